Context: an optimization exercise on an open-source flow, tuned for a short achievable clock period and few clock cycles. The choices shown serve that exercise and are no tape-out recipe.
Function was checked by simulation only, so behaviour that the tests miss may differ from the original.
Runs are listed by start time; runs that overlapped did not see each other's results, and the first one shown may already differ from the original design.
Not every run is shown, and edits may drop behaviour that the tests do not exercise.
Power is estimated from default activity; no workload was simulated.

===== design/flow/run.sh =====
#!/bin/bash
# synth_recipe.tcl (not shown) runs the flow's synth.tcl, then flattens the netlist and writes it again
# the make line also repeats each setting of config.mk as NAME=value (left out here)
make -C /OpenROAD-flow-scripts/flow DESIGN_CONFIG=/design/flow/config.mk WORK_HOME=/design/flow/orfs CLKGATE_MAP_FILE= SYNTH_SCRIPT=/design/flow/synth_recipe.tcl finish

===== design/flow/config.mk =====
export PLATFORM = sky130hd
export DESIGN_NAME = ebvc_top
export DESIGN_NICKNAME = ebvc_top
export VERILOG_FILES = /design/flow/design.v
export SDC_FILE = /design/flow/constraint.sdc
export NUM_CORES = 4
export LEC_CHECK = 0
export ABC_CLOCK_PERIOD_IN_PS = 3500
export CAP_MARGIN = 20
export CORE_MARGIN = 2
export CORE_UTILIZATION = 60
export SETUP_SLACK_MARGIN = 5
export SLEW_MARGIN = 20

===== design/flow/constraint.sdc =====
create_clock -name core_clock -period 9.0 [get_ports {clk}]
set_input_delay 1.8000 -clock core_clock [delete_from_list [all_inputs] [get_ports {clk}]]
set_output_delay 1.8000 -clock core_clock [all_outputs]
set_load 0.01 [all_outputs]

===== design/flow/design.v =====
`default_nettype none
package ebvc_pkg;
	localparam int DATA_W    = 8;               
	localparam int ADDR_W    = 8;               
	localparam int MEM_DEPTH = 1 << ADDR_W;     
	typedef logic [DATA_W-1:0] byte_t;
	typedef logic [ADDR_W-1:0] addr_t;
	localparam int D_TWO   = 0;                 
	localparam int D_JMP   = 1;
	localparam int D_JC0   = 2;                 
	localparam int D_JC1   = 3;
	localparam int D_JINV  = 4;                 
	localparam int D_HLT   = 5;
	localparam int D_ST    = 6;
	localparam int D_OUT   = 7;
	localparam int D_SSEL  = 8;                 
	localparam int D_VMEM  = 12;                
	localparam int D_VIMM  = 13;                
	localparam int D_VSEL  = 14;                
	localparam int D_LD    = 17;                
	localparam int D_ADD   = 21;
	localparam int D_SUB   = 22;
	localparam int D_CMP   = 23;
	localparam int D_INZ   = 24;
	localparam int D_DEZ   = 25;
	localparam int D_CLZ   = 26;
	localparam int D_CLA   = 27;
	localparam int D_CLC   = 28;
	localparam int D_LBR   = 29;                
	localparam int D_W     = 30;
	typedef logic [D_W-1:0] dec_t;
	function automatic logic [8:0] add8(input byte_t a, input byte_t b, input logic cin);
		logic [7:0] p, g, gg, pp, gn, pn;
		logic [8:0] c;
		p  = a ^ b;
		g  = a & b;
		gg = g;
		pp = p;
		for (int d = 1; d < 8; d = d * 2) begin
			gn = gg;
			pn = pp;
			for (int i = d; i < 8; i++) begin
				gn[i] = gg[i] | (pp[i] & gg[i-d]);
				pn[i] = pp[i] & pp[i-d];
			end
			gg = gn;
			pp = pn;
		end
		c[0] = cin;
		for (int i = 0; i < 8; i++) c[i+1] = gg[i] | (pp[i] & cin);
		add8 = {c[8], p ^ c[7:0]};
	endfunction
	function automatic logic two(input byte_t op);
		case (op)
			8'h01, 8'h02, 8'h03, 8'h09, 8'h0A, 8'h0B, 8'h11, 8'h12, 8'h13,
			8'h19, 8'h1A, 8'h1B, 8'h24, 8'h25, 8'h39, 8'h3A,
			8'h81, 8'h82, 8'h83, 8'h84, 8'h85, 8'hC1, 8'hC2: two = 1'b1;
			default: two = 1'b0;
		endcase
	endfunction
	function automatic logic taken(input byte_t op, input logic z, input logic c,
		input logic late);
		logic g;
		case (op[2:0])
			3'd1:    g = 1'b1;
			3'd2:    g = z && !late;
			3'd3:    g = !z && !late;
			3'd4:    g = c && !late;
			3'd5:    g = !c && !late;
			default: g = 1'b0;
		endcase
		taken = (op[7:3] == 5'b10000) && g;
	endfunction
	function automatic logic defer(input byte_t op, input logic late);
		defer = (op[7:3] == 5'b10000) && (op[2:0] >= 3'd2) && (op[2:0] <= 3'd5) && late;
	endfunction
	function automatic dec_t decode(input byte_t op);
		dec_t d;
		d = '0;
		case (op)
			8'h01, 8'h09, 8'h11, 8'h19: begin    
				d[D_TWO] = 1'b1;
				d[D_VMEM] = 1'b1;
				d[D_LD + op[4:3]] = 1'b1;
			end
			8'h02, 8'h0A, 8'h12, 8'h1A: begin    
				d[D_TWO] = 1'b1;
				d[D_VIMM] = 1'b1;
				d[D_LD + op[4:3]] = 1'b1;
			end
			8'h03, 8'h0B, 8'h13, 8'h1B: begin    
				d[D_TWO] = 1'b1;
				d[D_ST] = 1'b1;
				d[D_SSEL + op[4:3]] = 1'b1;
			end
			8'h15: d[D_INZ] = 1'b1;
			8'h16: d[D_DEZ] = 1'b1;
			8'h17: d[D_CLZ] = 1'b1;
			8'h1C: d[D_CLA] = 1'b1;
			8'h21: begin d[D_ADD] = 1'b1; d[D_VSEL + 0] = 1'b1; end
			8'h22: begin d[D_ADD] = 1'b1; d[D_VSEL + 1] = 1'b1; end
			8'h23: begin d[D_ADD] = 1'b1; d[D_VSEL + 2] = 1'b1; end
			8'h24: begin d[D_ADD] = 1'b1; d[D_TWO] = 1'b1; d[D_VMEM] = 1'b1; end
			8'h25: begin d[D_ADD] = 1'b1; d[D_TWO] = 1'b1; d[D_VIMM] = 1'b1; end
			8'h36: begin d[D_SUB] = 1'b1; d[D_VSEL + 0] = 1'b1; end
			8'h37: begin d[D_SUB] = 1'b1; d[D_VSEL + 1] = 1'b1; end
			8'h38: begin d[D_SUB] = 1'b1; d[D_VSEL + 2] = 1'b1; end
			8'h39: begin d[D_SUB] = 1'b1; d[D_TWO] = 1'b1; d[D_VMEM] = 1'b1; end
			8'h3A: begin d[D_SUB] = 1'b1; d[D_TWO] = 1'b1; d[D_VIMM] = 1'b1; end
			8'hC3: begin d[D_CMP] = 1'b1; d[D_VSEL + 0] = 1'b1; end
			8'hC4: begin d[D_CMP] = 1'b1; d[D_VSEL + 1] = 1'b1; end
			8'hC5: begin d[D_CMP] = 1'b1; d[D_VSEL + 2] = 1'b1; end
			8'hC1: begin d[D_CMP] = 1'b1; d[D_TWO] = 1'b1; d[D_VMEM] = 1'b1; end
			8'hC2: begin d[D_CMP] = 1'b1; d[D_TWO] = 1'b1; d[D_VIMM] = 1'b1; end
			8'hC6: d[D_CLC] = 1'b1;
			8'h81: begin d[D_TWO] = 1'b1; d[D_JMP] = 1'b1; end
			8'h82: begin d[D_TWO] = 1'b1; d[D_JMP] = 1'b1; d[D_JC0] = 1'b1; end
			8'h83: begin d[D_TWO] = 1'b1; d[D_JMP] = 1'b1; d[D_JC0] = 1'b1; d[D_JINV] = 1'b1; end
			8'h84: begin d[D_TWO] = 1'b1; d[D_JMP] = 1'b1; d[D_JC1] = 1'b1; end
			8'h85: begin d[D_TWO] = 1'b1; d[D_JMP] = 1'b1; d[D_JC1] = 1'b1; d[D_JINV] = 1'b1; end
			8'hF9: d[D_OUT] = 1'b1;              
			8'hFA: begin d[D_OUT] = 1'b1; d[D_SSEL + 0] = 1'b1; end
			8'hFB: begin d[D_OUT] = 1'b1; d[D_SSEL + 1] = 1'b1; end
			8'hFC: begin d[D_OUT] = 1'b1; d[D_SSEL + 2] = 1'b1; end
			8'hFD: begin d[D_OUT] = 1'b1; d[D_SSEL + 3] = 1'b1; end
			8'hFF: d[D_HLT] = 1'b1;
			default: ;                             
		endcase
		decode = d;
	endfunction
endpackage
`default_nettype wire
`timescale 1ns/1ps
`default_nettype none
module ebvc_mem (
	input  logic                            clk,
	input  logic [ebvc_pkg::MEM_DEPTH-1:0]  sel0,   
	output ebvc_pkg::byte_t                 rd0,
	output ebvc_pkg::byte_t                 rd1,    
	input  logic [ebvc_pkg::MEM_DEPTH-1:0]  sel2,   
	output ebvc_pkg::byte_t                 rd2,
	input  logic                            we,
	input  ebvc_pkg::byte_t                 wd
);
	logic [8*ebvc_pkg::MEM_DEPTH-1:0] mq;    
	for (genvar i = 0; i < ebvc_pkg::MEM_DEPTH; i++) begin : g_word
		always_ff @(posedge clk) begin
			if (we && sel2[i]) begin
				mq[8*i +: 8] <= wd;
			end
		end
	end
	always_comb begin
		rd0 = '0;
		rd1 = '0;
		rd2 = '0;
		for (int i = 0; i < ebvc_pkg::MEM_DEPTH; i++) begin
			rd0 = rd0 | ({8{sel0[i]}} & mq[8*i +: 8]);
			rd1 = rd1 | ({8{sel0[(i + ebvc_pkg::MEM_DEPTH - 1) % ebvc_pkg::MEM_DEPTH]}} & mq[8*i +: 8]);
			rd2 = rd2 | ({8{sel2[i]}} & mq[8*i +: 8]);
		end
	end
endmodule
`default_nettype wire
`timescale 1ns/1ps
`default_nettype none
module ebvc_top (
	input  logic            clk,
	input  logic            rst_n,
	input  logic            run,             
	input  logic            host_req,
	input  logic            host_we,
	input  ebvc_pkg::addr_t host_addr,
	input  ebvc_pkg::byte_t host_wdata,
	output logic            host_ack,
	output ebvc_pkg::byte_t host_rdata,
	output logic            busy,
	output ebvc_pkg::byte_t port_a,
	output logic            port_strobe
);
	localparam int N = ebvc_pkg::MEM_DEPTH;
	logic [7:0]   pc;             
	logic [15:0]  pc_hi, pc_lo;   
	logic [N-1:0] pc_ws;          
	logic [15:0]  t_hi, t_lo;     
	logic [15:0]  e_hi, e_lo;     
	logic         f_two;
	logic [7:0]   f_op_raw, f_opr_raw;
	logic [7:0]   f_op;           
	logic [7:0]   f_opr;          
	logic [N-1:0] f_opr_oh;       
	logic         fw0, fw1;       
	logic         f_defer;        
	logic         f_taken;
	logic         h_pend;         
	ebvc_pkg::dec_t         f_d;
	ebvc_pkg::dec_t         e_d;
	logic [7:0]   e_opr;          
	logic [N-1:0] e_oh;           
	logic         e_memf;         
	logic         e_redir;        
	logic         e_cond;
	logic [7:0] rx, ry, rz, ra;
	logic       cf, zf;
	logic [7:0] m_rd;             
	logic [7:0] vr;               
	logic [7:0] v;                
	logic [8:0] sum, dif;         
	logic [8:0] sum_r, dif_r;     
	logic       c_nx, z_nx;       
	logic       c_br, z_br;       
	logic [7:0] st_data;
	logic       mem_we;
	logic [7:0] mem_wd;
	ebvc_mem u_mem (
		.clk  (clk),
		.sel0 (pc_ws),
		.rd0  (f_op_raw),
		.rd1  (f_opr_raw),
		.sel2 (e_oh),
		.rd2  (m_rd),
		.we   (mem_we),
		.wd   (mem_wd)
	);
	assign st_data = ({8{e_d[ebvc_pkg::D_SSEL + 0]}} & rx) | ({8{e_d[ebvc_pkg::D_SSEL + 1]}} & ry) |
		({8{e_d[ebvc_pkg::D_SSEL + 2]}} & rz) | ({8{e_d[ebvc_pkg::D_SSEL + 3]}} & ra);
	assign fw0     = e_d[ebvc_pkg::D_ST] && (e_opr == pc);
	assign fw1     = e_d[ebvc_pkg::D_ST] && (e_opr == pc + 8'd1);
	assign f_op    = fw0 ? st_data : f_op_raw;
	assign f_opr   = fw1 ? st_data : f_opr_raw;
	always_comb begin
		for (int i = 0; i < 16; i++) begin
			t_hi[i] = fw1 ? (st_data[7:4] == 4'(i)) : (f_opr_raw[7:4] == 4'(i));
			t_lo[i] = fw1 ? (st_data[3:0] == 4'(i)) : (f_opr_raw[3:0] == 4'(i));
			e_hi[i] = (e_opr[7:4] == 4'(i));
			e_lo[i] = (e_opr[3:0] == 4'(i));
		end
		for (int i = 0; i < N; i++) begin
			pc_ws[i]    = pc_hi[i / 16] && pc_lo[i % 16];
			f_opr_oh[i] = t_hi[i / 16] && t_lo[i % 16];
		end
	end
	assign mem_we = e_d[ebvc_pkg::D_ST] || (h_pend && host_we);
	assign mem_wd = busy ? st_data : host_wdata;
	assign vr = ({8{e_d[ebvc_pkg::D_VIMM]}} & e_opr) | ({8{e_d[ebvc_pkg::D_VSEL + 0]}} & rx) |
		({8{e_d[ebvc_pkg::D_VSEL + 1]}} & ry) | ({8{e_d[ebvc_pkg::D_VSEL + 2]}} & rz);
	assign v     = e_d[ebvc_pkg::D_VMEM] ? m_rd : vr;
	assign sum   = ebvc_pkg::add8(ra, v, 1'b0);
	assign dif   = ebvc_pkg::add8(ra, ~v, 1'b1);
	assign sum_r = ebvc_pkg::add8(ra, vr, 1'b0);
	assign dif_r = ebvc_pkg::add8(ra, ~vr, 1'b1);
	function automatic logic [1:0] flags(input ebvc_pkg::dec_t d, input ebvc_pkg::byte_t a, input ebvc_pkg::byte_t b,
		input logic [8:0] s, input logic [8:0] df, input logic c, input logic z);
		logic zs, eq;
		zs = !(a[0] ^ b[0]);
		for (int i = 1; i < 8; i++) zs = zs && ((a[i] ^ b[i]) == (a[i-1] | b[i-1]));
		eq = (a == b);
		flags = {c, z};
		if (d[ebvc_pkg::D_ADD])      flags = {s[8], zs};
		else if (d[ebvc_pkg::D_SUB]) flags = {!df[8], eq};
		else if (d[ebvc_pkg::D_CMP]) flags = {!df[8] | eq, eq};
		else if (d[ebvc_pkg::D_CLA]) flags = 2'b00;
		else if (d[ebvc_pkg::D_CLC]) flags = {1'b0, z};
	endfunction
	assign {c_nx, z_nx} = flags(e_d, ra, v, sum, dif, cf, zf);
	assign {c_br, z_br} = busy ? flags(e_d, ra, vr, sum_r, dif_r, cf, zf) : 2'b00;
	always_comb begin
		case (e_d[ebvc_pkg::D_JC1:ebvc_pkg::D_JC0])
			2'd1:    e_cond = zf;
			2'd2:    e_cond = cf;
			default: e_cond = 1'b1;
		endcase
	end
	assign e_memf  = e_d[ebvc_pkg::D_VMEM] && (e_d[ebvc_pkg::D_ADD] || e_d[ebvc_pkg::D_SUB] || e_d[ebvc_pkg::D_CMP]);
	assign e_redir = e_d[ebvc_pkg::D_LBR] && (e_cond ^ e_d[ebvc_pkg::D_JINV]);
	assign f_d     = ebvc_pkg::decode(f_op);
	assign f_defer = fw0 ? ebvc_pkg::defer(st_data, e_memf) : ebvc_pkg::defer(f_op_raw, e_memf);
	assign f_taken = fw0 ? ebvc_pkg::taken(st_data, z_br, c_br, e_memf) :
		ebvc_pkg::taken(f_op_raw, z_br, c_br, e_memf);
	assign f_two   = fw0 ? ebvc_pkg::two(st_data) : ebvc_pkg::two(f_op_raw);
	always_ff @(posedge clk) begin
		if (!rst_n) begin
			busy  <= 1'b0;
			pc    <= 8'd0;
			pc_hi <= 16'd1;
			pc_lo <= 16'd1;
			e_d   <= '0;
		end else if (busy ? (e_d[ebvc_pkg::D_HLT] || e_redir) : !run) begin
			e_d <= '0;
			if (e_redir) begin
				pc    <= e_opr;
				pc_hi <= e_hi;
				pc_lo <= e_lo;
			end else begin
				busy  <= 1'b0;
				pc    <= 8'd0;
				pc_hi <= 16'd1;
				pc_lo <= 16'd1;
			end
		end else begin
			busy <= 1'b1;
			e_d  <= f_d;
			e_d[ebvc_pkg::D_LBR] <= f_defer;
			if (f_taken) begin
				pc    <= f_opr;
				pc_hi <= t_hi;
				pc_lo <= t_lo;
			end else if (f_two) begin
				pc    <= pc + 8'd2;
				pc_lo <= {pc_lo[13:0], pc_lo[15:14]};
				if (pc_lo[15] || pc_lo[14]) pc_hi <= {pc_hi[14:0], pc_hi[15]};
			end else begin
				pc    <= pc + 8'd1;
				pc_lo <= {pc_lo[14:0], pc_lo[15]};
				if (pc_lo[15]) pc_hi <= {pc_hi[14:0], pc_hi[15]};
			end
		end
	end
	always_ff @(posedge clk) begin
		if (busy || run) begin
			e_opr <= f_opr;
			e_oh  <= f_opr_oh;
		end else begin
			e_opr <= host_addr;
			for (int i = 0; i < N; i++) e_oh[i] <= (host_addr == 8'(i));
		end
	end
	always_ff @(posedge clk) begin
		if (!rst_n) begin
			h_pend   <= 1'b0;
			host_ack <= 1'b0;
		end else begin
			h_pend <= !busy && !run && host_req && !host_ack && !h_pend;
			if (h_pend) begin
				host_ack <= 1'b1;
			end else if (host_ack && !host_req) begin
				host_ack <= 1'b0;
			end
		end
	end
	always_ff @(posedge clk) begin
		if (h_pend) begin
			host_rdata <= m_rd;
		end
	end
	always_ff @(posedge clk) begin
		if (!rst_n) begin
			rx <= 8'd0;
			ry <= 8'd0;
			rz <= 8'd0;
			ra <= 8'd0;
			cf <= 1'b0;
			zf <= 1'b0;
		end else if (!busy) begin
			if (run) begin
				rx <= 8'd0;
				ry <= 8'd0;
				rz <= 8'd0;
				ra <= 8'd0;
				cf <= 1'b0;
				zf <= 1'b0;
			end
		end else begin
			cf <= c_nx;
			zf <= z_nx;
			if (e_d[ebvc_pkg::D_LD + 0]) rx <= v;
			if (e_d[ebvc_pkg::D_LD + 1]) ry <= v;
			if (e_d[ebvc_pkg::D_LD + 2]) rz <= v;
			if (e_d[ebvc_pkg::D_LD + 3]) ra <= v;
			if (e_d[ebvc_pkg::D_ADD]) ra <= sum[7:0];
			if (e_d[ebvc_pkg::D_SUB]) ra <= dif[7:0];
			if (e_d[ebvc_pkg::D_INZ]) rz <= rz + 8'd1;
			if (e_d[ebvc_pkg::D_DEZ]) rz <= rz - 8'd1;
			if (e_d[ebvc_pkg::D_CLZ]) rz <= 8'd0;
			if (e_d[ebvc_pkg::D_CLA]) ra <= 8'd0;
		end
	end
	always_ff @(posedge clk) begin
		if (!rst_n) begin
			port_strobe <= 1'b0;
			port_a      <= 8'd0;
		end else begin
			port_strobe <= e_d[ebvc_pkg::D_OUT];
			if (e_d[ebvc_pkg::D_OUT]) begin
				port_a <= st_data;        
			end
		end
	end
endmodule
`default_nettype wire

==> results of run 1 <==
==> worst max path at each step <==
stage                endpoint  cells past startpoint     startpoint
2_1_floorplan  u_mem.mq[1005]                      2  host_wdata[5]
3_3_place_gp        e_oh[131]                     13       pc_lo[1]
3_5_place_dp         pc_hi[9]                     15       pc_lo[1]
4_1_cts              pc_hi[0]                     17       pc_lo[6]
==> per-layer routing <==
| layer | overflow | track usage (%) |
|---|---|---|
| met1 | 12490 | 121.8 |
| met2 | 23330 | 153.8 |
| met3 | 5641 | 107.6 |
| met4 | 5413 | 118.1 |
| met5 | 728 | 102.1 |
==> stage by stage <==
step	cells	hold WS (ns)	instance area, sq um	power [W]
2_1_floorplan	9897	0.4793	118300	0.01454
4_1_cts	13160	0.4581	144300	0.02750
3_5_place_dp	12280	0.4502	125300	0.01632
3_3_place_gp	12260	0.4275	124900	0.01632
==> power by group through the flow <==
stage | clock network, W | logic, W | registers, W
3_5_place_dp | 0 | 0.00328 | 0.0130
2_1_floorplan | 0 | 0.00172 | 0.0128
4_1_cts | 0.0102 | 0.00462 | 0.0127
3_3_place_gp | 0 | 0.00328 | 0.0130
==> what timing repair did <==
item                                    in CTS
pin swaps                                  305
endpoints found under the setup margin     424
hold buffers                                 0
cloned                                      75
resized for setup                         1258
setup buffers                              366
==> kinds of logic after synthesis <==
group	Yosys count
mux	47
simple gates	2057
fa+ha+maj	54
flops	2434
xor+xnor	46
compound gates	4084
buf+inv	1175
==> results.sh, run 1 <==
export IMPL_ys_top_cells_by_area="edfxtp_1 (52%), a22oi_1 (10%), dfxtp_1 (6.4%)"
export IMPL_grt_overflow_total=47600
export IMPL_yosys_area_share_adder_pct=0.5780
export IMPL_synth_cells=9897
export IMPL_step_where_the_flow_halted="global routing"
export IMPL_outcome="did not finish"
export IMPL_tool_error="[ERROR GRT-0116] Global routing finished with congestion. Check the congestion regions in the DRC Viewer."
export IMPL_tritoncts_num_buffers=234
export IMPL_hpwlAfterDp_um=815100
export IMPL_synth_sequential_area_ratio_pct=58.64
export IMPL_place_ws_ns=2.146
export IMPL_grt_first_pass_wirelength_um=1648000
export IMPL_synth_ff_type="edfxtp_1"
export IMPL_synth_xor_xnor_area_share_pct=0.3409
export IMPL_netlist_area_sq_um=118200
export IMPL_synthSimpleGateAreaFrac_pct=9.544
export IMPL_synth_top_cell_by_area="edfxtp_1"
export IMPL_yosys_warn_count=2
export IMPL_grt_max_degree=257
export IMPL_cts_max_path_buffers=3
export IMPL_syn_mean_instance_area_sq_um=11.94
export IMPL_synthDominantCellAreaShare_pct=52.23
export IMPL_die_width_um=447.8
export IMPL_boundaryPins=40
export IMPL_postSynth_asyncResetShare_pct=0
export IMPL_count_of_flip_flops_with_a_built_in_enable_after_synthesis=2056
export IMPL_first_global_vias=148700
export IMPL_globalplace_congestion=2.086
export IMPL_synth_comb_area_leader="compound AO/OA/AOI/OAI gates"
export IMPL_clock_tree_htree_level_count=4
export IMPL_post_synth_mux_area_share_pct=0.4255
export IMPL_clockRootBuffer="clkbuf_16"
export IMPL_die_y_um=447.8
export IMPL_grt_use_total_pct=126.9
export IMPL_start_util_pct=60.49
export IMPL_synthesis_nets=9972
export IMPL_placement_io_buffers=39
export IMPL_synthMostInstantiatedCell="edfxtp_1"
export IMPL_synth_compound_gate_area_share_pct=26.24
export IMPL_distinct_cells_synth=91
export IMPL_rows=162
export IMPL_most_common_library_cells_after_synthesis="edfxtp_1 (2056), a22oi_1 (1611), clkbuf_1 (634)"
export IMPL_cts_sinks=2434
export IMPL_ys_seq_elements=2434
Testbench counts, summed over its fixed seeds: cycles 15,879.
==> run 2, diff against run 1 <==
--- a/design/flow/design.v
+++ b/design/flow/design.v
@@ -208,4 +208,8 @@
 	logic [8:0] sum, dif;         
 	logic [8:0] sum_r, dif_r;     
+	logic [7:0] ra_m, ra_r;       
+	logic       c_m, z_m;         
+	logic       h_we;             
+	logic [7:0] h_wd;
 	logic       c_nx, z_nx;       
 	logic       c_br, z_br;       
@@ -241,11 +245,11 @@
 		end
 	end
-	assign mem_we = e_d[ebvc_pkg::D_ST] || (h_pend && host_we);
-	assign mem_wd = busy ? st_data : host_wdata;
+	assign mem_we = e_d[ebvc_pkg::D_ST] || (h_pend && h_we);
+	assign mem_wd = busy ? st_data : h_wd;
 	assign vr = ({8{e_d[ebvc_pkg::D_VIMM]}} & e_opr) | ({8{e_d[ebvc_pkg::D_VSEL + 0]}} & rx) |
 		({8{e_d[ebvc_pkg::D_VSEL + 1]}} & ry) | ({8{e_d[ebvc_pkg::D_VSEL + 2]}} & rz);
 	assign v     = e_d[ebvc_pkg::D_VMEM] ? m_rd : vr;
-	assign sum   = ebvc_pkg::add8(ra, v, 1'b0);
-	assign dif   = ebvc_pkg::add8(ra, ~v, 1'b1);
+	assign sum   = ebvc_pkg::add8(ra, m_rd, 1'b0);
+	assign dif   = ebvc_pkg::add8(ra, ~m_rd, 1'b1);
 	assign sum_r = ebvc_pkg::add8(ra, vr, 1'b0);
 	assign dif_r = ebvc_pkg::add8(ra, ~vr, 1'b1);
@@ -263,5 +267,18 @@
 		else if (d[ebvc_pkg::D_CLC]) flags = {1'b0, z};
 	endfunction
-	assign {c_nx, z_nx} = flags(e_d, ra, v, sum, dif, cf, zf);
+	assign {c_m, z_m}   = flags(e_d, ra, m_rd, sum, dif, cf, zf);
+	assign c_nx = e_d[ebvc_pkg::D_VMEM] ? c_m : c_br;
+	assign z_nx = e_d[ebvc_pkg::D_VMEM] ? z_m : z_br;
+	always_comb begin
+		ra_m = ra;
+		if (e_d[ebvc_pkg::D_LD + 3]) ra_m = m_rd;
+		if (e_d[ebvc_pkg::D_ADD])    ra_m = sum[7:0];
+		if (e_d[ebvc_pkg::D_SUB])    ra_m = dif[7:0];
+		ra_r = ra;
+		if (e_d[ebvc_pkg::D_LD + 3]) ra_r = vr;
+		if (e_d[ebvc_pkg::D_ADD])    ra_r = sum_r[7:0];
+		if (e_d[ebvc_pkg::D_SUB])    ra_r = dif_r[7:0];
+		if (e_d[ebvc_pkg::D_CLA])    ra_r = 8'd0;
+	end
 	assign {c_br, z_br} = busy ? flags(e_d, ra, vr, sum_r, dif_r, cf, zf) : 2'b00;
 	always_comb begin
@@ -343,4 +360,6 @@
 			host_rdata <= m_rd;
 		end
+		h_we <= host_we;
+		h_wd <= host_wdata;
 	end
 	always_ff @(posedge clk) begin
@@ -367,11 +386,8 @@
 			if (e_d[ebvc_pkg::D_LD + 1]) ry <= v;
 			if (e_d[ebvc_pkg::D_LD + 2]) rz <= v;
-			if (e_d[ebvc_pkg::D_LD + 3]) ra <= v;
-			if (e_d[ebvc_pkg::D_ADD]) ra <= sum[7:0];
-			if (e_d[ebvc_pkg::D_SUB]) ra <= dif[7:0];
+			ra <= e_d[ebvc_pkg::D_VMEM] ? ra_m : ra_r;
 			if (e_d[ebvc_pkg::D_INZ]) rz <= rz + 8'd1;
 			if (e_d[ebvc_pkg::D_DEZ]) rz <= rz - 8'd1;
 			if (e_d[ebvc_pkg::D_CLZ]) rz <= 8'd0;
-			if (e_d[ebvc_pkg::D_CLA]) ra <= 8'd0;
 		end
 	end
--- a/design/flow/config.mk
+++ b/design/flow/config.mk
@@ -9,5 +9,5 @@
 export CAP_MARGIN = 20
 export CORE_MARGIN = 2
-export CORE_UTILIZATION = 60
+export CORE_UTILIZATION = 45
 export SETUP_SLACK_MARGIN = 5
 export SLEW_MARGIN = 20
==> results.sh, run 2 <==
export IMPL_cts_sinks=2443
export IMPL_globalplace_congestion=1.621
export IMPL_postSynth_asyncResetShare_pct=0
export IMPL_synth_compound_gate_area_share_pct=25.61
export IMPL_syn_mean_instance_area_sq_um=11.83
export IMPL_synthSimpleGateAreaFrac_pct=10.77
export IMPL_synth_cells=10140
export IMPL_synth_sequential_area_ratio_pct=57.89
export IMPL_boundaryPins=40
export IMPL_synth_top_cell_by_area="edfxtp_1"
export IMPL_synth_xor_xnor_area_share_pct=0.3430
export IMPL_cts_hold_fix_buffers=0
export IMPL_synth_ff_type="edfxtp_1"
export IMPL_grt_first_pass_wirelength_um=2048000
export IMPL_tool_error="[ERROR GRT-0116] Global routing finished with congestion. Check the congestion regions in the DRC Viewer."
export IMPL_grt_max_degree=256
export IMPL_rows=189
export IMPL_ys_seq_elements=2443
export IMPL_post_synth_mux_area_share_pct=0.3054
export IMPL_yosys_area_share_adder_pct=0.5963
export IMPL_synthDominantCellAreaShare_pct=51.44
export IMPL_ys_top_cells_by_area="edfxtp_1 (51%), a22oi_1 (8.5%), dfxtp_1 (6.5%)"
export IMPL_grt_use_total_pct=114.9
export IMPL_count_of_flip_flops_with_a_built_in_enable_after_synthesis=2056
export IMPL_synthMostInstantiatedCell="edfxtp_1"
export IMPL_first_global_vias=165400
export IMPL_tritoncts_num_buffers=279
export IMPL_grt_overflow_total=36920
export IMPL_synthesis_nets=10220
export IMPL_step_where_the_flow_halted="global routing"
export IMPL_netlist_area_sq_um=120000
export IMPL_outcome="did not finish"
export IMPL_start_util_pct=45.24
export IMPL_cts_max_path_buffers=4
export IMPL_placement_io_buffers=39
export IMPL_die_width_um=520.5
export IMPL_yosys_warn_count=2
export IMPL_die_y_um=520.5
export IMPL_dp_cells=13470
export IMPL_distinct_cells_synth=93
export IMPL_clockRootBuffer="clkbuf_16"
export IMPL_clock_tree_htree_level_count=5
export IMPL_synth_comb_area_leader="compound AO/OA/AOI/OAI gates"
export IMPL_hpwlAfterDp_um=953800
export IMPL_most_common_library_cells_after_synthesis="edfxtp_1 (2056), a22oi_1 (1359), nand3_1 (678)"
-- run 2: power groups by stage --
| stage | registers [W] | logic (W) | clock network (W) |
|---|---|---|---|
| after CTS | 0.0127 | 0.00624 | 0.0120 |
| after detailed placement | 0.0130 | 0.00444 | 0 |
| after global placement | 0.0130 | 0.00445 | 0 |
| after floorplan | 0.0129 | 0.00206 | 0 |
-- run 2: worst max path at each step --
stage,cells after the start,end,start
CTS,16,pc_hi[10],pc_lo[12]
detailed placement,14,pc_hi[10],pc_hi[1]
global placement,13,pc_lo[1],pc_hi[2]
floorplan,16,pc_lo[10],e_opr[3]
-- run 2: routing by layer --
layer | overflow | global-route usage [%]
met1 | 7961 | 109.0
met2 | 17860 | 130.3
met3 | 5576 | 106.9
met4 | 4757 | 112.5
met5 | 765 | 101.0
-- run 2: cell families after synthesis --
family,Yosys count
XOR/XNOR,47
AO/OA/AOI/OAI,3997
multiplexers,36
flip-flops,2443
AND/OR/NAND/NOR,2348
buffers and inverters,1215
adder cells (fa/ha/maj),56
-- run 2: repair_timing --
item                       4_1_cts
setup endpoints to repair      389
setup buffers                  494
hold endpoints to repair         0
gates resized for setup       1680
cloned                          81
pin swaps                      321
-- run 2: stage by stage --
step / utilization [%] / instance area [sq um] / setup WS, ns / hold slack, ns / total power [W]
after floorplan: - / 120200 / 4.969 / 0.4546 / 0.01493
after CTS: 57.69 / 153100 / 4.294 / 0.4869 / 0.03098
after global placement: 48.42 / 128500 / 2.201 / 0.4372 / 0.01748
after detailed placement: 48.56 / 128800 / 2.479 / 0.4673 / 0.01747
Testbench counts for the RTL of run 2, summed over its fixed seeds: cycles 15,879.
==> run 3, diff against run 2 <==
--- a/design/flow/design.v
+++ b/design/flow/design.v
@@ -72,4 +72,17 @@
 		taken = (op[7:3] == 5'b10000) && g;
 	endfunction
+	function automatic logic isjmp(input byte_t op);
+		isjmp = (op[7:3] == 5'b10000) && (op[2:0] >= 3'd1) && (op[2:0] <= 3'd5);
+	endfunction
+	function automatic logic jtaken(input logic [2:0] op, input logic z, input logic c,
+		input logic late);
+		case (op)
+			3'd2:    jtaken = z && !late;
+			3'd3:    jtaken = !z && !late;
+			3'd4:    jtaken = c && !late;
+			3'd5:    jtaken = !c && !late;
+			default: jtaken = 1'b1;
+		endcase
+	endfunction
 	function automatic logic defer(input byte_t op, input logic late);
 		defer = (op[7:3] == 5'b10000) && (op[2:0] >= 3'd2) && (op[2:0] <= 3'd5) && late;
@@ -137,15 +150,19 @@
 	input  logic [ebvc_pkg::MEM_DEPTH-1:0]  sel0,   
 	output ebvc_pkg::byte_t                 rd0,
+	output logic [1:0]                      pd0,    
 	output ebvc_pkg::byte_t                 rd1,    
 	input  logic [ebvc_pkg::MEM_DEPTH-1:0]  sel2,   
 	output ebvc_pkg::byte_t                 rd2,
 	input  logic                            we,
-	input  ebvc_pkg::byte_t                 wd
+	input  ebvc_pkg::byte_t                 wd,
+	input  logic [1:0]                      pwd     
 );
 	logic [8*ebvc_pkg::MEM_DEPTH-1:0] mq;    
+	logic [2*ebvc_pkg::MEM_DEPTH-1:0] pq;    
 	for (genvar i = 0; i < ebvc_pkg::MEM_DEPTH; i++) begin : g_word
 		always_ff @(posedge clk) begin
 			if (we && sel2[i]) begin
 				mq[8*i +: 8] <= wd;
+				pq[2*i +: 2] <= pwd;
 			end
 		end
@@ -153,8 +170,10 @@
 	always_comb begin
 		rd0 = '0;
+		pd0 = '0;
 		rd1 = '0;
 		rd2 = '0;
 		for (int i = 0; i < ebvc_pkg::MEM_DEPTH; i++) begin
 			rd0 = rd0 | ({8{sel0[i]}} & mq[8*i +: 8]);
+			pd0 = pd0 | ({2{sel0[i]}} & pq[2*i +: 2]);
 			rd1 = rd1 | ({8{sel0[(i + ebvc_pkg::MEM_DEPTH - 1) % ebvc_pkg::MEM_DEPTH]}} & mq[8*i +: 8]);
 			rd2 = rd2 | ({8{sel2[i]}} & mq[8*i +: 8]);
@@ -187,4 +206,6 @@
 	logic         f_two;
 	logic [7:0]   f_op_raw, f_opr_raw;
+	logic [1:0]   f_pd_raw;       
+	logic [1:0]   st_pd;          
 	logic [7:0]   f_op;           
 	logic [7:0]   f_opr;          
@@ -221,9 +242,11 @@
 		.sel0 (pc_ws),
 		.rd0  (f_op_raw),
+		.pd0  (f_pd_raw),
 		.rd1  (f_opr_raw),
 		.sel2 (e_oh),
 		.rd2  (m_rd),
 		.we   (mem_we),
-		.wd   (mem_wd)
+		.wd   (mem_wd),
+		.pwd  ({ebvc_pkg::two(mem_wd), ebvc_pkg::isjmp(mem_wd)})
 	);
 	assign st_data = ({8{e_d[ebvc_pkg::D_SSEL + 0]}} & rx) | ({8{e_d[ebvc_pkg::D_SSEL + 1]}} & ry) |
@@ -293,7 +316,8 @@
 	assign f_d     = ebvc_pkg::decode(f_op);
 	assign f_defer = fw0 ? ebvc_pkg::defer(st_data, e_memf) : ebvc_pkg::defer(f_op_raw, e_memf);
-	assign f_taken = fw0 ? ebvc_pkg::taken(st_data, z_br, c_br, e_memf) :
-		ebvc_pkg::taken(f_op_raw, z_br, c_br, e_memf);
-	assign f_two   = fw0 ? ebvc_pkg::two(st_data) : ebvc_pkg::two(f_op_raw);
+	assign st_pd   = {ebvc_pkg::two(st_data), ebvc_pkg::isjmp(st_data)};
+	assign f_taken = (fw0 ? st_pd[0] : f_pd_raw[0]) &&
+		ebvc_pkg::jtaken(f_op[2:0], z_br, c_br, e_memf);
+	assign f_two   = fw0 ? st_pd[1] : f_pd_raw[1];
 	always_ff @(posedge clk) begin
 		if (!rst_n) begin
--- a/design/flow/config.mk
+++ b/design/flow/config.mk
@@ -9,5 +9,5 @@
 export CAP_MARGIN = 20
 export CORE_MARGIN = 2
-export CORE_UTILIZATION = 45
+export CORE_UTILIZATION = 33
 export SETUP_SLACK_MARGIN = 5
 export SLEW_MARGIN = 20
==> results.sh, run 3 <==
export IMPL_ys_top_cells_by_area="edfxtp_1 (56%), a22oi_1 (8.9%), dfxtp_1 (5.6%)"
export IMPL_cts_hold_fix_buffers=0
export IMPL_grt_use_total_pct=99.03
export IMPL_clockRootBuffer="clkbuf_16"
export IMPL_outcome="did not finish"
export IMPL_die_y_um=650.0
export IMPL_cts_max_path_buffers=4
export IMPL_start_util_pct=33.10
export IMPL_yosys_warn_count=2
export IMPL_distinct_cells_synth=91
export IMPL_first_global_vias=196000
export IMPL_placement_io_buffers=39
export IMPL_postSynth_asyncResetShare_pct=0
export IMPL_synthesis_nets=11240
export IMPL_synthDominantCellAreaShare_pct=56.00
export IMPL_hpwlAfterDp_um=1380000
export IMPL_netlist_area_sq_um=137700
export IMPL_ys_seq_elements=2955
export IMPL_synth_cells=11160
export IMPL_syn_mean_instance_area_sq_um=12.34
export IMPL_die_width_um=650.0
export IMPL_grt_first_pass_wirelength_um=2754000
export IMPL_synth_ff_type="edfxtp_1"
export IMPL_rows=237
export IMPL_boundaryPins=40
export IMPL_synth_sequential_area_ratio_pct=61.62
export IMPL_most_common_library_cells_after_synthesis="edfxtp_1 (2568), a22oi_1 (1634), nand3_1 (766)"
export IMPL_cts_sinks=2955
export IMPL_grt_max_degree=232
export IMPL_tool_error="[ERROR GRT-0116] Global routing finished with congestion. Check the congestion regions in the DRC Viewer."
export IMPL_step_where_the_flow_halted="global routing"
export IMPL_count_of_flip_flops_with_a_built_in_enable_after_synthesis=2568
export IMPL_synth_top_cell_by_area="edfxtp_1"
export IMPL_globalplace_congestion=1.425
export IMPL_grt_overflow_total=14960
export IMPL_clock_tree_htree_level_count=5
export IMPL_synthMostInstantiatedCell="edfxtp_1"
export IMPL_tritoncts_num_buffers=349
run 3: cell count changes after synthesis, sizes merged, moves of 53 or more:
| cell | delta |
|---|---|
| a21oi | +53 |
| o22ai | +100 |
| buf | -73 |
| edfxtp | +512 |
| a22oi | +275 |
| nand3 | +83 |
| o22a | -57 |
| clkbuf | +142 |
| nor2 | +56 |
run 3: how the worst max path moves through the flow:
stage / start / to / slack (ns)
4_1_cts: pc_lo[13] / pc_lo[9] / 4.13
2_1_floorplan: rz[1] / u_mem.pq[0] / -7.54
3_3_place_gp: pc_lo[8] / pc_lo[10] / 1.50
3_5_place_dp: pc_lo[11] / e_oh[50] / 2.01
run 3: repair_timing:
item | 4_1_cts
resized for setup | 1747
gates cloned | 68
setup buffers | 415
endpoints found under the setup margin | 1425
pin swaps | 336
run 3: stage by stage:
stage                     area, sq um  cells  setup WS (ns)  utilization (%)  total power, W
after global placement         152400  16730          1.500            36.63         0.03839
after floorplan                137900  11160         -7.543                -         0.02486
after detailed placement       153200  16760          2.013            36.81         0.03800
after CTS                      178900  17880          4.129            43.01         0.06159
run 3: cells by family after synthesis:
logic type,share of synthesized area [%]
compound gates,23.60
buf+inv,3.767
simple gates,9.994
xor+xnor,0.3889
flops,61.62
mux,0.1108
fa+ha+maj,0.5197
run 3: power by group through the flow:
stage	Sequential (W)	Clock, W	Combinational [W]
2_1_floorplan	0.0161	0	0.00878
3_3_place_gp	0.0167	0	0.0217
4_1_cts	0.0162	0.0151	0.0303
3_5_place_dp	0.0167	0	0.0213
run 3: layer usage:
metal	GRT usage, %	GRT overflow
met1	97.61	2979
met2	104.4	6289
met5	88.08	304
met3	96.20	2660
met4	98.21	2724
Testbench counts for the RTL of run 3, summed over its fixed seeds: cycles 15,879.
==> run 4, diff against run 3 <==
--- a/design/flow/design.v
+++ b/design/flow/design.v
@@ -147,37 +147,28 @@
 `default_nettype none
 module ebvc_mem (
-	input  logic                            clk,
-	input  logic [ebvc_pkg::MEM_DEPTH-1:0]  sel0,   
-	output ebvc_pkg::byte_t                 rd0,
-	output logic [1:0]                      pd0,    
-	output ebvc_pkg::byte_t                 rd1,    
-	input  logic [ebvc_pkg::MEM_DEPTH-1:0]  sel2,   
-	output ebvc_pkg::byte_t                 rd2,
-	input  logic                            we,
-	input  ebvc_pkg::byte_t                 wd,
-	input  logic [1:0]                      pwd     
+	input  logic            clk,
+	input  ebvc_pkg::addr_t ra0,            
+	output ebvc_pkg::byte_t rd0,
+	output logic [1:0]      pd0,            
+	input  ebvc_pkg::addr_t ra1,            
+	output ebvc_pkg::byte_t rd1,
+	input  ebvc_pkg::addr_t ra2,            
+	output ebvc_pkg::byte_t rd2,
+	input  logic            we,
+	input  ebvc_pkg::byte_t wd,
+	input  logic [1:0]      pwd             
 );
-	logic [8*ebvc_pkg::MEM_DEPTH-1:0] mq;    
-	logic [2*ebvc_pkg::MEM_DEPTH-1:0] pq;    
-	for (genvar i = 0; i < ebvc_pkg::MEM_DEPTH; i++) begin : g_word
-		always_ff @(posedge clk) begin
-			if (we && sel2[i]) begin
-				mq[8*i +: 8] <= wd;
-				pq[2*i +: 2] <= pwd;
-			end
-		end
-	end
-	always_comb begin
-		rd0 = '0;
-		pd0 = '0;
-		rd1 = '0;
-		rd2 = '0;
-		for (int i = 0; i < ebvc_pkg::MEM_DEPTH; i++) begin
-			rd0 = rd0 | ({8{sel0[i]}} & mq[8*i +: 8]);
-			pd0 = pd0 | ({2{sel0[i]}} & pq[2*i +: 2]);
-			rd1 = rd1 | ({8{sel0[(i + ebvc_pkg::MEM_DEPTH - 1) % ebvc_pkg::MEM_DEPTH]}} & mq[8*i +: 8]);
-			rd2 = rd2 | ({8{sel2[i]}} & mq[8*i +: 8]);
+	ebvc_pkg::byte_t mem [ebvc_pkg::MEM_DEPTH];
+	logic [1:0]      pmem [ebvc_pkg::MEM_DEPTH];
+	always_ff @(posedge clk) begin
+		if (we) begin
+			mem[ra2]  <= wd;
+			pmem[ra2] <= pwd;
 		end
 	end
+	assign rd0 = mem[ra0];
+	assign pd0 = pmem[ra0];
+	assign rd1 = mem[ra1];
+	assign rd2 = mem[ra2];
 endmodule
 `default_nettype wire
@@ -200,8 +191,6 @@
 	localparam int N = ebvc_pkg::MEM_DEPTH;
 	logic [7:0]   pc;             
-	logic [15:0]  pc_hi, pc_lo;   
-	logic [N-1:0] pc_ws;          
-	logic [15:0]  t_hi, t_lo;     
-	logic [15:0]  e_hi, e_lo;     
+	logic [7:0]   pc1;            
+	logic [7:0]   f_opr1;         
 	logic         f_two;
 	logic [7:0]   f_op_raw, f_opr_raw;
@@ -210,5 +199,4 @@
 	logic [7:0]   f_op;           
 	logic [7:0]   f_opr;          
-	logic [N-1:0] f_opr_oh;       
 	logic         fw0, fw1;       
 	logic         f_defer;        
@@ -218,5 +206,4 @@
 	ebvc_pkg::dec_t         e_d;
 	logic [7:0]   e_opr;          
-	logic [N-1:0] e_oh;           
 	logic         e_memf;         
 	logic         e_redir;        
@@ -240,9 +227,10 @@
 	ebvc_mem u_mem (
 		.clk  (clk),
-		.sel0 (pc_ws),
+		.ra0  (pc),
 		.rd0  (f_op_raw),
 		.pd0  (f_pd_raw),
+		.ra1  (pc1),
 		.rd1  (f_opr_raw),
-		.sel2 (e_oh),
+		.ra2  (e_opr),
 		.rd2  (m_rd),
 		.we   (mem_we),
@@ -253,19 +241,8 @@
 		({8{e_d[ebvc_pkg::D_SSEL + 2]}} & rz) | ({8{e_d[ebvc_pkg::D_SSEL + 3]}} & ra);
 	assign fw0     = e_d[ebvc_pkg::D_ST] && (e_opr == pc);
-	assign fw1     = e_d[ebvc_pkg::D_ST] && (e_opr == pc + 8'd1);
+	assign fw1     = e_d[ebvc_pkg::D_ST] && (e_opr == pc1);
 	assign f_op    = fw0 ? st_data : f_op_raw;
 	assign f_opr   = fw1 ? st_data : f_opr_raw;
-	always_comb begin
-		for (int i = 0; i < 16; i++) begin
-			t_hi[i] = fw1 ? (st_data[7:4] == 4'(i)) : (f_opr_raw[7:4] == 4'(i));
-			t_lo[i] = fw1 ? (st_data[3:0] == 4'(i)) : (f_opr_raw[3:0] == 4'(i));
-			e_hi[i] = (e_opr[7:4] == 4'(i));
-			e_lo[i] = (e_opr[3:0] == 4'(i));
-		end
-		for (int i = 0; i < N; i++) begin
-			pc_ws[i]    = pc_hi[i / 16] && pc_lo[i % 16];
-			f_opr_oh[i] = t_hi[i / 16] && t_lo[i % 16];
-		end
-	end
+	assign f_opr1  = fw1 ? st_data + 8'd1 : f_opr_raw + 8'd1;
 	assign mem_we = e_d[ebvc_pkg::D_ST] || (h_pend && h_we);
 	assign mem_wd = busy ? st_data : h_wd;
@@ -324,6 +301,5 @@
 			busy  <= 1'b0;
 			pc    <= 8'd0;
-			pc_hi <= 16'd1;
-			pc_lo <= 16'd1;
+			pc1   <= 8'd1;
 			e_d   <= '0;
 		end else if (busy ? (e_d[ebvc_pkg::D_HLT] || e_redir) : !run) begin
@@ -331,11 +307,9 @@
 			if (e_redir) begin
 				pc    <= e_opr;
-				pc_hi <= e_hi;
-				pc_lo <= e_lo;
+				pc1   <= e_opr + 8'd1;
 			end else begin
 				busy  <= 1'b0;
 				pc    <= 8'd0;
-				pc_hi <= 16'd1;
-				pc_lo <= 16'd1;
+				pc1   <= 8'd1;
 			end
 		end else begin
@@ -345,14 +319,11 @@
 			if (f_taken) begin
 				pc    <= f_opr;
-				pc_hi <= t_hi;
-				pc_lo <= t_lo;
+				pc1   <= f_opr1;
 			end else if (f_two) begin
 				pc    <= pc + 8'd2;
-				pc_lo <= {pc_lo[13:0], pc_lo[15:14]};
-				if (pc_lo[15] || pc_lo[14]) pc_hi <= {pc_hi[14:0], pc_hi[15]};
+				pc1   <= pc1 + 8'd2;
 			end else begin
-				pc    <= pc + 8'd1;
-				pc_lo <= {pc_lo[14:0], pc_lo[15]};
-				if (pc_lo[15]) pc_hi <= {pc_hi[14:0], pc_hi[15]};
+				pc    <= pc1;
+				pc1   <= pc1 + 8'd1;
 			end
 		end
@@ -361,8 +332,6 @@
 		if (busy || run) begin
 			e_opr <= f_opr;
-			e_oh  <= f_opr_oh;
 		end else begin
 			e_opr <= host_addr;
-			for (int i = 0; i < N; i++) e_oh[i] <= (host_addr == 8'(i));
 		end
 	end
--- a/design/flow/config.mk
+++ b/design/flow/config.mk
@@ -9,5 +9,5 @@
 export CAP_MARGIN = 20
 export CORE_MARGIN = 2
-export CORE_UTILIZATION = 33
+export CORE_UTILIZATION = 45
 export SETUP_SLACK_MARGIN = 5
 export SLEW_MARGIN = 20
==> results.sh, run 4 <==
export IMPL_start_util_pct=45.22
export IMPL_drt_first_pass_iters=8
export IMPL_cts_tree="done"
export IMPL_required_ns=9.86
export IMPL_grt_overflow_total=0
export IMPL_top_register="u_mem.mem"
export IMPL_report_final_hold_viol_count=0
export IMPL_drc_errors=0
export IMPL_synth_sequential_area_ratio_pct=56.20
export IMPL_cts_reportedPaths_clkPinSlew_ns=0.06
export IMPL_drt_first_iter_violations=19740
export IMPL_distinct_cells_synth=104
export IMPL_grt_use_total_pct=37.46
export IMPL_final_setup_viol_count=0
export IMPL_power_per_cell_area_nw_per_um2=341.2
export IMPL_ant_nets=0
export IMPL_syn_mean_instance_area_sq_um=18.19
export IMPL_leakage_power_nw=53.25
export IMPL_post_route_cells_drive_above_1_share_pct=45.19
export IMPL_yosys_area_share_adder_pct=0.6139
export IMPL_antenna_found_initial=60
export IMPL_tightest_slew_ns=1.246
export IMPL_tritoncts_num_buffers=301
export IMPL_synthSimpleGateAreaFrac_pct=3.766
export IMPL_globalplace_congestion=1.021
export IMPL_hpwlAfterDp_um=366100
export IMPL_most_common_library_cells_after_synthesis="edfxtp_1 (2568), mux4_2 (1807), nor2_1 (431)"
export IMPL_die_y_um=563.8
export IMPL_timing_max_slew_rel_slack_pct=16.57
export IMPL_die_width_um=563.8
export IMPL_placement_io_buffers=39
export IMPL_hp_class="flop to flop"
export IMPL_cts_max_path_buffers=4
export IMPL_final_max_slew_viol_count=0
export IMPL_synth_comb_area_leader="multiplexers"
export IMPL_outcome="complete, no violations"
export IMPL_crit_path_max_fanout=6
export IMPL_min_period_over_period_pct=59.35
export IMPL_startpoint_type="flop"
export IMPL_synthesis_nets=7840
export IMPL_netlist_area_sq_um=141000
export IMPL_post_route_min_period_ns=5.342
export IMPL_count_of_flip_flops_with_a_built_in_enable_after_synthesis=2568
export IMPL_maxCapViolations=0
export IMPL_synth_compound_gate_area_share_pct=4.300
export IMPL_arrival_ns=6.20
export IMPL_layoutNonFillerInstCount=12720
export IMPL_grt_first_pass_wirelength_um=803500
export IMPL_vdd_drop_max_uv=270.3
export IMPL_placedInstanceArea_sq_um=146900
export IMPL_timing_hold_ws_ns=0.4390
export IMPL_synth_top_cell_by_area="edfxtp_1"
export IMPL_postRouteWirelength_um=612900
export IMPL_boundaryPins=40
export IMPL_hold_path_cell_count=1
export IMPL_cts_hold_fix_buffers=0
export IMPL_grt_max_degree=176
export IMPL_r2r_worst_path_cells=18
export IMPL_ys_top_cells_by_area="edfxtp_1 (55%), mux4_2 (29%), mux2i_1 (2.4%)"
export IMPL_postSynth_asyncResetShare_pct=0
export IMPL_biggestRegsByFlops="u_mem.mem: 2048 flops, u_mem.pmem: 512 flops, e_d: 28 flops"
export IMPL_rows=205
export IMPL_clock_skew_ns=0.08280
export IMPL_synth_cells=7751
export IMPL_synthMostInstantiatedCell="edfxtp_1"
export IMPL_commonest_non_fill_non_tap_cell_in_the_layout="edfxtp_1"
export IMPL_finish_utilization_pct=53.93
export IMPL_wire_length_per_cell_after_detailed_routing_um=48.18
export IMPL_cts_sinks=2675
export IMPL_via_count=97610
export IMPL_synthDominantCellAreaShare_pct=54.68
export IMPL_ys_seq_elements=2675
export IMPL_yosys_warn_count=2
export IMPL_area_growth_synth_to_final_pct=19.27
export IMPL_clk_latency_ns=0.97
export IMPL_viasPerCell=7.674
export IMPL_most_frequent_cells_in_the_layout="edfxtp_1 (2568), mux4_2 (1808), buf_4 (515)"
export IMPL_synth_xor_xnor_area_share_pct=0.5155
export IMPL_clock_tree_htree_level_count=5
export IMPL_largest_register_ff_count=2048
export IMPL_worstSetupEndpointType="flop"
export IMPL_core_area_sq_um=311900
export IMPL_first_global_vias=90220
export IMPL_post_synth_mux_area_share_pct=31.69
export IMPL_synth_ff_type="edfxtp_1"
export IMPL_final_non_filler_cell_area_sq_um=168200
export IMPL_die_area_sq_um=317900
export IMPL_final_nets=8397
export IMPL_worstSetupPathType="flop to flop"
export IMPL_setup_repair_after_global_routing_missed_its_margin="true"
export IMPL_clock_fmax_mhz=187.2
export IMPL_dp_cells=11640
export IMPL_clockRootBuffer="clkbuf_16"
[run 4: cell count changes after synthesis, moves of 382 or more]
cell,change
mux4_2,+1807
a221oi_1,-382
o22ai_1,-584
a22o_1,-439
nand3_1,-665
a22oi_1,-1477
clkbuf_1,-501
[run 4: kinds of logic after synthesis]
kind of cell / Yosys count
simple gates: 1152
xor+xnor: 83
mux: 2190
compound gates: 844
flops: 2675
fa+ha+maj: 68
buf+inv: 739
[run 4: critical path, stage by stage (launching register included)]
cell and delay (ns):
dfxtp_4 0.40, buf_12 0.15, buf_16 0.16, buf_12 0.15, buf_4 0.13, buf_12 0.11
bufbuf_16 0.26, mux4_2 0.52, mux4_2 0.56, a22oi_2 0.50, nand4_1 0.34, nor4_4 0.36
buf_6 0.18, ha_2 0.31, o21ai_1 0.11, nand2b_1 0.11, xnor2_1 0.14, mux4_2 0.47
o31ai_1 0.23
[run 4: cell type report]
type	instances	area, sq um
Clock buffer	371	7985
Multi-Input combinational cell	4341	61610
Clock inverter	157	1695
Inverter	66	301.5
Tap cell	4140	5180
Antenna cell	47	117.6
Timing Repair Buffer	923	11990
Sequential cell	2675	79320
Fill cell	24160	143700
[run 4: worst paths after layout]
| path | end | slack, ns | startpoint |
|---|---|---|---|
| max reg2reg | ra[6] | 3.66 | e_opr[0] |
| min reg2reg | h_pend | 0.44 | host_ack |
| max | ra[6] | 3.66 | e_opr[0] |
| min | h_pend | 0.44 | host_ack |
[run 4: timing repair]
item / in CTS / in global routing
resized for setup: 728 / 273
setup endpoints to repair: 2327 / 880
pin swaps: 133 / 148
gates cloned: 69 / 28
setup buffers: 259 / 152
[run 4: per-stage QoR]
step                      total power, W  TNS [ns]  worst slack (ns)
after global placement           0.03663         0             1.645
after detailed placement         0.03665         0             2.168
after floorplan                  0.02815  -3632.82            -7.362
after CTS                        0.05404         0             3.911
after global routing             0.05766         0             3.687
final                            0.05739         0             3.658
[run 4: report_power, final]
part	switching (W)	internal [W]	leakage [nW]
Clock	0.00535	0.00713	4.74
Sequential	0.000194	0.0139	24.1
Combinational	0.0179	0.0129	24.4
[run 4: metal layers]
layer | share of wire, % | global-route usage [%] | vias up
li1 | - | - | 34620
met4 | 8.5 | 24.80 | 68
met2 | 42 | 52.17 | 9858
met5 | 0.19 | 0.2530 | -
met1 | 33 | 47.63 | 50800
met3 | 16 | 16.12 | 2258
Testbench counts for the RTL of run 4, summed over its fixed seeds: cycles 15,879.
==> run 5, diff against run 4 <==
--- a/design/flow/design.v
+++ b/design/flow/design.v
@@ -27,6 +27,5 @@
 	localparam int D_CLA   = 27;
 	localparam int D_CLC   = 28;
-	localparam int D_LBR   = 29;                
-	localparam int D_W     = 30;
+	localparam int D_W     = 29;
 	typedef logic [D_W-1:0] dec_t;
 	function automatic logic [8:0] add8(input byte_t a, input byte_t b, input logic cin);
@@ -75,17 +74,13 @@
 		isjmp = (op[7:3] == 5'b10000) && (op[2:0] >= 3'd1) && (op[2:0] <= 3'd5);
 	endfunction
-	function automatic logic jtaken(input logic [2:0] op, input logic z, input logic c,
-		input logic late);
+	function automatic logic jtaken(input logic [2:0] op, input logic z, input logic c);
 		case (op)
-			3'd2:    jtaken = z && !late;
-			3'd3:    jtaken = !z && !late;
-			3'd4:    jtaken = c && !late;
-			3'd5:    jtaken = !c && !late;
+			3'd2:    jtaken = z;
+			3'd3:    jtaken = !z;
+			3'd4:    jtaken = c;
+			3'd5:    jtaken = !c;
 			default: jtaken = 1'b1;
 		endcase
 	endfunction
-	function automatic logic defer(input byte_t op, input logic late);
-		defer = (op[7:3] == 5'b10000) && (op[2:0] >= 3'd2) && (op[2:0] <= 3'd5) && late;
-	endfunction
 	function automatic dec_t decode(input byte_t op);
 		dec_t d;
@@ -200,5 +195,4 @@
 	logic [7:0]   f_opr;          
 	logic         fw0, fw1;       
-	logic         f_defer;        
 	logic         f_taken;
 	logic         h_pend;         
@@ -207,6 +201,7 @@
 	logic [7:0]   e_opr;          
 	logic         e_memf;         
-	logic         e_redir;        
-	logic         e_cond;
+	logic         e_wait;         
+	logic         e_ph2;          
+	logic [7:0]   m_q;            
 	logic [7:0] rx, ry, rz, ra;
 	logic       cf, zf;
@@ -214,11 +209,8 @@
 	logic [7:0] vr;               
 	logic [7:0] v;                
-	logic [8:0] sum, dif;         
 	logic [8:0] sum_r, dif_r;     
-	logic [7:0] ra_m, ra_r;       
-	logic       c_m, z_m;         
+	logic [7:0] ra_r;             
 	logic       h_we;             
 	logic [7:0] h_wd;
-	logic       c_nx, z_nx;       
 	logic       c_br, z_br;       
 	logic [7:0] st_data;
@@ -247,9 +239,11 @@
 	assign mem_we = e_d[ebvc_pkg::D_ST] || (h_pend && h_we);
 	assign mem_wd = busy ? st_data : h_wd;
+	assign e_memf = e_d[ebvc_pkg::D_VMEM] &&
+		(e_d[ebvc_pkg::D_ADD] || e_d[ebvc_pkg::D_SUB] || e_d[ebvc_pkg::D_CMP]);
+	assign e_wait = e_memf && !e_ph2;
 	assign vr = ({8{e_d[ebvc_pkg::D_VIMM]}} & e_opr) | ({8{e_d[ebvc_pkg::D_VSEL + 0]}} & rx) |
-		({8{e_d[ebvc_pkg::D_VSEL + 1]}} & ry) | ({8{e_d[ebvc_pkg::D_VSEL + 2]}} & rz);
-	assign v     = e_d[ebvc_pkg::D_VMEM] ? m_rd : vr;
-	assign sum   = ebvc_pkg::add8(ra, m_rd, 1'b0);
-	assign dif   = ebvc_pkg::add8(ra, ~m_rd, 1'b1);
+		({8{e_d[ebvc_pkg::D_VSEL + 1]}} & ry) | ({8{e_d[ebvc_pkg::D_VSEL + 2]}} & rz) |
+		({8{e_memf}} & m_q);
+	assign v     = (e_d[ebvc_pkg::D_VMEM] && !e_memf) ? m_rd : vr;
 	assign sum_r = ebvc_pkg::add8(ra, vr, 1'b0);
 	assign dif_r = ebvc_pkg::add8(ra, ~vr, 1'b1);
@@ -267,14 +261,7 @@
 		else if (d[ebvc_pkg::D_CLC]) flags = {1'b0, z};
 	endfunction
-	assign {c_m, z_m}   = flags(e_d, ra, m_rd, sum, dif, cf, zf);
-	assign c_nx = e_d[ebvc_pkg::D_VMEM] ? c_m : c_br;
-	assign z_nx = e_d[ebvc_pkg::D_VMEM] ? z_m : z_br;
 	always_comb begin
-		ra_m = ra;
-		if (e_d[ebvc_pkg::D_LD + 3]) ra_m = m_rd;
-		if (e_d[ebvc_pkg::D_ADD])    ra_m = sum[7:0];
-		if (e_d[ebvc_pkg::D_SUB])    ra_m = dif[7:0];
 		ra_r = ra;
-		if (e_d[ebvc_pkg::D_LD + 3]) ra_r = vr;
+		if (e_d[ebvc_pkg::D_LD + 3]) ra_r = v;
 		if (e_d[ebvc_pkg::D_ADD])    ra_r = sum_r[7:0];
 		if (e_d[ebvc_pkg::D_SUB])    ra_r = dif_r[7:0];
@@ -282,18 +269,8 @@
 	end
 	assign {c_br, z_br} = busy ? flags(e_d, ra, vr, sum_r, dif_r, cf, zf) : 2'b00;
-	always_comb begin
-		case (e_d[ebvc_pkg::D_JC1:ebvc_pkg::D_JC0])
-			2'd1:    e_cond = zf;
-			2'd2:    e_cond = cf;
-			default: e_cond = 1'b1;
-		endcase
-	end
-	assign e_memf  = e_d[ebvc_pkg::D_VMEM] && (e_d[ebvc_pkg::D_ADD] || e_d[ebvc_pkg::D_SUB] || e_d[ebvc_pkg::D_CMP]);
-	assign e_redir = e_d[ebvc_pkg::D_LBR] && (e_cond ^ e_d[ebvc_pkg::D_JINV]);
 	assign f_d     = ebvc_pkg::decode(f_op);
-	assign f_defer = fw0 ? ebvc_pkg::defer(st_data, e_memf) : ebvc_pkg::defer(f_op_raw, e_memf);
 	assign st_pd   = {ebvc_pkg::two(st_data), ebvc_pkg::isjmp(st_data)};
 	assign f_taken = (fw0 ? st_pd[0] : f_pd_raw[0]) &&
-		ebvc_pkg::jtaken(f_op[2:0], z_br, c_br, e_memf);
+		ebvc_pkg::jtaken(f_op[2:0], z_br, c_br);
 	assign f_two   = fw0 ? st_pd[1] : f_pd_raw[1];
 	always_ff @(posedge clk) begin
@@ -303,18 +280,12 @@
 			pc1   <= 8'd1;
 			e_d   <= '0;
-		end else if (busy ? (e_d[ebvc_pkg::D_HLT] || e_redir) : !run) begin
-			e_d <= '0;
-			if (e_redir) begin
-				pc    <= e_opr;
-				pc1   <= e_opr + 8'd1;
-			end else begin
-				busy  <= 1'b0;
-				pc    <= 8'd0;
-				pc1   <= 8'd1;
-			end
-		end else begin
+		end else if (busy ? e_d[ebvc_pkg::D_HLT] : !run) begin
+			e_d   <= '0;
+			busy  <= 1'b0;
+			pc    <= 8'd0;
+			pc1   <= 8'd1;
+		end else if (!(busy && e_wait)) begin
 			busy <= 1'b1;
 			e_d  <= f_d;
-			e_d[ebvc_pkg::D_LBR] <= f_defer;
 			if (f_taken) begin
 				pc    <= f_opr;
@@ -330,5 +301,7 @@
 	end
 	always_ff @(posedge clk) begin
-		if (busy || run) begin
+		if (busy) begin
+			if (!e_wait) e_opr <= f_opr;
+		end else if (run) begin
 			e_opr <= f_opr;
 		end else begin
@@ -338,4 +311,12 @@
 	always_ff @(posedge clk) begin
 		if (!rst_n) begin
+			e_ph2 <= 1'b0;
+		end else begin
+			e_ph2 <= busy && e_wait;
+		end
+		m_q <= m_rd;
+	end
+	always_ff @(posedge clk) begin
+		if (!rst_n) begin
 			h_pend   <= 1'b0;
 			host_ack <= 1'b0;
@@ -373,11 +354,11 @@
 				zf <= 1'b0;
 			end
-		end else begin
-			cf <= c_nx;
-			zf <= z_nx;
+		end else if (!e_wait) begin
+			cf <= c_br;
+			zf <= z_br;
 			if (e_d[ebvc_pkg::D_LD + 0]) rx <= v;
 			if (e_d[ebvc_pkg::D_LD + 1]) ry <= v;
 			if (e_d[ebvc_pkg::D_LD + 2]) rz <= v;
-			ra <= e_d[ebvc_pkg::D_VMEM] ? ra_m : ra_r;
+			ra <= ra_r;
 			if (e_d[ebvc_pkg::D_INZ]) rz <= rz + 8'd1;
 			if (e_d[ebvc_pkg::D_DEZ]) rz <= rz - 8'd1;
==> results.sh, run 5 <==
export IMPL_ys_top_cells_by_area="edfxtp_1 (55%), mux4_2 (31%), dfxtp_1 (1.8%)"
export IMPL_reg2reg_slack_ns=4.31
export IMPL_crit_chain="buf_4 -> nor2_2 -> o211ai_1 -> o2111ai_1 -> a211o_1 -> nand4_1 -> a211oi_4 -> nand3_1 -> o31a_1 -> or4_4 -> a31oi_4"
export IMPL_syn_mean_instance_area_sq_um=19.08
export IMPL_post_route_min_period_ns=4.686
export IMPL_min_period_over_period_pct=52.07
export IMPL_filler_cells_inserted=23830
export IMPL_final_setup_viol_count=0
export IMPL_startpoint_type="flop"
export IMPL_drt_first_iter_violations=18260
export IMPL_area_growth_synth_to_final_pct=17.38
export IMPL_report_final_hold_viol_count=0
export IMPL_cts_hold_fix_buffers=0
export IMPL_antenna_found_initial=59
export IMPL_power_net_switching_w=0.02255
export IMPL_final_max_slew_viol_count=0
export IMPL_outcome="complete, no violations"
export IMPL_rows=204
export IMPL_tightest_slew_ns=1.382
export IMPL_hp_class="flop to flop"
export IMPL_vdd_drop_max_uv=307.0
export IMPL_fin_tns_setup_ns=0
export IMPL_grt_first_pass_wirelength_um=795600
export IMPL_critical_path_top_delay_family="simple AND/OR/NAND/NOR gates"
export IMPL_top_register="u_mem.mem"
export IMPL_placement_io_buffers=39
export IMPL_synthMostInstantiatedCell="edfxtp_1"
export IMPL_cp_endpoint="pc1[7]"
export IMPL_synth_cells=7338
export IMPL_distinct_cells_synth=96
export IMPL_timing_rr_end="pc1[7]"
export IMPL_die_width_um=561.8
export IMPL_finish_utilization_pct=53.16
export IMPL_commonest_non_fill_non_tap_cell_in_the_layout="edfxtp_1"
export IMPL_count_of_flip_flops_with_a_built_in_enable_after_synthesis=2576
export IMPL_synth_sequential_area_ratio_pct=57.09
export IMPL_most_common_library_cells_after_synthesis="edfxtp_1 (2576), mux4_2 (1933), nor2_1 (406)"
export IMPL_grt_use_total_pct=37.61
export IMPL_hpwlAfterDp_um=366500
export IMPL_start_util_pct=45.29
export IMPL_synthDominantCellAreaShare_pct=55.26
export IMPL_cts_reportedPaths_clkPinSlew_ns=0.07
export IMPL_postSynth_asyncResetShare_pct=0
export IMPL_yosys_warn_count=2
export IMPL_seq_power_share_pct=26.3
export IMPL_core_area_sq_um=309100
export IMPL_maxCapViolations=0
export IMPL_clock_fmax_mhz=213.4
export IMPL_most_frequent_cells_in_the_layout="edfxtp_1 (2576), mux4_2 (1933), buf_4 (351)"
export IMPL_first_global_vias=86630
export IMPL_leakage_power_nw=51.14
export IMPL_timing_max_slew_rel_slack_pct=7.678
export IMPL_final_non_filler_cell_area_sq_um=164300
export IMPL_die_y_um=561.8
export IMPL_setup_slack_ns=4.314
export IMPL_viasPerCell=7.696
export IMPL_synth_ff_type="edfxtp_1"
export IMPL_switching_share_pct=40.57
export IMPL_grt_overflow_total=0
export IMPL_globalplace_congestion=1.035
export IMPL_clock_tree_htree_level_count=5
export IMPL_drc_errors=0
export IMPL_cts_sinks=2704
export IMPL_r2r_worst_path_cells=11
export IMPL_place_ws_ns=2.331
export IMPL_power_per_cell_area_nw_per_um2=338.2
export IMPL_via_count=93160
export IMPL_p_int_w=0.03303
export IMPL_wire_length_per_cell_after_detailed_routing_um=49.80
export IMPL_arrival_ns=5.58
export IMPL_boundaryPins=40
export IMPL_placedInstanceArea_sq_um=145800
export IMPL_synthesis_nets=7390
export IMPL_final_nets=7759
export IMPL_grt_max_degree=182
export IMPL_post_route_cells_drive_above_1_share_pct=45.64
export IMPL_path_depth=11
export IMPL_worstSetupEndpointType="flop"
export IMPL_netlist_area_sq_um=140000
export IMPL_worstSetupPathType="flop to flop"
export IMPL_die_area_sq_um=315600
export IMPL_synth_top_cell_by_area="edfxtp_1"
export IMPL_tritoncts_num_buffers=305
export IMPL_clock_skew_ns=0.05594
export IMPL_timing_critical_path_slowest_stage_cell="nor2_2"
export IMPL_cts_tree="done"
export IMPL_crit_path_max_incr_delay_ns=0.81
export IMPL_ant_nets=0
export IMPL_pwr_share_comb_pct=50.7
export IMPL_biggestRegsByFlops="u_mem.mem: 2048 flops, u_mem.pmem: 512 flops, e_d: 24 flops"
export IMPL_crit_path_max_fanout=18
export IMPL_clk_latency_ns=0.97
export IMPL_ys_seq_elements=2704
export IMPL_clock_power_share_pct=23.0
export IMPL_cts_max_path_buffers=4
export IMPL_cp_num_buf_inv=1
export IMPL_largest_register_ff_count=2048
export IMPL_setup_repair_after_global_routing_missed_its_margin="true"
export IMPL_postRouteWirelength_um=602700
export IMPL_drt_first_pass_iters=10
export IMPL_clockRootBuffer="clkbuf_16"
export IMPL_required_ns=9.90
## run 5: cell types whose count changed after synthesis, sizes merged, moves of 19 or more
cell / change
mux4: +119
mux2i: -98
nand2: -91
buf: -76
a21oi: -47
clkbuf: +43
ha: -36
o221ai: -28
a211oi: -25
nor2: -25
xnor2: -22
dfxtp: +21
o21ai: -19
## run 5: layer usage
layer	share of wire, %	wire, um	up-vias	track usage [%]
li1	-	-	32910	-
met1	34	206500	49240	49.13
met2	42	252500	9066	52.25
met3	16	95220	1904	15.23
met4	8.0	48200	42	23.64
met5	0.054	325	-	0.3614
## run 5: how the worst min path moves through the flow
stage	from	endpoint	slack [ns]	depth (start not counted)
4_1_cts	e_d[5]	e_d[5]	0.47	2
3_5_place_dp	host_ack	h_pend	0.46	1
6_report	host_ack	h_pend	0.46	1
5_1_grt	host_ack	h_pend	0.48	1
3_3_place_gp	host_ack	h_pend	0.44	1
2_1_floorplan	e_d[26]	e_d[26]	0.43	2
## run 5: cell type report
cell class / count / area, sq um / area share (%)
antenna: 34 / 85.08 / 0.05178
tap: 4120 / 5155 / 3.137
inverter: 51 / 256.5 / 0.1561
timing repair buffer: 698 / 9580 / 5.831
clock buffer: 375 / 8094 / 4.926
sequential: 2704 / 79990 / 48.68
clock inverter: 175 / 1939 / 1.180
multi-input combinational: 3947 / 59210 / 36.03
## run 5: timing repair
action | 4_1_cts | 5_1_grt
pin swaps | 58 | 78
gates resized for setup | 494 | 216
cloned | 75 | 8
setup buffers | 198 | 72
endpoints found under the setup margin | 602 | 453
## run 5: through the flow
step                hold slack (ns)  std cells  total power [W]
floorplan                    0.4312       7338          0.02785
global placement             0.4447      11160          0.03687
detailed placement           0.4562      11160          0.03687
CTS                          0.4653      11990          0.05313
global route                 0.4841      12070          0.05577
finish                       0.4622      12100          0.05558
## run 5: logic make-up (layout without fill, tap and decap cells)
family | count (synthesis) | after routing | synth area share, %
AO/OA/AOI/OAI | 668 | 671 | 3.449
other | 0 | 34 | 0
multiplexers | 2204 | 2204 | 33.07
AND/OR/NAND/NOR | 985 | 986 | 3.219
adder cells (fa/ha/maj) | 31 | 31 | 0.2824
XOR/XNOR | 55 | 55 | 0.3441
buffers and inverters | 691 | 1299 | 2.551
flip-flops | 2704 | 2704 | 57.09
## run 5: worst register-to-register path, stage by stage, from the launching register on
cell and delay (ns):
dfxtp_4 0.54, buf_4 0.40, nor2_2 0.84, o211ai_1 0.41, o2111ai_1 0.22, a211o_1 0.18, nand4_1 0.41, a211oi_4 0.49
nand3_1 0.15, o31a_1 0.30, or4_4 0.53, a31oi_4 0.18
## run 5: power by group through the flow
stage	clock (W)	combinational, W	sequential [W]
after detailed placement	0	0.0217	0.0152
final	0.0128	0.0282	0.0146
after global placement	0	0.0217	0.0152
after CTS	0.0128	0.0258	0.0145
after global routing	0.0133	0.0279	0.0146
after floorplan	0	0.0133	0.0146
Testbench counts for the RTL of run 5, summed over its fixed seeds: cycles 16,543.
==> run 6, diff against run 5 <==
--- a/design/flow/design.v
+++ b/design/flow/design.v
@@ -50,4 +50,24 @@
 		add8 = {c[8], p ^ c[7:0]};
 	endfunction
+	function automatic logic gt8(input byte_t a, input byte_t b);
+		logic [7:0] g, e;
+		logic [3:0] g2, e2;
+		logic [1:0] g4, e4;
+		g = a & ~b;
+		e = ~(a ^ b);
+		for (int i = 0; i < 4; i++) begin
+			g2[i] = g[2*i+1] | (e[2*i+1] & g[2*i]);
+			e2[i] = e[2*i+1] & e[2*i];
+		end
+		for (int i = 0; i < 2; i++) begin
+			g4[i] = g2[2*i+1] | (e2[2*i+1] & g2[2*i]);
+			e4[i] = e2[2*i+1] & e2[2*i];
+		end
+		gt8 = g4[1] | (e4[1] & g4[0]);
+	endfunction
+	function automatic logic zsum8(input byte_t a, input byte_t b);
+		zsum8 = !(a[0] ^ b[0]);
+		for (int i = 1; i < 8; i++) zsum8 = zsum8 && ((a[i] ^ b[i]) == (a[i-1] | b[i-1]));
+	endfunction
 	function automatic logic two(input byte_t op);
 		case (op)
@@ -248,25 +268,41 @@
 	assign sum_r = ebvc_pkg::add8(ra, vr, 1'b0);
 	assign dif_r = ebvc_pkg::add8(ra, ~vr, 1'b1);
-	function automatic logic [1:0] flags(input ebvc_pkg::dec_t d, input ebvc_pkg::byte_t a, input ebvc_pkg::byte_t b,
-		input logic [8:0] s, input logic [8:0] df, input logic c, input logic z);
-		logic zs, eq;
-		zs = !(a[0] ^ b[0]);
-		for (int i = 1; i < 8; i++) zs = zs && ((a[i] ^ b[i]) == (a[i-1] | b[i-1]));
-		eq = (a == b);
-		flags = {c, z};
-		if (d[ebvc_pkg::D_ADD])      flags = {s[8], zs};
-		else if (d[ebvc_pkg::D_SUB]) flags = {!df[8], eq};
-		else if (d[ebvc_pkg::D_CMP]) flags = {!df[8] | eq, eq};
-		else if (d[ebvc_pkg::D_CLA]) flags = 2'b00;
-		else if (d[ebvc_pkg::D_CLC]) flags = {1'b0, z};
-	endfunction
+	always_comb begin
+		logic [39:0] src;               
+		logic [4:0] sel, gt, gn, eq, zs;
+		logic       c_add, c_sub, eqv, zsv;
+		src = {m_q, rz, ry, rx, e_opr};
+		sel = {e_memf, e_d[ebvc_pkg::D_VSEL + 2], e_d[ebvc_pkg::D_VSEL + 1],
+			e_d[ebvc_pkg::D_VSEL + 0], e_d[ebvc_pkg::D_VIMM]};
+		for (int k = 0; k < 5; k++) begin
+			gt[k] = ebvc_pkg::gt8(src[8*k +: 8], ra);
+			gn[k] = ebvc_pkg::gt8(src[8*k +: 8], ~ra);
+			eq[k] = (src[8*k +: 8] == ra);
+			zs[k] = ebvc_pkg::zsum8(ra, src[8*k +: 8]);
+		end
+		c_add = |(sel & gn);
+		c_sub = |(sel & gt);
+		eqv   = |(sel & eq);
+		zsv   = |(sel & zs);
+		c_br = cf;
+		z_br = zf;
+		if (e_d[ebvc_pkg::D_ADD])      begin c_br = c_add;       z_br = zsv; end
+		else if (e_d[ebvc_pkg::D_SUB]) begin c_br = c_sub;       z_br = eqv; end
+		else if (e_d[ebvc_pkg::D_CMP]) begin c_br = c_sub | eqv; z_br = eqv; end
+		else if (e_d[ebvc_pkg::D_CLA]) begin c_br = 1'b0;        z_br = 1'b0; end
+		else if (e_d[ebvc_pkg::D_CLC]) begin c_br = 1'b0; end
+		if (!busy) begin
+			c_br = 1'b0;                      
+			z_br = 1'b0;
+		end
+	end
 	always_comb begin
 		ra_r = ra;
-		if (e_d[ebvc_pkg::D_LD + 3]) ra_r = v;
+		if (e_d[ebvc_pkg::D_LD + 3]) ra_r = vr;
 		if (e_d[ebvc_pkg::D_ADD])    ra_r = sum_r[7:0];
 		if (e_d[ebvc_pkg::D_SUB])    ra_r = dif_r[7:0];
 		if (e_d[ebvc_pkg::D_CLA])    ra_r = 8'd0;
+		if (e_d[ebvc_pkg::D_LD + 3] && e_d[ebvc_pkg::D_VMEM]) ra_r = m_rd;
 	end
-	assign {c_br, z_br} = busy ? flags(e_d, ra, vr, sum_r, dif_r, cf, zf) : 2'b00;
 	assign f_d     = ebvc_pkg::decode(f_op);
 	assign st_pd   = {ebvc_pkg::two(st_data), ebvc_pkg::isjmp(st_data)};
--- a/design/flow/config.mk
+++ b/design/flow/config.mk
@@ -9,5 +9,5 @@
 export CAP_MARGIN = 20
 export CORE_MARGIN = 2
-export CORE_UTILIZATION = 45
+export CORE_UTILIZATION = 50
 export SETUP_SLACK_MARGIN = 5
 export SLEW_MARGIN = 20
==> results.sh, run 6 <==
export IMPL_grt_max_degree=181
export IMPL_synthSimpleGateAreaFrac_pct=3.640
export IMPL_synth_xor_xnor_area_share_pct=0.5607
export IMPL_viasPerCell=8.168
export IMPL_timing_rr_end="pc1[7]"
export IMPL_placement_io_buffers=39
export IMPL_boundaryPins=40
export IMPL_ys_seq_elements=2704
export IMPL_clock_tree_htree_level_count=5
export IMPL_post_route_cells_drive_above_1_share_pct=43.95
export IMPL_synth_comb_area_leader="multiplexers"
export IMPL_startpoint_type="flop"
export IMPL_clock_fmax_mhz=212.6
export IMPL_clock_power_share_pct=22.3
export IMPL_drc_errors=0
export IMPL_via_count=101600
export IMPL_final_setup_viol_count=0
export IMPL_most_frequent_cells_in_the_layout="edfxtp_1 (2576), mux4_2 (1812), buf_4 (445)"
export IMPL_cts_reportedPaths_clkPinSlew_ns=0.06
export IMPL_cp_endpoint="pc1[7]"
export IMPL_die_y_um=537.2
export IMPL_grt_overflow_total=0
export IMPL_reg2reg_slack_ns=4.30
export IMPL_filler_cells_inserted=20580
export IMPL_synth_cells=7903
export IMPL_start_util_pct=50.31
export IMPL_cts_sinks=2704
export IMPL_vdd_drop_max_uv=247.0
export IMPL_yosys_area_share_adder_pct=1.211
export IMPL_r2r_worst_path_cells=13
export IMPL_synth_ff_type="edfxtp_1"
export IMPL_top_register="u_mem.mem"
export IMPL_pwr_share_comb_pct=52.6
export IMPL_die_width_um=537.2
export IMPL_leakage_power_nw=52.67
export IMPL_ys_top_cells_by_area="edfxtp_1 (54%), mux4_2 (29%), mux2i_1 (2.0%)"
export IMPL_timing_max_slew_rel_slack_pct=12.06
export IMPL_fin_tns_setup_ns=0
export IMPL_setup_repair_after_global_routing_missed_its_margin="true"
export IMPL_synth_compound_gate_area_share_pct=4.780
export IMPL_largest_register_ff_count=2048
export IMPL_synth_sequential_area_ratio_pct=56.22
export IMPL_hpwlAfterDp_um=414300
export IMPL_clock_skew_ns=0.05649
export IMPL_netlist_area_sq_um=142100
export IMPL_required_ns=9.86
export IMPL_crit_path_max_fanout=11
export IMPL_globalplace_congestion=1.102
export IMPL_outcome="complete, no violations"
export IMPL_cts_max_path_buffers=4
export IMPL_drt_first_iter_violations=21450
export IMPL_clockRootBuffer="clkbuf_16"
export IMPL_commonest_non_fill_non_tap_cell_in_the_layout="edfxtp_1"
export IMPL_final_nets=8547
export IMPL_area_growth_synth_to_final_pct=18.59
export IMPL_power_net_switching_w=0.02439
export IMPL_maxCapViolations=0
export IMPL_grt_use_total_pct=45.40
export IMPL_rows=195
export IMPL_cts_hold_fix_buffers=0
export IMPL_post_route_min_period_ns=4.703
export IMPL_distinct_cells_synth=96
export IMPL_ant_nets=0
export IMPL_tightest_slew_ns=1.318
export IMPL_report_final_hold_viol_count=0
export IMPL_synthMostInstantiatedCell="edfxtp_1"
export IMPL_worstSetupPathType="flop to flop"
export IMPL_drt_first_pass_iters=12
export IMPL_grt_first_pass_wirelength_um=864800
export IMPL_finish_utilization_pct=59.67
export IMPL_wire_length_per_cell_after_detailed_routing_um=53.53
export IMPL_worstSetupEndpointType="flop"
export IMPL_power_per_cell_area_nw_per_um2=344.7
export IMPL_cts_tree="done"
export IMPL_arrival_ns=5.56
export IMPL_clk_latency_ns=0.98
export IMPL_biggestRegsByFlops="u_mem.mem: 2048 flops, u_mem.pmem: 512 flops, e_d: 24 flops"
export IMPL_antenna_found_initial=84
export IMPL_postRouteWirelength_um=666000
export IMPL_postSynth_asyncResetShare_pct=0
export IMPL_switching_share_pct=41.97
export IMPL_min_period_over_period_pct=52.26
export IMPL_syn_mean_instance_area_sq_um=17.99
export IMPL_count_of_flip_flops_with_a_built_in_enable_after_synthesis=2576
export IMPL_core_area_sq_um=282500
export IMPL_p_int_w=0.03372
export IMPL_most_common_library_cells_after_synthesis="edfxtp_1 (2576), mux4_2 (1812), nor2_1 (415)"
export IMPL_tritoncts_num_buffers=302
export IMPL_first_global_vias=92610
export IMPL_die_area_sq_um=288600
export IMPL_seq_power_share_pct=25.1
export IMPL_final_max_slew_viol_count=0
export IMPL_post_synth_mux_area_share_pct=31.01
export IMPL_synth_top_cell_by_area="edfxtp_1"
export IMPL_yosys_warn_count=2
export IMPL_hp_class="flop to flop"
export IMPL_synthDominantCellAreaShare_pct=54.42
export IMPL_synthesis_nets=8061
==> run 6: power groups by stage <==
| stage | Sequential (W) | Combinational [W] | Clock [W] |
|---|---|---|---|
| after floorplan | 0.0146 | 0.0132 | 0 |
| after global placement | 0.0151 | 0.0223 | 0 |
| after detailed placement | 0.0151 | 0.0223 | 0 |
| after CTS | 0.0146 | 0.0268 | 0.0129 |
| after global routing | 0.0146 | 0.0298 | 0.0134 |
| final | 0.0146 | 0.0306 | 0.0130 |
==> run 6: worst min-delay path by stage <==
| stage | from | endpoint | slack, ns | cells after the start |
|---|---|---|---|---|
| after floorplan | e_d[5] | e_d[5] | 0.43 | 2 |
| after global placement | host_ack | h_pend | 0.45 | 1 |
| after detailed placement | e_d[17] | e_d[17] | 0.45 | 2 |
| after CTS | host_ack | h_pend | 0.46 | 1 |
| after global routing | host_ack | h_pend | 0.48 | 1 |
| final | e_d[17] | e_d[17] | 0.46 | 2 |
==> run 6: worst max-delay path, stage by stage, from the launching register on <==
cell	delay [ns]
dfxtp_1	0.68
buf_4	0.55
nand2_1	0.59
a21oi_2	0.59
a221o_1	0.34
a2111oi_4	0.12
buf_6	0.19
a311oi_4	0.28
buf_6	0.18
o21a_1	0.15
nand2_1	0.09
or3_4	0.35
nor3b_1	0.14
a311o_1	0.29
==> run 6: what timing repair did <==
action                      CTS  global route
pin swaps                    40           108
resized for setup           574           288
setup endpoints to repair  1251           668
setup buffers               207           163
cloned                       77            19
==> run 6: cell type report <==
class	instances	area [sq um]	area share, %
Antenna cell	66	165.2	0.09797
Tap cell	3743	4683	2.778
Timing Repair Buffer	841	11300	6.701
Inverter	105	464.2	0.2754
Clock inverter	199	2273	1.349
Sequential cell	2704	80000	47.46
Multi-Input combinational cell	4435	61840	36.69
Clock buffer	350	7853	4.658
==> run 6: logic make-up after synthesis <==
group | count (synthesis)
compound gates | 967
xor+xnor | 91
fa+ha+maj | 137
buf+inv | 768
flops | 2704
mux | 2134
simple gates | 1102
==> run 6: through the flow <==
stage	cells	setup WS (ns)	area (sq um)	hold WS, ns	total power, W
after CTS	12190	4.526	165200	0.4558	0.05422
after global routing	12390	4.443	168400	0.4831	0.05773
final	12440	4.297	168600	0.4560	0.05811
after floorplan	7903	-7.517	142300	0.4316	0.02780
after detailed placement	11360	2.305	148000	0.4504	0.03746
after global placement	11360	1.998	147800	0.4508	0.03740
==> run 6: metal layers <==
metal,vias up,global-route usage (%),part of all wire [%]
met3,2777,22.88,17
met5,-,2.500,0.25
met1,52840,54.98,32
met2,10780,61.74,41
li1,35150,-,-
met4,88,34.20,9.6
Testbench counts for the RTL of run 6, summed over its fixed seeds: cycles 16,543.

==> static timing again, ports no longer ideal <==
In the flow no input, the clock included, has a driving cell. The finished layouts below were timed again as built, in two steps. Step 1, drivers: a clkbuf_16 drives clk and a buf_2 each remaining input, both assumed. Step 2 adds t to the input delays and takes it off the output delays; t is the mean of the earliest and latest rising clock arrival at the registers after step 1. Input paths then give back, and output paths get back, about the clock's delay inside the block. Slacks: ideal ports / drivers / drivers and shift; pairs: ideal ports / drivers.
run | shift t [ns] | slack for setup (ns) | hold slack, ns | clock arrival spread, ns | worst slew at a driven data input, ns
run 4 | 1.036 | 3.658 / 3.658 / 3.658 | 0.439 / 0.439 / 0.439 | 0.083 / 0.084 | 0.06
run 5 | 1.057 | 4.314 / 4.314 / 3.941 | 0.462 / 0.462 / 0.462 | 0.056 / 0.056 | 0.05
run 6 | 1.070 | 4.297 / 4.297 / 4.297 | 0.456 / 0.456 / 0.456 | 0.079 / 0.079 | 0.08
After both steps every run listed still meets setup and hold. For run 5, which loses most, drivers alone change the setup slack by 0.000 ns; drivers and shift together by -0.373 ns.
